This design comes from an exercise in tuning for small area, a short achievable clock period and few clock cycles per item on the open sky130 flow, not from production work.
Where RTL was checked, it was by simulation tests only, not by an equivalence proof against the original.
Runs are listed by start time; runs that overlapped did not see each other's results, and the first one shown may already differ from the original design.
The series may have gaps, and a smaller design here may also do less where the tests do not look.
Function not checked in runs 2 to 7: the RTL went through the layout flow alone.
Power is estimated from default activity; no workload was simulated.

`flow/design.v`:
```
package bmru_pkg;
    localparam int MAP_BITS_DEFAULT = 2048;
    localparam int CMD_W   = 3;
    localparam int START_W = 12;
    localparam int COUNT_W = 13;
    localparam int POS_W   = 13;
    localparam int WORD_W  = 32;
    localparam int BIT_W   = 5;
    typedef enum logic [CMD_W-1:0] {
        CMD_TEST      = 3'd0,
        CMD_SET       = 3'd1,
        CMD_CLEAR     = 3'd2,
        CMD_TEST_CLR  = 3'd3,
        CMD_FIND_ZERO = 3'd4,
        CMD_FIND_SET  = 3'd5
    } cmd_t;
    function automatic logic [BIT_W-1:0] lowest_set(input logic [WORD_W-1:0] x);
        logic [WORD_W-1:0] y;
        logic [BIT_W-1:0]  idx;
        y   = x & (~x + WORD_W'(1));
        idx = '0;
        for (int j = 0; j < WORD_W; j++)
        begin
            if (y[j])
            begin
                idx = idx | BIT_W'(j);
            end
        end
        lowest_set = idx;
    endfunction
endpackage
module bmru_ram #(
    parameter int WIDTH = 32,
    parameter int DEPTH = 128,
    parameter int AW = (DEPTH > 1) ? $clog2(DEPTH) : 1
) (
    input  logic             clk,
    input  logic             we,
    input  logic [AW-1:0]    waddr,
    input  logic [WIDTH-1:0] wdata,
    input  logic [AW-1:0]    raddr,
    output logic [WIDTH-1:0] rdata
);
    logic [WIDTH-1:0] mem [DEPTH];
    always_ff @(posedge clk)
    begin
        if (we)
        begin
            mem[waddr] <= wdata;
        end
        rdata <= mem[raddr];
    end
endmodule
module bitmap_range_update_and_search #(
    parameter int MAP_BITS = bmru_pkg::MAP_BITS_DEFAULT
) (
    input  logic                          clk,
    input  logic                          rst_n,
    input  logic                          in_valid,
    output logic                          in_stall,
    input  logic [bmru_pkg::CMD_W-1:0]    cmd,
    input  logic [bmru_pkg::START_W-1:0]  start_index,
    input  logic [bmru_pkg::COUNT_W-1:0]  count,
    output logic                          out_valid,
    input  logic                          out_stall,
    output logic [bmru_pkg::POS_W-1:0]    position,
    output logic                          found,
    output logic                          bit_value
);
    localparam int WORDS = MAP_BITS / bmru_pkg::WORD_W;
    localparam int WA_W  = (WORDS > 1) ? $clog2(WORDS) : 1;
    localparam int END_W = ($clog2(MAP_BITS + 1) > 14) ? $clog2(MAP_BITS + 1) : 14;
    localparam logic [END_W-1:0] MAP_END = END_W'(MAP_BITS);
    localparam logic [WA_W-1:0]  LAST_WORD = WA_W'(WORDS - 1);
    localparam int WW = bmru_pkg::WORD_W;
    localparam int BW = bmru_pkg::BIT_W;
    typedef enum logic [1:0] {
        ST_CLEAR,
        ST_IDLE,
        ST_PROC,
        ST_FIN
    } state_t;
    state_t state_reg, state_next;
    logic [WA_W-1:0]                 clr_reg, clr_next;
    bmru_pkg::cmd_t                  cmd_reg, cmd_next;
    logic [bmru_pkg::START_W-1:0]    s_reg, s_next;
    logic [bmru_pkg::COUNT_W-1:0]    lim_reg, lim_next;
    logic [END_W-1:0]                e_last_reg, e_last_next;
    logic [WA_W-1:0]                 cur_w_reg, cur_w_next;
    logic [WA_W-1:0]                 last_w_reg, last_w_next;
    logic [bmru_pkg::POS_W-1:0]      pos_reg, pos_next;
    logic                            fnd_reg, fnd_next;
    logic                            bv_reg, bv_next;
    logic                            out_valid_reg, out_valid_next;
    logic [bmru_pkg::POS_W-1:0]      position_reg, position_next;
    logic                            found_reg, found_next;
    logic                            bit_value_reg, bit_value_next;
    logic                ram_we;
    logic [WA_W-1:0]     ram_waddr;
    logic [WW-1:0]       ram_wdata;
    logic [WA_W-1:0]     ram_raddr;
    logic [WW-1:0]       ram_rdata;
    logic [END_W-1:0]    s_ext, cnt_ext, sum, t1, e_acc, e_m1;
    bmru_pkg::cmd_t      cmd_in;
    logic                trivial;
    logic [WA_W-1:0]     first_w;
    logic [BW-1:0]       lo, hi;
    logic [WW-1:0]       mask, zb, hb;
    logic                is_last, out_free;
    logic [END_W-1:0]    zpos, hpos;
    bmru_ram #(
        .WIDTH (WW),
        .DEPTH (WORDS)
    ) u_ram (
        .clk   (clk),
        .we    (ram_we),
        .waddr (ram_waddr),
        .wdata (ram_wdata),
        .raddr (ram_raddr),
        .rdata (ram_rdata)
    );
    assign in_stall  = (state_reg != ST_IDLE);
    assign out_valid = out_valid_reg;
    assign position  = position_reg;
    assign found     = found_reg;
    assign bit_value = bit_value_reg;
    assign out_free  = !out_valid_reg || !out_stall;
    always_comb
    begin
        s_ext   = END_W'(start_index);
        cnt_ext = END_W'(count);
        sum     = s_ext + cnt_ext;
        t1      = s_ext + END_W'(1);
        cmd_in  = bmru_pkg::cmd_t'(cmd);
        unique case (cmd_in)
            bmru_pkg::CMD_TEST:
            begin
                e_acc = (t1 > MAP_END) ? MAP_END : t1;
            end
            bmru_pkg::CMD_SET, bmru_pkg::CMD_CLEAR, bmru_pkg::CMD_TEST_CLR:
            begin
                e_acc = (sum > MAP_END) ? MAP_END : sum;
            end
            bmru_pkg::CMD_FIND_ZERO, bmru_pkg::CMD_FIND_SET:
            begin
                e_acc = (cnt_ext > MAP_END) ? MAP_END : cnt_ext;
            end
            default:
            begin
                e_acc = '0;
            end
        endcase
        trivial = (s_ext >= e_acc);
        e_m1    = e_acc - END_W'(1);
    end
    always_comb
    begin
        first_w = WA_W'(END_W'(s_reg) >> BW);
        is_last = (cur_w_reg == last_w_reg);
        lo      = (cur_w_reg == first_w) ? s_reg[BW-1:0] : '0;
        hi      = is_last ? e_last_reg[BW-1:0] : BW'(WW - 1);
        mask    = ({WW{1'b1}} << lo) & ({WW{1'b1}} >> (BW'(WW - 1) - hi));
        zb      = ~ram_rdata & mask;
        hb      = ((cmd_reg == bmru_pkg::CMD_FIND_SET) ? ram_rdata : ~ram_rdata) & mask;
        zpos    = END_W'({cur_w_reg, bmru_pkg::lowest_set(zb)});
        hpos    = END_W'({cur_w_reg, bmru_pkg::lowest_set(hb)});
    end
    always_comb
    begin
        state_next     = state_reg;
        clr_next       = clr_reg;
        cmd_next       = cmd_reg;
        s_next         = s_reg;
        lim_next       = lim_reg;
        e_last_next    = e_last_reg;
        cur_w_next     = cur_w_reg;
        last_w_next    = last_w_reg;
        pos_next       = pos_reg;
        fnd_next       = fnd_reg;
        bv_next        = bv_reg;
        out_valid_next = out_valid_reg && out_stall;
        position_next  = position_reg;
        found_next     = found_reg;
        bit_value_next = bit_value_reg;
        ram_we         = 1'b0;
        ram_waddr      = cur_w_reg;
        ram_wdata      = ram_rdata;
        ram_raddr      = cur_w_reg + WA_W'(1);
        unique case (state_reg)
            ST_CLEAR:
            begin
                ram_we    = 1'b1;
                ram_waddr = clr_reg;
                ram_wdata = '0;
                clr_next  = clr_reg + WA_W'(1);
                if (clr_reg == LAST_WORD)
                begin
                    state_next = ST_IDLE;
                end
            end
            ST_IDLE:
            begin
                ram_raddr = WA_W'(s_ext >> BW);
                if (in_valid)
                begin
                    cmd_next    = cmd_in;
                    s_next      = start_index;
                    lim_next    = count;
                    e_last_next = e_m1;
                    cur_w_next  = WA_W'(s_ext >> BW);
                    last_w_next = WA_W'(e_m1 >> BW);
                    fnd_next    = 1'b0;
                    bv_next     = 1'b0;
                    pos_next    = '0;
                    if (trivial)
                    begin
                        if (cmd_in == bmru_pkg::CMD_FIND_ZERO ||
                            cmd_in == bmru_pkg::CMD_FIND_SET)
                        begin
                            pos_next = count;
                        end
                        state_next = ST_FIN;
                    end
                    else
                    begin
                        state_next = ST_PROC;
                    end
                end
            end
            ST_PROC:
            begin
                cur_w_next = cur_w_reg + WA_W'(1);
                unique case (cmd_reg)
                    bmru_pkg::CMD_TEST:
                    begin
                        bv_next    = ram_rdata[s_reg[BW-1:0]];
                        state_next = ST_FIN;
                    end
                    bmru_pkg::CMD_SET:
                    begin
                        ram_we    = 1'b1;
                        ram_wdata = ram_rdata | mask;
                        if (is_last)
                        begin
                            state_next = ST_FIN;
                        end
                    end
                    bmru_pkg::CMD_CLEAR, bmru_pkg::CMD_TEST_CLR:
                    begin
                        ram_we    = 1'b1;
                        ram_wdata = ram_rdata & ~mask;
                        if (cmd_reg == bmru_pkg::CMD_TEST_CLR && !fnd_reg && (zb != '0))
                        begin
                            fnd_next = 1'b1;
                            pos_next = zpos[bmru_pkg::POS_W-1:0];
                        end
                        if (is_last)
                        begin
                            state_next = ST_FIN;
                        end
                    end
                    bmru_pkg::CMD_FIND_ZERO, bmru_pkg::CMD_FIND_SET:
                    begin
                        if (hb != '0)
                        begin
                            fnd_next   = 1'b1;
                            pos_next   = hpos[bmru_pkg::POS_W-1:0];
                            state_next = ST_FIN;
                        end
                        else if (is_last)
                        begin
                            pos_next   = lim_reg;
                            state_next = ST_FIN;
                        end
                    end
                    default:
                    begin
                        state_next = ST_FIN;
                    end
                endcase
            end
            ST_FIN:
            begin
                if (out_free)
                begin
                    out_valid_next = 1'b1;
                    position_next  = pos_reg;
                    found_next     = fnd_reg;
                    bit_value_next = bv_reg;
                    state_next     = ST_IDLE;
                end
            end
            default:
            begin
                state_next = ST_IDLE;
            end
        endcase
    end
    always_ff @(posedge clk or negedge rst_n)
    begin
        if (!rst_n)
        begin
            state_reg     <= ST_CLEAR;
            clr_reg       <= '0;
            out_valid_reg <= 1'b0;
        end
        else
        begin
            state_reg     <= state_next;
            clr_reg       <= clr_next;
            out_valid_reg <= out_valid_next;
        end
    end
    always_ff @(posedge clk)
    begin
        cmd_reg       <= cmd_next;
        s_reg         <= s_next;
        lim_reg       <= lim_next;
        e_last_reg    <= e_last_next;
        cur_w_reg     <= cur_w_next;
        last_w_reg    <= last_w_next;
        pos_reg       <= pos_next;
        fnd_reg       <= fnd_next;
        bv_reg        <= bv_next;
        position_reg  <= position_next;
        found_reg     <= found_next;
        bit_value_reg <= bit_value_next;
    end
endmodule
```
`flow/run.sh`:
```
#!/bin/bash
# synth_recipe.tcl (not shown) runs the flow's synth.tcl, then flattens the netlist and writes it again
# the make line also repeats each setting of config.mk as NAME=value (left out here)
make -C /OpenROAD-flow-scripts/flow DESIGN_CONFIG=/design/flow/config.mk WORK_HOME=/design/flow/orfs CLKGATE_MAP_FILE= SYNTH_SCRIPT=/design/flow/synth_recipe.tcl finish
```
`flow/config.mk`:
```
export PLATFORM = sky130hd
export DESIGN_NAME = bitmap_range_update_and_search
export DESIGN_NICKNAME = bitmap_range_update_and_search
export VERILOG_FILES = /design/flow/design.v
export SDC_FILE = /design/flow/constraint.sdc
export NUM_CORES = 4
export LEC_CHECK = 0
export CAP_MARGIN = 20
export CORE_MARGIN = 2
export CORE_UTILIZATION = 40
export SLEW_MARGIN = 20
```
`flow/constraint.sdc`:
```
create_clock -name core_clock -period 10.0 [get_ports {clk}]
set_input_delay 2.0000 -clock core_clock [delete_from_list [all_inputs] [get_ports {clk}]]
set_output_delay 2.0000 -clock core_clock [all_outputs]
set_load 0.01 [all_outputs]
```
==> flow_summary.ini, run 1 <==
[outcome]
status = complete, no violations

[logic_synthesis]
yosysMostFrequentCell = edfxtp_1
synth_common_cells = edfxtp_1 (2122), mux4_2 (522), nand2_1 (181)
muxShareOfSynthArea_pct = 15.29
yosysTopAreaCell = edfxtp_1
synth_fa_ha_area_share_pct = 0.4887
synthDistinctLibCells = 99
synthArstFlopShare_pct = 0.4161
netlist.area_leader.share_pct = 71.93
postSynthCellCount = 4628
synth_compound_area_share_pct = 5.248
synth_comb_area_leader = multiplexers
syn_area_um2 = 88590
synth_area_leaders = edfxtp_1 (72%), mux4_2 (13%), mux2i_1 (1.9%), a211oi_1 (1.5%), a21oi_1 (0.77%)
ys.flop_type = edfxtp_1
yosys_warnings = 2
synth_edf_count = 2122
syn_area_per_cell_um2 = 19.14
yosysSeqAreaShare_pct = 72.90
synth-simple-area-share_pct = 3.840
synth_xor_area_share_pct = 0.8093
ys_seq_elements = 2163

[clocking]
cts_tree = done
path_clk_slew_ns = 0.06
postCtsSetupBuffers = 0
insertion_delay_ns = 0.85
htreeDepth = 4
cts-root-buf = clkbuf_16
postCtsHoldBufs = 0
post_cts_resized = 0
clock_sinks = 2163
cts_made_buffers = 212
ctsLongestPathBuffers = 3

[detailed_routing]
viasPerCell = 5.857
wl_per_cell_um = 29.95
dr.first_iter.drc_count = 5286
vias = 46420
wirelength_mm = 237.3
drtAntennaViolNets = 0
drc = 0
first_pass_iters = 6

[setup_path]
crit_path_end_kind = flip-flop
arrival_ns = 7.70
required_ns = 10.53
start_kind = primary input
path_class = in -> reg
path_max_fanout = 13

[min_path]
worstHoldPathType = reg -> reg

[cells_and_area]
multi_input_area_um2 = 23620
top_register = u_ram.mem
nets = 4851
drive_gt1_share_pct = 23.16
regArea_um2 = 64590
num-fill-cells = 18590
largest_reg_flops = 2048
syn2layout_area_growth_pct = 14.05
reg.largest.list = u_ram.mem (2048), u_ram.rdata (32)

[sta]
slew-limit-headroom_pct = 13.21
fin_skew_ns = 0.07098
setup_tns_ns = 0
rsz0062_at_grt = no
tightest_slew_ns = 1.293
fmax_mhz = 139.5
report.final.hold_viol_count = 0
slew_viol_final = 0
finalCriticalPeriod_ns = 7.168
timing.final.crit_share_pct = 71.68
setup_violations = 0

[floorplanning]
die_w_um = 474.6
core_um2 = 219900
die_area_um2 = 225300
die_y_um = 474.6
io_pins = 49
rows = 172
initial_core_util_pct = 40.28

[grt]
antenna_found_initial = 7
grt_pass1_wl_mm = 341.3
grt_max_degree = 137
grt_pass1_vias = 46680
grt_overflow = 0
grtUsageTotal_pct = 21.02

[job]
cap_viol_max_count = 0

[place]
dp.final_hpwl_mm = 132.8
port_buffers = 48
gp_congestion = 0.9126
==> layer usage <==
metal  up-vias  global-route usage (%)  wire length (µm)
met3       321                   3.372             15790
li1      19520                       -                 -
met1     24860                   28.86             98640
met2      1718                   34.75            116900
met5         -                       0                 0
met4         0                   5.984              6044
==> cells by family after synthesis <==
kind of cell / after synthesis
DFF: 2163
muxes: 700
adders and majority gates: 34
xor gates and xnor gates: 81
buffers and inverters: 298
and+or+nand+nor: 675
AOI/OAI and AO/OA: 677
==> final timing paths <==
check                                             to  cells past startpoint  slack [ns]                startpoint
setup / recovery                pos_reg[1]$_DFFE_PP_                     22        2.83            start_index[9]
hold / removal             position_reg[7]$_DFFE_PP_                      0        0.42      pos_reg[7]$_DFFE_PP_
setup reg to reg             u_ram.rdata[26]$_DFF_P_                     11        4.71  state_reg[1]$_DFFE_PN0P_
hold reg to reg            position_reg[7]$_DFFE_PP_                      0        0.42      pos_reg[7]$_DFFE_PP_
max in group asynchronous   state_reg[1]$_DFFE_PN0P_                      1        7.90                     rst_n
min in group asynchronous     clr_reg[2]$_DFFE_PN0P_                      1        1.60                     rst_n
==> layout make-up <==
| cell class | count | share of cell area [%] |
|---|---|---|
| antenna | 1 | 0.002477 |
| clock buffer | 267 | 5.537 |
| clock inverter | 128 | 1.521 |
| inverter | 28 | 0.1040 |
| multi-input combinational | 2167 | 23.38 |
| sequential | 2163 | 63.92 |
| tap | 2958 | 3.663 |
| timing repair buffer | 213 | 1.870 |
==> worst max-delay path: stages <==
cell and delay (ns):
clkdlybuf4s50_1 0.93, ha_1 0.40, o21a_1 0.20, or2_1 0.24, o311a_2 0.16, or4_4 0.54
and2_4 0.21, a21o_4 0.21, and2_4 0.18, a222oi_1 0.44, ha_1 0.33, nor2b_1 0.14
o21a_1 0.16, o21a_1 0.16, o21a_1 0.16, o21a_1 0.16, o21a_1 0.18, o21ai_0 0.18
a211oi_1 0.11, buf_4 0.24, o2bb2ai_1 0.14, a211o_1 0.24
==> placed cells by master (no fill, tap or decap), types with 31 or more instances in the layout <==
cell type and n:
edfxtp_1 2122, mux4_2 522, clkbuf_16 214, nand2_1 181, a211oi_1 177, mux2i_1 168, buf_4 151, a21oi_1 135
o21ai_0 116, nor2b_1 107, nor2_4 95, nor2_1 73, xnor2_1 66, clkbuf_1 49, clkdlybuf4s50_1 48, nor3_1 43
clkinv_1 40, nand3_1 37, a22oi_1 37, clkinv_2 35, dfxtp_1 32, ha_1 31
==> through the flow <==
step	std cells	utilization [%]	setup slack [ns]	hold slack (ns)	cell area, µm²
finish	7925	45.94	2.832	0.4192	101000
global route	7925	45.94	2.544	0.4234	101000
CTS	7923	45.91	2.953	0.4181	101000
detailed placement	7528	42.67	2.077	0.4059	93850
global placement	7528	42.67	2.111	0.4039	93850
floorplan	4628	-	3.351	0.4003	88590
Testbench counts, summed over its fixed seeds: cycles 20,056, items 3,200.
Power of run 1 is not shown: the default activity estimate is doubtful for this run.
==> inputs of run 2 (changes only) <==
==> flow/design.v (replaced) <==
package bmru_pkg;
    localparam int MAP_BITS_DEFAULT = 2048;
    localparam int CMD_W   = 3;
    localparam int START_W = 12;
    localparam int COUNT_W = 13;
    localparam int POS_W   = 13;
    localparam int WORD_W  = 32;
    localparam int BIT_W   = 5;
    typedef enum logic [CMD_W-1:0] {
        CMD_TEST      = 3'd0,
        CMD_SET       = 3'd1,
        CMD_CLEAR     = 3'd2,
        CMD_TEST_CLR  = 3'd3,
        CMD_FIND_ZERO = 3'd4,
        CMD_FIND_SET  = 3'd5
    } cmd_t;
    function automatic logic [BIT_W-1:0] lowest_set(input logic [WORD_W-1:0] x);
        logic [WORD_W-1:0] y;
        logic [BIT_W-1:0]  idx;
        y   = x & (~x + WORD_W'(1));
        idx = '0;
        for (int j = 0; j < WORD_W; j++)
        begin
            if (y[j])
            begin
                idx = idx | BIT_W'(j);
            end
        end
        lowest_set = idx;
    endfunction
endpackage
module bmru_ram #(
    parameter int WIDTH = 32,
    parameter int DEPTH = 128,
    parameter int AW = (DEPTH > 1) ? $clog2(DEPTH) : 1
) (
    input  logic             clk,
    input  logic             we,
    input  logic [AW-1:0]    waddr,
    input  logic [WIDTH-1:0] wdata,
    input  logic [AW-1:0]    raddr,
    output logic [WIDTH-1:0] rdata
);
    logic [WIDTH-1:0] mem [DEPTH];
    always_ff @(posedge clk)
    begin
        if (we)
        begin
            mem[waddr] <= wdata;
        end
        rdata <= mem[raddr];
    end
endmodule
module bitmap_range_update_and_search #(
    parameter int MAP_BITS = bmru_pkg::MAP_BITS_DEFAULT
) (
    input  logic                          clk,
    input  logic                          rst_n,
    input  logic                          in_valid,
    output logic                          in_stall,
    input  logic [bmru_pkg::CMD_W-1:0]    cmd,
    input  logic [bmru_pkg::START_W-1:0]  start_index,
    input  logic [bmru_pkg::COUNT_W-1:0]  count,
    output logic                          out_valid,
    input  logic                          out_stall,
    output logic [bmru_pkg::POS_W-1:0]    position,
    output logic                          found,
    output logic                          bit_value
);
    localparam int WW    = bmru_pkg::WORD_W;         
    localparam int BW    = bmru_pkg::BIT_W;          
    localparam int WORDS = 2048 / WW;                
    localparam int WA    = 6;
    localparam int RW    = 15;                       
    localparam int QD    = 3;                        
    logic        acc;
    logic        in_stall_r;
    logic [13:0] sum;
    logic [13:0] upd_last;
    logic [12:0] fnd_last;
    logic [10:0] last_in;
    logic        ne_in;
    logic        is_upd_in, is_set_in, is_tc_in, is_find_in, is_test_in, want_in;
    logic        s_in_map;
    assign acc = in_valid && !in_stall_r;
    always_comb
    begin
        s_in_map   = !start_index[11];
        is_test_in = (cmd == 3'd0);
        is_set_in  = (cmd == 3'd1);
        is_tc_in   = (cmd == 3'd3);
        is_upd_in  = (cmd == 3'd1) || (cmd == 3'd2) || (cmd == 3'd3);
        is_find_in = (cmd == 3'd4) || (cmd == 3'd5);
        want_in    = (cmd == 3'd5) || (cmd == 3'd0);
        sum        = {2'b00, start_index} + {1'b0, count};
        upd_last   = sum - 14'd1;
        fnd_last   = count - 13'd1;
        last_in    = start_index[10:0];
        ne_in      = 1'b0;
        if (is_upd_in)
        begin
            last_in = (sum[13:11] != 3'd0) ? 11'h7FF : upd_last[10:0];
            ne_in   = s_in_map && (count != 13'd0);
        end
        else if (is_find_in)
        begin
            last_in = (count[12:11] != 2'd0) ? 11'h7FF : fnd_last[10:0];
            ne_in   = s_in_map && ({1'b0, start_index} < count);
        end
        else if (is_test_in)
        begin
            ne_in   = s_in_map;
        end
    end
    logic        v2;
    logic        ne2, upd2, set2, tc2, find2, test2, want2;
    logic [10:0] s2, l2;
    logic [12:0] cnt2;
    always_ff @(posedge clk or negedge rst_n)
    begin
        if (!rst_n)
        begin
            v2 <= 1'b0;
        end
        else
        begin
            v2 <= acc;
        end
    end
    always_ff @(posedge clk)
    begin
        ne2   <= ne_in;
        upd2  <= is_upd_in;
        set2  <= is_set_in;
        tc2   <= is_tc_in;
        find2 <= is_find_in;
        test2 <= is_test_in;
        want2 <= want_in;
        s2    <= start_index[10:0];
        l2    <= last_in;
        cnt2  <= count;
    end
    logic              clr;             
    logic [WW-1:0]     map_q [WORDS];
    always_ff @(posedge clk or negedge rst_n)
    begin
        if (!rst_n)
        begin
            clr <= 1'b1;
        end
        else
        begin
            clr <= 1'b0;
        end
    end
    logic [WA-1:0] ws, wl;
    logic [BW-1:0] bs, bl;
    logic          same_w, do_upd, set_v;
    assign ws     = s2[10:5];
    assign bs     = s2[4:0];
    assign wl     = l2[10:5];
    assign bl     = l2[4:0];
    assign same_w = (ws == wl);
    assign do_upd = v2 && ne2 && upd2;
    assign set_v  = set2 && !clr;
    logic [WORDS-1:0] r_mid, r_first, r_last;
    logic [WW-1:0]    c_first, c_last;
    always_comb
    begin
        for (int w = 0; w < WORDS; w++)
        begin
            r_first[w] = do_upd && (WA'(w) == ws);
            r_last[w]  = do_upd && (WA'(w) == wl) && !same_w;
            r_mid[w]   = clr || (do_upd && (WA'(w) > ws) && (WA'(w) < wl));
        end
        for (int b = 0; b < WW; b++)
        begin
            c_last[b]  = (BW'(b) <= bl);
            c_first[b] = (BW'(b) >= bs) && (!same_w || (BW'(b) <= bl));
        end
    end
    always_ff @(posedge clk)
    begin
        for (int w = 0; w < WORDS; w++)
        begin
            for (int b = 0; b < WW; b++)
            begin
                if (r_mid[w] || (r_first[w] && c_first[b]) || (r_last[w] && c_last[b]))
                begin
                    map_q[w][b] <= set_v;
                end
            end
        end
    end
    logic [WORDS-1:0] cand, first_oh;
    logic [WW-1:0]    w_start, w_hit;
    logic [WA-1:0]    hw;
    logic             hwv;
    always_comb
    begin
        for (int w = 0; w < WORDS; w++)
        begin
            cand[w] = (want2 ? (|map_q[w]) : !(&map_q[w])) &&
                      (WA'(w) > ws) && (WA'(w) <= wl);
        end
        first_oh = cand & (~cand + WORDS'(1));
        hwv      = |cand;
        w_start  = '0;
        w_hit    = '0;
        hw       = '0;
        for (int w = 0; w < WORDS; w++)
        begin
            w_start = w_start | (map_q[w] & {WW{WA'(w) == ws}});
            w_hit   = w_hit | (map_q[w] & {WW{first_oh[w]}});
            hw      = hw | (WA'(w) & {WA{first_oh[w]}});
        end
    end
    logic          v3;
    logic          ne3, tc3, find3, test3, want3, hwv3;
    logic [WW-1:0] ws_word3, hw_word3;
    logic [WA-1:0] ws3, wl3, hw3;
    logic [BW-1:0] bs3, bl3;
    logic [12:0]   cnt3;
    always_ff @(posedge clk or negedge rst_n)
    begin
        if (!rst_n)
        begin
            v3 <= 1'b0;
        end
        else
        begin
            v3 <= v2;
        end
    end
    always_ff @(posedge clk)
    begin
        ne3      <= ne2;
        tc3      <= tc2;
        find3    <= find2;
        test3    <= test2;
        want3    <= want2;
        hwv3     <= hwv;
        ws_word3 <= w_start;
        hw_word3 <= w_hit;
        ws3      <= ws;
        wl3      <= wl;
        hw3      <= hw;
        bs3      <= bs;
        bl3      <= bl;
        cnt3     <= cnt2;
    end
    logic [WW-1:0] m0, m1, x0, x1;
    logic          f0, f1, fnd;
    logic [10:0]   idx;
    logic [RW-1:0] res;
    always_comb
    begin
        for (int b = 0; b < WW; b++)
        begin
            m0[b] = (BW'(b) >= bs3) && ((ws3 != wl3) || (BW'(b) <= bl3));
            m1[b] = (hw3 != wl3) || (BW'(b) <= bl3);
        end
        x0  = (want3 ? ws_word3 : ~ws_word3) & m0 & {WW{ne3}};
        x1  = (want3 ? hw_word3 : ~hw_word3) & m1 & {WW{hwv3 && ne3}};
        f0  = |x0;
        f1  = |x1;
        idx = f0 ? {ws3, bmru_pkg::lowest_set(x0)} : {hw3, bmru_pkg::lowest_set(x1)};
        fnd = (f0 || f1) && (tc3 || find3);
        res = '0;
        if (fnd)
        begin
            res[14:2] = {2'b00, idx};
        end
        else if (find3)
        begin
            res[14:2] = cnt3;
        end
        res[1] = fnd;
        res[0] = test3 && f0;
    end
    logic          ov;
    logic [RW-1:0] od;
    logic [RW-1:0] q [QD];
    logic [1:0]    qn;
    logic [2:0]    outst;
    logic          take, load_out;
    assign take      = ov && !out_stall;
    assign load_out  = !ov || !out_stall;
    assign out_valid = ov;
    assign position  = od[14:2];
    assign found     = od[1];
    assign bit_value = od[0];
    assign in_stall  = in_stall_r;
    logic [2:0] outst_next;
    always_comb
    begin
        outst_next = outst + {2'b00, acc} - {2'b00, take};
    end
    always_ff @(posedge clk or negedge rst_n)
    begin
        if (!rst_n)
        begin
            ov         <= 1'b0;
            qn         <= '0;
            outst      <= '0;
            in_stall_r <= 1'b0;
        end
        else
        begin
            outst      <= outst_next;
            in_stall_r <= (outst_next >= 3'd4);
            if (load_out)
            begin
                ov <= (qn != 2'd0) || v3;
            end
            if (load_out && qn != 2'd0)
            begin
                qn <= qn - 2'd1 + {1'b0, v3};
            end
            else if (v3 && !(load_out && qn == 2'd0))
            begin
                qn <= qn + 2'd1;
            end
        end
    end
    always_ff @(posedge clk)
    begin
        if (load_out)
        begin
            od <= (qn != 2'd0) ? q[0] : res;
        end
        for (int i = 0; i < QD; i++)
        begin
            if (load_out && qn != 2'd0)
            begin
                if (i < QD - 1 && 2'(i + 1) < qn)
                begin
                    q[i] <= q[(i + 1) % QD];
                end
                else if (v3 && 2'(i + 1) == qn)
                begin
                    q[i] <= res;
                end
            end
            else if (v3 && !(load_out && qn == 2'd0) && 2'(i) == qn)
            begin
                q[i] <= res;
            end
        end
    end
endmodule
==> flow_summary.ini, run 2 <==
[clocking]
cts-root-buf = clkbuf_16
postCtsSetupBuffers = 0
clock_sinks = 2270
postCtsHoldBufs = 0
ctsLongestPathBuffers = 4
cts_made_buffers = 268
post_cts_resized = 0
htreeDepth = 5

[logic_synthesis]
yosysMostFrequentCell = edfxtp_1
synthDistinctLibCells = 111
ys.flop_type = edfxtp_1
yosysTopAreaCell = edfxtp_1
netlist.area_leader.share_pct = 47.63
synthArstFlopShare_pct = 0.3965
synth_area_leaders = edfxtp_1 (48%), o221ai_1 (12%), clkbuf_1 (3.9%), a22oi_1 (3.6%), nand4_1 (3.5%)
synth_edf_count = 2108
syn_area_um2 = 132900
yosysSeqAreaShare_pct = 50.11
ys_seq_elements = 2270
syn_area_per_cell_um2 = 10.72
postSynthCellCount = 12400
yosys_warnings = 3
synth_common_cells = edfxtp_1 (2108), o221ai_1 (1866), clkbuf_1 (1375)

[grt]
grt_overflow = 12390
grt_max_degree = 263
grt_pass1_vias = 185100
grtUsageTotal_pct = 97.71
grt_pass1_wl_mm = 2229

[floorplanning]
rows = 211
die_w_um = 580.4
initial_core_util_pct = 40.21
die_y_um = 580.4
io_pins = 49

[outcome]
lastStage = 5_1_grt
status = did not finish
error = [ERROR GRT-0116] Global routing finished with congestion. Check the congestion regions in the DRC Viewer.

[place]
dp.final_hpwl_mm = 1144
dpl_worst_slack_ns = 2.228
port_buffers = 48
gp_congestion = 1.671
post_dp_cell_area_um2 = 140800
==> run 2: worst max path at each step <==
stage	slack, ns	end
global placement	0.20	hw_word3[16]$_DFF_P_
CTS	2.20	hw_word3[3]$_DFF_P_
detailed placement	2.23	hw_word3[3]$_DFF_P_
floorplan	-10.13	map_q[0][0]$_DFFE_PP_
==> run 2: power by group through the flow <==
stage | logic [W] | clock network [W] | registers (W)
3_5_place_dp | 0.00433 | 0 | 0.0134
2_1_floorplan | 0.00190 | 0 | 0.0117
4_1_cts | 0.00435 | 0.0101 | 0.0132
3_3_place_gp | 0.00426 | 0 | 0.0134
==> run 2: cells by family after synthesis <==
family	synth area share [%]
AO/OA/AOI/OAI	28.25
XOR/XNOR	0.6920
adder cells (fa/ha/maj)	0.3502
buffers and inverters	4.878
flip-flops	50.11
multiplexers	0.3916
other	0.002822
AND/OR/NAND/NOR	15.33
==> run 2: stage by stage <==
stage                     std cells  power [W]
after CTS                     16450    0.02764
after detailed placement      15970    0.01776
after global placement        15930    0.01769
after floorplan               12400    0.01364
==> run 2: per-layer routing <==
| layer | GRT overflow | track usage, % |
|---|---|---|
| met5 | 179 | 83.83 |
| met4 | 2300 | 95.35 |
| met3 | 1677 | 93.69 |
| met2 | 6586 | 105.4 |
| met1 | 1649 | 95.89 |
==> inputs of run 3 (changes only) <==
--- a/flow/config.mk
+++ b/flow/config.mk
@@ -5,7 +5,10 @@
 export SDC_FILE = /design/flow/constraint.sdc
 export NUM_CORES = 4
 export LEC_CHECK = 0
+export ABC_CLOCK_PERIOD_IN_PS = 4000
 export CAP_MARGIN = 20
 export CORE_MARGIN = 2
-export CORE_UTILIZATION = 40
+export CORE_UTILIZATION = 30
+export PLACE_DENSITY = 0.36
+export SETUP_SLACK_MARGIN = 4
 export SLEW_MARGIN = 20
==> flow_summary.ini, run 3 <==
[floorplanning]
io_pins = 49
initial_core_util_pct = 30.11
die_y_um = 669.6
die_w_um = 669.6
rows = 244

[logic_synthesis]
syn_area_um2 = 132900
synth_common_cells = edfxtp_1 (2108), o221ai_1 (1866), clkbuf_1 (1375)
synth_area_leaders = edfxtp_1 (48%), o221ai_1 (12%), clkbuf_1 (3.9%), a22oi_1 (3.6%), nand4_1 (3.5%)
synthDistinctLibCells = 111
synth_edf_count = 2108
yosys_warnings = 3
yosysSeqAreaShare_pct = 50.11
synthArstFlopShare_pct = 0.3965
syn_area_per_cell_um2 = 10.72
netlist.area_leader.share_pct = 47.63
postSynthCellCount = 12400
yosysTopAreaCell = edfxtp_1
ys_seq_elements = 2270
ys.flop_type = edfxtp_1
yosysMostFrequentCell = edfxtp_1

[outcome]
status = did not finish
lastStage = 5_1_grt
error = [ERROR GRT-0116] Global routing finished with congestion. Check the congestion regions in the DRC Viewer.

[place]
dpl_worst_slack_ns = 1.803
port_buffers = 48
gp_congestion = 1.425
dp.final_hpwl_mm = 1412
post_dp_cell_area_um2 = 147100

[grt]
grt_pass1_vias = 192800
grt_pass1_wl_mm = 2590
grt_overflow = 2968
grt_max_degree = 243
grtUsageTotal_pct = 87.48

[clocking]
htreeDepth = 5
ctsLongestPathBuffers = 4
clock_sinks = 2270
postCtsHoldBufs = 0
cts_made_buffers = 286
cts-root-buf = clkbuf_16
==> run 3: cell counts after synthesis <==
Identical to the previous run, type by type.
==> run 3: metrics by stage <==
stage	power (W)	std cells
after CTS	0.02951	18500
after global placement	0.01849	17790
after floorplan	0.01364	12400
after detailed placement	0.01857	17870
==> run 3: cell families after synthesis <==
| kind of cell | share of synthesized area [%] |
|---|---|
| XOR/XNOR | 0.6920 |
| AO/OA/AOI/OAI | 28.25 |
| buffers and inverters | 4.878 |
| AND/OR/NAND/NOR | 15.33 |
| multiplexers | 0.3916 |
| adder cells (fa/ha/maj) | 0.3502 |
| other | 0.002822 |
| flip-flops | 50.11 |
==> run 3: how the worst max path moves through the flow <==
stage / start / end / slack (ns) / cells after the start
after floorplan: clr$_DFF_PN1_ / map_q[0][0]$_DFFE_PP_ / -10.13 / 3
after global placement: s2[8]$_DFF_P_ / hw_word3[1]$_DFF_P_ / 0.14 / 13
after detailed placement: s2[8]$_DFF_P_ / hw_word3[7]$_DFF_P_ / 1.80 / 14
after CTS: s2[6]$_DFF_P_ / hw_word3[23]$_DFF_P_ / 3.92 / 15
==> run 3: power by group through the flow <==
stage / registers, W / clock network [W] / logic, W
3_3_place_gp: 0.0135 / 0 / 0.00499
3_5_place_dp: 0.0135 / 0 / 0.00509
4_1_cts: 0.0132 / 0.0110 / 0.00527
2_1_floorplan: 0.0117 / 0 / 0.00190
==> run 3: layer usage <==
metal  GRT usage, %  GRT overflow
met1          88.72           242
met2          93.91          1485
met3          82.26           262
met4          82.80           941
met5          69.90            38
==> run 3: what timing repair did <==
action                     in CTS
resized for setup             227
pin swaps                      53
gates cloned                    6
setup buffers                 104
setup endpoints to repair      52
==> inputs of run 4 (changes only) <==
--- a/flow/design.v
+++ b/flow/design.v
@@ -192,7 +192,8 @@
             end
         end
     end
-    logic [WORDS-1:0] cand, first_oh;
+    logic [WORDS-1:0] s_one, s_zero, cand, first_oh, w_eq, w_gt;
+    logic [7:0]       g_any, g_before;
     logic [WW-1:0]    w_start, w_hit;
     logic [WA-1:0]    hw;
     logic             hwv;
@@ -200,17 +201,39 @@
     begin
         for (int w = 0; w < WORDS; w++)
         begin
-            cand[w] = (want2 ? (|map_q[w]) : !(&map_q[w])) &&
-                      (WA'(w) > ws) && (WA'(w) <= wl);
+            s_one[w]  = |map_q[w];
+            s_zero[w] = !(&map_q[w]);
+            w_eq[w]   = (WA'(w) == ws);
+            w_gt[w]   = (WA'(w) > ws);
+            cand[w]   = (want2 ? s_one[w] : s_zero[w]) && w_gt[w];
         end
-        first_oh = cand & (~cand + WORDS'(1));
-        hwv      = |cand;
-        w_start  = '0;
-        w_hit    = '0;
-        hw       = '0;
+        for (int g = 0; g < 8; g++)
+        begin
+            g_any[g] = |cand[8*g +: 8];
+        end
+        for (int g = 0; g < 8; g++)
+        begin
+            g_before[g] = 1'b0;
+            for (int h = 0; h < g; h++)
+            begin
+                g_before[g] = g_before[g] | g_any[h];
+            end
+        end
+        for (int w = 0; w < WORDS; w++)
+        begin
+            first_oh[w] = cand[w] && !g_before[w / 8];
+            for (int u = (w / 8) * 8; u < w; u++)
+            begin
+                first_oh[w] = first_oh[w] && !cand[u];
+            end
+        end
+        hwv     = |g_any;
+        w_start = '0;
+        w_hit   = '0;
+        hw      = '0;
         for (int w = 0; w < WORDS; w++)
         begin
-            w_start = w_start | (map_q[w] & {WW{WA'(w) == ws}});
+            w_start = w_start | (map_q[w] & {WW{w_eq[w]}});
             w_hit   = w_hit | (map_q[w] & {WW{first_oh[w]}});
             hw      = hw | (WA'(w) & {WA{first_oh[w]}});
         end
@@ -258,7 +281,7 @@
         for (int b = 0; b < WW; b++)
         begin
             m0[b] = (BW'(b) >= bs3) && ((ws3 != wl3) || (BW'(b) <= bl3));
-            m1[b] = (hw3 != wl3) || (BW'(b) <= bl3);
+            m1[b] = (hw3 < wl3) || ((hw3 == wl3) && (BW'(b) <= bl3));
         end
         x0  = (want3 ? ws_word3 : ~ws_word3) & m0 & {WW{ne3}};
         x1  = (want3 ? hw_word3 : ~hw_word3) & m1 & {WW{hwv3 && ne3}};
--- a/flow/config.mk
+++ b/flow/config.mk
@@ -8,7 +8,8 @@
 export ABC_CLOCK_PERIOD_IN_PS = 4000
 export CAP_MARGIN = 20
 export CORE_MARGIN = 2
-export CORE_UTILIZATION = 30
-export PLACE_DENSITY = 0.36
-export SETUP_SLACK_MARGIN = 4
+export CORE_UTILIZATION = 25
+export GPL_ROUTABILITY_DRIVEN = 1
+export PLACE_DENSITY = 0.3
+export SETUP_SLACK_MARGIN = 5
 export SLEW_MARGIN = 20
==> flow_summary.ini, run 4 <==
[logic_synthesis]
yosys_warnings = 3
synth_compound_area_share_pct = 28.66
synth_fa_ha_area_share_pct = 0.4078
yosysMostFrequentCell = edfxtp_1
synthArstFlopShare_pct = 0.3965
synth_comb_area_leader = compound AO/OA/AOI/OAI gates
muxShareOfSynthArea_pct = 0.1586
synth_edf_count = 2108
synth-simple-area-share_pct = 14.94
ys_seq_elements = 2270
postSynthCellCount = 12430
syn_area_um2 = 132600
synth_xor_area_share_pct = 0.6673
synth_common_cells = edfxtp_1 (2108), o221ai_1 (1864), clkbuf_1 (1360)
yosysTopAreaCell = edfxtp_1
netlist.area_leader.share_pct = 47.75
syn_area_per_cell_um2 = 10.67
yosysSeqAreaShare_pct = 50.23
synthDistinctLibCells = 108
ys.flop_type = edfxtp_1
synth_area_leaders = edfxtp_1 (48%), o221ai_1 (12%), a22oi_1 (5.3%), clkbuf_1 (3.9%), nand4_1 (3.5%)

[clocking]
htreeDepth = 5
cts-root-buf = clkbuf_16
postCtsHoldBufs = 0
cts_made_buffers = 285
clock_sinks = 2270
ctsLongestPathBuffers = 4

[grt]
grt_pass1_wl_mm = 2499
grt_overflow = 7
grt_pass1_vias = 181100
grt_max_degree = 220
grtUsageTotal_pct = 73.31

[floorplanning]
die_w_um = 732.2
die_y_um = 732.2
rows = 267
io_pins = 49
initial_core_util_pct = 25.08

[place]
gp_congestion = 1.406
port_buffers = 48
dp.final_hpwl_mm = 1451
placed_cells = 19010

[outcome]
error = [ERROR GRT-0116] Global routing finished with congestion. Check the congestion regions in the DRC Viewer.
status = did not finish
lastStage = 5_1_grt
[run 4: per-stage QoR]
stage / area (µm²) / worst slack (ns) / total power, W / utilization [%]
after floorplan: 132600 / -10.28 / 0.01372 / -
after global placement: 146300 / -0.1529 / 0.01877 / 27.68
after detailed placement: 148200 / 1.595 / 0.01886 / 28.04
after CTS: 164100 / 3.821 / 0.03004 / 31.05
[run 4: metal layers]
metal | GRT usage [%] | GRT overflow
met5 | 52.67 | 0
met4 | 69.55 | 4
met3 | 68.40 | 1
met2 | 82.29 | 2
met1 | 72.15 | 0
[run 4: worst min path at each step]
stage / end / slack [ns] / depth (start not counted) / start
floorplan: cnt3[0]$_DFF_P_ / 0.31 / 0 / cnt2[0]$_DFF_P_
global placement: cnt3[3]$_DFF_P_ / 0.31 / 0 / cnt2[3]$_DFF_P_
detailed placement: cnt3[2]$_DFF_P_ / 0.31 / 0 / cnt2[2]$_DFF_P_
CTS: cnt3[2]$_DFF_P_ / 0.33 / 0 / cnt2[2]$_DFF_P_
[run 4: power by group through the flow]
stage	Combinational, W	Clock, W	Sequential [W]
global placement	0.00491	0	0.0139
CTS	0.00554	0.0111	0.0134
floorplan	0.00188	0	0.0118
detailed placement	0.00505	0	0.0138
[run 4: what timing repair did]
item,4_1_cts
hold endpoints to repair,0
cloned,16
gates resized for setup,496
pin swaps,129
setup buffers,431
endpoints found under the setup margin,399
[run 4: logic make-up after synthesis]
| family | count (synthesis) |
|---|---|
| AOI/OAI and AO/OA | 4728 |
| and+or+nand+nor | 3602 |
| DFF | 2270 |
| buffers and inverters | 1662 |
| xor gates and xnor gates | 101 |
| adders and majority gates | 42 |
| muxes | 19 |
| other | 1 |
==> inputs of run 5 (changes only) <==
--- a/flow/design.v
+++ b/flow/design.v
@@ -140,45 +140,72 @@
         l2    <= last_in;
         cnt2  <= count;
     end
-    logic              clr;             
     logic [WW-1:0]     map_q [WORDS];
+    logic [WA-1:0] ws_in, wl_in;
+    logic [BW-1:0] bs_in, bl_in;
+    logic          same_in, do_upd_in;
+    logic [WORDS-1:0] r_mid_d, r_first_d, r_last_d, gt_d;
+    logic [WW-1:0]    c_first_d, c_last_d;
+    logic [7:0]       b_eq_d, lo_eq_d;
+    always_comb
+    begin
+        ws_in     = start_index[10:5];
+        bs_in     = start_index[4:0];
+        wl_in     = last_in[10:5];
+        bl_in     = last_in[4:0];
+        same_in   = (ws_in == wl_in);
+        do_upd_in = acc && ne_in && is_upd_in;
+        for (int w = 0; w < WORDS; w++)
+        begin
+            r_first_d[w] = do_upd_in && (WA'(w) == ws_in);
+            r_last_d[w]  = do_upd_in && (WA'(w) == wl_in) && !same_in;
+            r_mid_d[w]   = do_upd_in && (WA'(w) > ws_in) && (WA'(w) < wl_in);
+            gt_d[w]      = (WA'(w) > ws_in);
+        end
+        for (int b = 0; b < WW; b++)
+        begin
+            c_last_d[b]  = (BW'(b) <= bl_in);
+            c_first_d[b] = (BW'(b) >= bs_in) && (!same_in || (BW'(b) <= bl_in));
+        end
+        for (int k = 0; k < 8; k++)
+        begin
+            b_eq_d[k]  = (ws_in[5:3] == 3'(k));
+            lo_eq_d[k] = (ws_in[2:0] == 3'(k));
+        end
+    end
+    logic [WORDS-1:0] r_mid, r_first, r_last, gt_ws;
+    logic [WW-1:0]    c_first, c_last;
+    logic [7:0]       b_eq, lo_eq;
+    logic             set_v;
     always_ff @(posedge clk or negedge rst_n)
     begin
         if (!rst_n)
         begin
-            clr <= 1'b1;
+            r_mid <= '1;
+            set_v <= 1'b0;
         end
         else
         begin
-            clr <= 1'b0;
+            r_mid <= r_mid_d;
+            set_v <= is_set_in;
         end
     end
+    always_ff @(posedge clk)
+    begin
+        r_first <= r_first_d;
+        r_last  <= r_last_d;
+        c_first <= c_first_d;
+        c_last  <= c_last_d;
+        gt_ws   <= gt_d;
+        b_eq    <= b_eq_d;
+        lo_eq   <= lo_eq_d;
+    end
     logic [WA-1:0] ws, wl;
     logic [BW-1:0] bs, bl;
-    logic          same_w, do_upd, set_v;
     assign ws     = s2[10:5];
     assign bs     = s2[4:0];
     assign wl     = l2[10:5];
     assign bl     = l2[4:0];
-    assign same_w = (ws == wl);
-    assign do_upd = v2 && ne2 && upd2;
-    assign set_v  = set2 && !clr;
-    logic [WORDS-1:0] r_mid, r_first, r_last;
-    logic [WW-1:0]    c_first, c_last;
-    always_comb
-    begin
-        for (int w = 0; w < WORDS; w++)
-        begin
-            r_first[w] = do_upd && (WA'(w) == ws);
-            r_last[w]  = do_upd && (WA'(w) == wl) && !same_w;
-            r_mid[w]   = clr || (do_upd && (WA'(w) > ws) && (WA'(w) < wl));
-        end
-        for (int b = 0; b < WW; b++)
-        begin
-            c_last[b]  = (BW'(b) <= bl);
-            c_first[b] = (BW'(b) >= bs) && (!same_w || (BW'(b) <= bl));
-        end
-    end
     always_ff @(posedge clk)
     begin
         for (int w = 0; w < WORDS; w++)
@@ -192,8 +219,13 @@
             end
         end
     end
-    logic [WORDS-1:0] s_one, s_zero, cand, first_oh, w_eq, w_gt;
-    logic [7:0]       g_any, g_before;
+    localparam int NB = 8;
+    localparam int BWD = WORDS / NB;
+    logic [WORDS-1:0] cand, loc_first;
+    logic [NB-1:0]    b_any, b_first;
+    logic [WW-1:0]    b_start [NB];
+    logic [WW-1:0]    b_hit [NB];
+    logic [2:0]       b_hw [NB];
     logic [WW-1:0]    w_start, w_hit;
     logic [WA-1:0]    hw;
     logic             hwv;
@@ -201,41 +233,43 @@
     begin
         for (int w = 0; w < WORDS; w++)
         begin
-            s_one[w]  = |map_q[w];
-            s_zero[w] = !(&map_q[w]);
-            w_eq[w]   = (WA'(w) == ws);
-            w_gt[w]   = (WA'(w) > ws);
-            cand[w]   = (want2 ? s_one[w] : s_zero[w]) && w_gt[w];
-        end
-        for (int g = 0; g < 8; g++)
-        begin
-            g_any[g] = |cand[8*g +: 8];
+            cand[w] = (want2 ? (|map_q[w]) : !(&map_q[w])) && gt_ws[w];
         end
-        for (int g = 0; g < 8; g++)
+        for (int k = 0; k < NB; k++)
         begin
-            g_before[g] = 1'b0;
-            for (int h = 0; h < g; h++)
+            b_any[k]   = |cand[BWD*k +: BWD];
+                        b_start[k] = '0;
+            b_hit[k]   = '0;
+            b_hw[k]    = '0;
+            for (int j = 0; j < BWD; j++)
             begin
-                g_before[g] = g_before[g] | g_any[h];
+                loc_first[BWD*k+j] = cand[BWD*k+j];
+                for (int u = 0; u < j; u++)
+                begin
+                    loc_first[BWD*k+j] = loc_first[BWD*k+j] && !cand[BWD*k+u];
+                end
+                b_start[k] = b_start[k] | (map_q[BWD*k+j] & {WW{lo_eq[j]}});
+                b_hit[k]   = b_hit[k] | (map_q[BWD*k+j] & {WW{loc_first[BWD*k+j]}});
+                b_hw[k]    = b_hw[k] | (3'(j) & {3{loc_first[BWD*k+j]}});
             end
         end
-        for (int w = 0; w < WORDS; w++)
+        for (int k = 0; k < NB; k++)
         begin
-            first_oh[w] = cand[w] && !g_before[w / 8];
-            for (int u = (w / 8) * 8; u < w; u++)
+            b_first[k] = b_any[k];
+            for (int u = 0; u < k; u++)
             begin
-                first_oh[w] = first_oh[w] && !cand[u];
+                b_first[k] = b_first[k] && !b_any[u];
             end
         end
-        hwv     = |g_any;
+        hwv     = |b_any;
         w_start = '0;
         w_hit   = '0;
         hw      = '0;
-        for (int w = 0; w < WORDS; w++)
+        for (int k = 0; k < NB; k++)
         begin
-            w_start = w_start | (map_q[w] & {WW{w_eq[w]}});
-            w_hit   = w_hit | (map_q[w] & {WW{first_oh[w]}});
-            hw      = hw | (WA'(w) & {WA{first_oh[w]}});
+            w_start = w_start | (b_start[k] & {WW{b_eq[k]}});
+            w_hit   = w_hit | (b_hit[k] & {WW{b_first[k]}});
+            hw      = hw | ({3'(k), b_hw[k]} & {WA{b_first[k]}});
         end
     end
     logic          v3;
==> flow/flow/run.sh (new file) <==
#!/bin/bash
# Standard layout, except that the map's flip-flops are pre-placed in a 64 x 32
# array after the floorplan (flow/preplace.tcl), so that global placement puts the
# per-bit, per-word and per-column logic around a regular grid.
set -euo pipefail
R=orfs/results/${FLOW_PLATFORM}/bitmap_range_update_and_search/base
bash standard.sh synth floorplan > std_floorplan.log 2>&1
IN_ODB=$R/2_floorplan.odb OUT_ODB=$R/2_floorplan_pp.odb ARRAY_FRAC=${ARRAY_FRAC:-0.85} \
    openroad -exit flow/preplace.tcl > preplace.log 2>&1
cp $R/2_floorplan_pp.odb $R/2_floorplan.odb
touch $R/2_floorplan.odb
bash standard.sh > std_finish.log 2>&1
==> flow/flow/preplace.tcl (new file) <==
# Place the map's flip-flops in a 64 x 32 array (word w in band w, bit b in
# column b) and mark them FIRM; global placement then places the rest around them.
read_db $::env(IN_ODB)
set block [ord::get_db_block]
set core [$block getCoreArea]
set cx0 [$core xMin]; set cy0 [$core yMin]; set cx1 [$core xMax]; set cy1 [$core yMax]

# rows sorted by y
set rows {}
foreach r [$block getRows] { lappend rows [list [[$r getBBox] yMin] $r] }
set rows [lsort -integer -index 0 $rows]
set nrows [llength $rows]
set site_w [[[lindex [lindex $rows 0] 1] getSite] getWidth]

# occupied intervals per row (tap cells)
array set occ {}
for {set i 0} {$i < $nrows} {incr i} { set occ($i) {} }
set ry {}
foreach rr $rows { lappend ry [lindex $rr 0] }
foreach inst [$block getInsts] {
  if {[$inst isPlaced]} {
    set bb [$inst getBBox]
    set i [lsearch -exact $ry [$bb yMin]]
    if {$i >= 0} { lappend occ($i) [list [$bb xMin] [$bb xMax]] }
  }
}

set WORDS 64
set BITS 32
set frac $::env(ARRAY_FRAC)
# the array takes the lower part of the core, the rest stays for the control logic
set arr_rows [expr {int($nrows * $frac)}]
set rpw [expr {$arr_rows / $WORDS}]
if {$rpw < 1} { set rpw 1 }
set pitch [expr {($cx1 - $cx0) / double($BITS)}]
puts "rows $nrows array rows [expr {$rpw*$WORDS}] rows/word $rpw pitch [expr {$pitch/1000.0}] um"

proc free_x {i x w} {
  global occ site_w cx0 cx1
  # search outwards from x for a site-aligned free slot of width w
  set base [expr {$cx0 + (($x - $cx0) / $site_w) * $site_w}]
  for {set d 0} {$d < 200} {incr d} {
    foreach s [list $d [expr {-$d}]] {
      set xx [expr {$base + $s * $site_w}]
      if {$xx < $cx0 || $xx + $w > $cx1} continue
      set ok 1
      foreach iv $occ($i) {
        if {$xx < [lindex $iv 1] && $xx + $w > [lindex $iv 0]} { set ok 0; break }
      }
      if {$ok} { return $xx }
    }
  }
  return -1
}

set placed 0
for {set w 0} {$w < $WORDS} {incr w} {
  set i [expr {$w * $rpw + ($rpw - 1) / 2}]
  set row [lindex [lindex $rows $i] 1]
  set y [lindex [lindex $rows $i] 0]
  set orient [$row getOrient]
  for {set b 0} {$b < $BITS} {incr b} {
    set name [format {map_q\[%d\]\[%d\]$_DFFE_PP_} $w $b]
    set inst [$block findInst $name]
    if {$inst == "NULL"} { puts "missing $name"; continue }
    set wd [[$inst getMaster] getWidth]
    set x [expr {int($cx0 + ($b + 0.5) * $pitch - $wd / 2)}]
    set xx [free_x $i $x $wd]
    if {$xx < 0} { puts "no room for $name"; continue }
    $inst setOrient $orient
    $inst setLocation $xx $y
    $inst setPlacementStatus FIRM
    lappend occ($i) [list $xx [expr {$xx + $wd}]]
    incr placed
  }
}
puts "placed $placed flip-flops"
write_db $::env(OUT_ODB)
==> flow/standard.sh (new file) <==
#!/bin/bash
# synth_recipe.tcl (not shown) runs the flow's synth.tcl, then flattens the netlist and writes it again
# the make line also repeats each setting of config.mk as NAME=value (left out here)
make -C /OpenROAD-flow-scripts/flow DESIGN_CONFIG=/design/flow/config.mk WORK_HOME=/design/flow/orfs CLKGATE_MAP_FILE= SYNTH_SCRIPT=/design/flow/synth_recipe.tcl "${@:-finish}"
--- a/flow/config.mk
+++ b/flow/config.mk
@@ -8,8 +8,8 @@
 export ABC_CLOCK_PERIOD_IN_PS = 4000
 export CAP_MARGIN = 20
 export CORE_MARGIN = 2
-export CORE_UTILIZATION = 25
-export GPL_ROUTABILITY_DRIVEN = 1
-export PLACE_DENSITY = 0.3
+export CORE_UTILIZATION = 30
+export MIN_ROUTING_LAYER = met2
+export PLACE_DENSITY = 0.5
 export SETUP_SLACK_MARGIN = 5
 export SLEW_MARGIN = 20
removed: flow/run.sh
==> flow_summary.ini, run 5 <==
[outcome]
status = did not finish
lastStage = 5_1_grt
error = [ERROR GRT-0116] Global routing finished with congestion. Check the congestion regions in the DRC Viewer.

[logic_synthesis]
yosysSeqAreaShare_pct = 50.54
ys_seq_elements = 2604
synth_area_leaders = edfxtp_1 (43%), a221o_1 (14%), a22oi_1 (7.1%), dfxtp_1 (5.8%), clkbuf_1 (3.8%)
yosys_warnings = 6
synth_common_cells = edfxtp_1 (2108), a221o_1 (2071), clkbuf_1 (1495)
postSynthCellCount = 13340
syn_area_per_cell_um2 = 10.93
yosysTopAreaCell = edfxtp_1
synthDistinctLibCells = 108
syn_area_um2 = 145800
netlist.area_leader.share_pct = 43.43
synthArstFlopShare_pct = 2.803
ys.flop_type = edfxtp_1
synth_edf_count = 2108
yosysMostFrequentCell = edfxtp_1

[clocking]
clock_sinks = 2604
htreeDepth = 5
cts-root-buf = clkbuf_16
cts_made_buffers = 330
ctsLongestPathBuffers = 4

[place]
gp_congestion = 1.498
port_buffers = 48
placed_cells = 18660
dp.final_hpwl_mm = 908.8
dpl_worst_slack_ns = 2.075

[floorplanning]
die_y_um = 701.1
rows = 256
initial_core_util_pct = 30.06
die_w_um = 701.1
io_pins = 49

[grt]
grt_pass1_wl_mm = 2139
grtUsageTotal_pct = 92.68
grt_max_degree = 206
grt_overflow = 17980
grt_pass1_vias = 253100
==> run 5: through the flow <==
stage / utilization, % / hold WS, ns / cell area [µm²] / power (W)
after CTS: 34.45 / 0.3222 / 167000 / 0.02970
after floorplan: - / 0.3096 / 145800 / 0.01488
after detailed placement: 31.68 / 0.3121 / 153600 / 0.01740
after global placement: 31.66 / 0.3121 / 153500 / 0.01741
==> run 5: cells by family after synthesis <==
kind of cell,Yosys count,synth area share (%)
other,2,0.005152
xor gates and xnor gates,75,0.4601
buffers and inverters,1969,5.149
muxes,50,0.3622
AOI/OAI and AO/OA,5018,29.25
adders and majority gates,42,0.3708
DFF,2604,50.54
and+or+nand+nor,3575,13.86
==> run 5: how the worst max path moves through the flow <==
stage / slack [ns] / from / to / depth (start not counted)
2_1_floorplan: 0.62 / set_v$_DFF_PN0_ / map_q[0][0]$_DFFE_PP_ / 0
3_3_place_gp: 2.00 / start_index[0] / r_last[32]$_DFF_P_ / 16
3_5_place_dp: 2.07 / start_index[0] / r_last[7]$_DFF_P_ / 16
4_1_cts: 4.89 / want2$_DFF_P_ / hw_word3[21]$_DFF_P_ / 12
==> run 5: repair_timing <==
action                     in CTS
hold buffers                    0
gates cloned                    8
setup endpoints to repair     267
setup buffers                  98
pin swaps                      55
resized for setup             346
==> run 5: per-layer routing <==
layer,overflow,global-route usage (%)
met1,-,-
met2,1358,87.96
met4,843,74.81
met5,1370,92.55
met3,14410,109.7
==> run 5: power groups by stage <==
stage / combinational (W) / clock [W] / sequential (W)
2_1_floorplan: 0.00213 / 0 / 0.0128
3_3_place_gp: 0.00399 / 0 / 0.0134
3_5_place_dp: 0.00400 / 0 / 0.0134
4_1_cts: 0.00414 / 0.0124 / 0.0132
==> inputs of run 6 (changes only) <==
--- a/flow/flow/run.sh
+++ b/flow/flow/run.sh
@@ -9,4 +9,4 @@
     openroad -exit flow/preplace.tcl > preplace.log 2>&1
 cp $R/2_floorplan_pp.odb $R/2_floorplan.odb
 touch $R/2_floorplan.odb
-bash standard.sh > std_finish.log 2>&1
+bash standard.sh SETUP_SLACK_MARGIN=6.5 finish > std_finish.log 2>&1
--- a/flow/config.mk
+++ b/flow/config.mk
@@ -9,7 +9,8 @@
 export CAP_MARGIN = 20
 export CORE_MARGIN = 2
 export CORE_UTILIZATION = 30
+export CTS_CLUSTER_DIAMETER = 60
+export CTS_CLUSTER_SIZE = 20
 export MIN_ROUTING_LAYER = met2
 export PLACE_DENSITY = 0.5
-export SETUP_SLACK_MARGIN = 5
 export SLEW_MARGIN = 20
==> flow_summary.ini, run 6 <==
[logic_synthesis]
syn_area_per_cell_um2 = 10.93
ys_seq_elements = 2604
yosys_warnings = 6
synth_common_cells = edfxtp_1 (2108), a221o_1 (2071), clkbuf_1 (1495)
synthDistinctLibCells = 108
synth_edf_count = 2108
postSynthCellCount = 13340
yosysTopAreaCell = edfxtp_1
syn_area_um2 = 145800
ys.flop_type = edfxtp_1
synth_area_leaders = edfxtp_1 (43%), a221o_1 (14%), a22oi_1 (7.1%), dfxtp_1 (5.8%), clkbuf_1 (3.8%)
synthArstFlopShare_pct = 2.803
netlist.area_leader.share_pct = 43.43
yosysMostFrequentCell = edfxtp_1
yosysSeqAreaShare_pct = 50.54

[grt]
grtUsageTotal_pct = 94.08
grt_pass1_wl_mm = 2166
grt_overflow = 19650
grt_pass1_vias = 256400
grt_max_degree = 206

[clocking]
ctsLongestPathBuffers = 4
htreeDepth = 5
cts-root-buf = clkbuf_16
cts_made_buffers = 353
postCtsHoldBufs = 0
clock_sinks = 2604

[outcome]
status = did not finish
lastStage = 5_1_grt
error = [ERROR GRT-0116] Global routing finished with congestion. Check the congestion regions in the DRC Viewer.

[place]
dp.final_hpwl_mm = 908.8
post_dp_cell_area_um2 = 153600
port_buffers = 48
gp_congestion = 1.498

[floorplanning]
die_y_um = 701.1
io_pins = 49
die_w_um = 701.1
initial_core_util_pct = 30.06
rows = 256
==> run 6: cell counts after synthesis <==
No cell type changed its count.
==> run 6: metal layers <==
metal  track usage [%]  overflow
met1                 -         -
met2             88.58      1537
met3             111.8     15620
met4             76.27       949
met5             95.87      1549
==> run 6: through the flow <==
stage          util (%)  hold slack (ns)  setup WS, ns  std cells
2_1_floorplan         -           0.3096        0.6154      13340
3_3_place_gp      31.66           0.3121         2.000      18660
3_5_place_dp      31.68           0.3121         2.075      18660
4_1_cts           36.26           0.3280         5.120      19710
==> run 6: repair_timing <==
item                                     CTS
pin swaps                                320
endpoints found under the setup margin   553
gates cloned                              40
setup buffers                            367
gates resized for setup                 1414
==> run 6: how the worst min path moves through the flow <==
stage / startpoint / end / slack (ns) / cells after the start
after CTS: l2[1]$_DFF_P_ / bl3[1]$_DFF_P_ / 0.33 / 0
after floorplan: l2[0]$_DFF_P_ / bl3[0]$_DFF_P_ / 0.31 / 0
after detailed placement: s2[9]$_DFF_P_ / ws3[4]$_DFF_P_ / 0.31 / 0
after global placement: s2[3]$_DFF_P_ / bs3[3]$_DFF_P_ / 0.31 / 0
==> run 6: power groups by stage <==
stage,sequential [W],combinational (W),clock (W)
CTS,0.0132,0.00459,0.0136
detailed placement,0.0134,0.00400,0
global placement,0.0134,0.00399,0
floorplan,0.0128,0.00213,0
==> run 6: cells by family after synthesis <==
group | count (synthesis) | share of synthesized area [%]
AOI/OAI and AO/OA | 5018 | 29.25
and+or+nand+nor | 3575 | 13.86
DFF | 2604 | 50.54
buffers and inverters | 1969 | 5.149
xor gates and xnor gates | 75 | 0.4601
muxes | 50 | 0.3622
adders and majority gates | 42 | 0.3708
other | 2 | 0.005152
==> inputs of run 7 (changes only) <==
--- a/flow/flow/run.sh
+++ b/flow/flow/run.sh
@@ -5,8 +5,8 @@
 set -euo pipefail
 R=orfs/results/${FLOW_PLATFORM}/bitmap_range_update_and_search/base
 bash standard.sh synth floorplan > std_floorplan.log 2>&1
-IN_ODB=$R/2_floorplan.odb OUT_ODB=$R/2_floorplan_pp.odb ARRAY_FRAC=${ARRAY_FRAC:-0.85} \
+IN_ODB=$R/2_floorplan.odb OUT_ODB=$R/2_floorplan_pp.odb ARRAY_FRAC=${ARRAY_FRAC:-0.95} \
     openroad -exit flow/preplace.tcl > preplace.log 2>&1
 cp $R/2_floorplan_pp.odb $R/2_floorplan.odb
 touch $R/2_floorplan.odb
-bash standard.sh SETUP_SLACK_MARGIN=6.5 finish > std_finish.log 2>&1
+bash standard.sh > std_finish.log 2>&1
--- a/flow/config.mk
+++ b/flow/config.mk
@@ -7,10 +7,10 @@
 export LEC_CHECK = 0
 export ABC_CLOCK_PERIOD_IN_PS = 4000
 export CAP_MARGIN = 20
+export CELL_PAD_IN_SITES_DETAIL_PLACEMENT = 1
+export CELL_PAD_IN_SITES_GLOBAL_PLACEMENT = 2
 export CORE_MARGIN = 2
 export CORE_UTILIZATION = 30
-export CTS_CLUSTER_DIAMETER = 60
-export CTS_CLUSTER_SIZE = 20
-export MIN_ROUTING_LAYER = met2
 export PLACE_DENSITY = 0.5
+export SETUP_SLACK_MARGIN = 5
 export SLEW_MARGIN = 20
==> flow_summary.ini, run 7 <==
[logic_synthesis]
synth_common_cells = edfxtp_1 (2108), a221o_1 (2071), clkbuf_1 (1495)
yosysSeqAreaShare_pct = 50.54
ys_seq_elements = 2604
postSynthCellCount = 13340
ys.flop_type = edfxtp_1
yosys_warnings = 6
syn_area_um2 = 145800
synthArstFlopShare_pct = 2.803
synth_edf_count = 2108
synthDistinctLibCells = 108
synth_area_leaders = edfxtp_1 (43%), a221o_1 (14%), a22oi_1 (7.1%), dfxtp_1 (5.8%), clkbuf_1 (3.8%)
syn_area_per_cell_um2 = 10.93
yosysMostFrequentCell = edfxtp_1
yosysTopAreaCell = edfxtp_1
netlist.area_leader.share_pct = 43.43

[place]
gp_congestion = 1.125
dp.final_hpwl_mm = 851.8
port_buffers = 48

[floorplanning]
initial_core_util_pct = 30.06
die_w_um = 701.1
io_pins = 49
rows = 256
die_y_um = 701.1

[outcome]
status = did not finish
lastStage = 3_5_place_dp
error = [ERROR DPL-0033] detailed placement checks failed during check placement.
-- run 7: power by group through the flow --
stage	sequential (W)	combinational [W]	clock [W]
floorplan	0.0128	0.00213	0
global placement	0.0133	0.00388	0
-- run 7: worst min path at each step --
stage                              start  cells past startpoint                to  slack (ns)
after floorplan            l2[0]$_DFF_P_                      0    bl3[0]$_DFF_P_        0.31
after global placement  cnt2[12]$_DFF_P_                      0  cnt3[12]$_DFF_P_        0.31
-- run 7: per-stage QoR --
stage	instance area, µm²	power [W]
2_1_floorplan	145800	0.01488
3_3_place_gp	153600	0.01713
-- run 7: logic make-up after synthesis --
logic type      after synthesis  share of synthesized area [%]
flops                      2604                          50.54
simple gates               3575                          13.86
buf+inv                    1969                          5.149
xor+xnor                     75                         0.4601
fa+ha+maj                    42                         0.3708
compound gates             5018                          29.25
mux                          50                         0.3622
other cells                   2                       0.005152
==> inputs of run 8 (changes only) <==
--- a/flow/design.v
+++ b/flow/design.v
@@ -140,72 +140,45 @@
         l2    <= last_in;
         cnt2  <= count;
     end
+    logic              clr;             
     logic [WW-1:0]     map_q [WORDS];
-    logic [WA-1:0] ws_in, wl_in;
-    logic [BW-1:0] bs_in, bl_in;
-    logic          same_in, do_upd_in;
-    logic [WORDS-1:0] r_mid_d, r_first_d, r_last_d, gt_d;
-    logic [WW-1:0]    c_first_d, c_last_d;
-    logic [7:0]       b_eq_d, lo_eq_d;
-    always_comb
-    begin
-        ws_in     = start_index[10:5];
-        bs_in     = start_index[4:0];
-        wl_in     = last_in[10:5];
-        bl_in     = last_in[4:0];
-        same_in   = (ws_in == wl_in);
-        do_upd_in = acc && ne_in && is_upd_in;
-        for (int w = 0; w < WORDS; w++)
-        begin
-            r_first_d[w] = do_upd_in && (WA'(w) == ws_in);
-            r_last_d[w]  = do_upd_in && (WA'(w) == wl_in) && !same_in;
-            r_mid_d[w]   = do_upd_in && (WA'(w) > ws_in) && (WA'(w) < wl_in);
-            gt_d[w]      = (WA'(w) > ws_in);
-        end
-        for (int b = 0; b < WW; b++)
-        begin
-            c_last_d[b]  = (BW'(b) <= bl_in);
-            c_first_d[b] = (BW'(b) >= bs_in) && (!same_in || (BW'(b) <= bl_in));
-        end
-        for (int k = 0; k < 8; k++)
-        begin
-            b_eq_d[k]  = (ws_in[5:3] == 3'(k));
-            lo_eq_d[k] = (ws_in[2:0] == 3'(k));
-        end
-    end
-    logic [WORDS-1:0] r_mid, r_first, r_last, gt_ws;
-    logic [WW-1:0]    c_first, c_last;
-    logic [7:0]       b_eq, lo_eq;
-    logic             set_v;
     always_ff @(posedge clk or negedge rst_n)
     begin
         if (!rst_n)
         begin
-            r_mid <= '1;
-            set_v <= 1'b0;
+            clr <= 1'b1;
         end
         else
         begin
-            r_mid <= r_mid_d;
-            set_v <= is_set_in;
+            clr <= 1'b0;
         end
     end
-    always_ff @(posedge clk)
-    begin
-        r_first <= r_first_d;
-        r_last  <= r_last_d;
-        c_first <= c_first_d;
-        c_last  <= c_last_d;
-        gt_ws   <= gt_d;
-        b_eq    <= b_eq_d;
-        lo_eq   <= lo_eq_d;
-    end
     logic [WA-1:0] ws, wl;
     logic [BW-1:0] bs, bl;
+    logic          same_w, do_upd, set_v;
     assign ws     = s2[10:5];
     assign bs     = s2[4:0];
     assign wl     = l2[10:5];
     assign bl     = l2[4:0];
+    assign same_w = (ws == wl);
+    assign do_upd = v2 && ne2 && upd2;
+    assign set_v  = set2 && !clr;
+    logic [WORDS-1:0] r_mid, r_first, r_last;
+    logic [WW-1:0]    c_first, c_last;
+    always_comb
+    begin
+        for (int w = 0; w < WORDS; w++)
+        begin
+            r_first[w] = do_upd && (WA'(w) == ws);
+            r_last[w]  = do_upd && (WA'(w) == wl) && !same_w;
+            r_mid[w]   = clr || (do_upd && (WA'(w) > ws) && (WA'(w) < wl));
+        end
+        for (int b = 0; b < WW; b++)
+        begin
+            c_last[b]  = (BW'(b) <= bl);
+            c_first[b] = (BW'(b) >= bs) && (!same_w || (BW'(b) <= bl));
+        end
+    end
     always_ff @(posedge clk)
     begin
         for (int w = 0; w < WORDS; w++)
@@ -222,7 +195,7 @@
     localparam int NB = 8;
     localparam int BWD = WORDS / NB;
     logic [WORDS-1:0] cand, loc_first;
-    logic [NB-1:0]    b_any, b_first;
+    logic [NB-1:0]    b_any, b_first, b_eq;
     logic [WW-1:0]    b_start [NB];
     logic [WW-1:0]    b_hit [NB];
     logic [2:0]       b_hw [NB];
@@ -233,12 +206,13 @@
     begin
         for (int w = 0; w < WORDS; w++)
         begin
-            cand[w] = (want2 ? (|map_q[w]) : !(&map_q[w])) && gt_ws[w];
+            cand[w] = (want2 ? (|map_q[w]) : !(&map_q[w])) && (WA'(w) > ws);
         end
         for (int k = 0; k < NB; k++)
         begin
             b_any[k]   = |cand[BWD*k +: BWD];
-                        b_start[k] = '0;
+            b_eq[k]    = (3'(k) == ws[5:3]);
+            b_start[k] = '0;
             b_hit[k]   = '0;
             b_hw[k]    = '0;
             for (int j = 0; j < BWD; j++)
@@ -248,7 +222,7 @@
                 begin
                     loc_first[BWD*k+j] = loc_first[BWD*k+j] && !cand[BWD*k+u];
                 end
-                b_start[k] = b_start[k] | (map_q[BWD*k+j] & {WW{lo_eq[j]}});
+                b_start[k] = b_start[k] | (map_q[BWD*k+j] & {WW{ws[2:0] == 3'(j)}});
                 b_hit[k]   = b_hit[k] | (map_q[BWD*k+j] & {WW{loc_first[BWD*k+j]}});
                 b_hw[k]    = b_hw[k] | (3'(j) & {3{loc_first[BWD*k+j]}});
             end
==> flow/run.sh (new file) <==
#!/bin/bash
# synth_recipe.tcl (not shown) runs the flow's synth.tcl, then flattens the netlist and writes it again
# the make line also repeats each setting of config.mk as NAME=value (left out here)
make -C /OpenROAD-flow-scripts/flow DESIGN_CONFIG=/design/flow/config.mk WORK_HOME=/design/flow/orfs CLKGATE_MAP_FILE= SYNTH_SCRIPT=/design/flow/synth_recipe.tcl finish
--- a/flow/config.mk
+++ b/flow/config.mk
@@ -10,7 +10,8 @@
 export CELL_PAD_IN_SITES_DETAIL_PLACEMENT = 1
 export CELL_PAD_IN_SITES_GLOBAL_PLACEMENT = 2
 export CORE_MARGIN = 2
-export CORE_UTILIZATION = 30
-export PLACE_DENSITY = 0.5
+export CORE_UTILIZATION = 25
+export GPL_ROUTABILITY_DRIVEN = 1
+export PLACE_DENSITY = 0.3
 export SETUP_SLACK_MARGIN = 5
 export SLEW_MARGIN = 20
removed: flow/flow/run.sh
removed: flow/flow/preplace.tcl
removed: flow/standard.sh
==> flow_summary.ini, run 8 <==
[logic_synthesis]
syn_area_per_cell_um2 = 10.53
synth_fa_ha_area_share_pct = 0.4001
synth_comb_area_leader = compound AO/OA/AOI/OAI gates
yosysMostFrequentCell = edfxtp_1
synthDistinctLibCells = 106
yosysSeqAreaShare_pct = 49.29
ys_seq_elements = 2270
postSynthCellCount = 12830
yosysTopAreaCell = edfxtp_1
syn_area_um2 = 135100
ys.flop_type = edfxtp_1
synth_xor_area_share_pct = 0.6159
netlist.area_leader.share_pct = 46.86
yosys_warnings = 6
synth-simple-area-share_pct = 13.73
synth_compound_area_share_pct = 29.64
muxShareOfSynthArea_pct = 1.309
synth_edf_count = 2108
synth_common_cells = edfxtp_1 (2108), o221ai_1 (1872), clkbuf_1 (1396)
synth_area_leaders = edfxtp_1 (47%), o221ai_1 (12%), a22oi_1 (4.9%), clkbuf_1 (3.9%), nand4_1 (2.6%)
synthArstFlopShare_pct = 0.3965

[cells_and_area]
postLayoutCoreUtil_pct = 30.10
drive_gt1_share_pct = 17.41
layout_common_cells = edfxtp_1 (2108), o221ai_1 (1870), a22oi_1 (879)
fin_cells = 20010
regArea_um2 = 66630
largest_reg_flops = 2048
top_register = map_q
num-fill-cells = 58360
syn2layout_area_growth_pct = 19.78
nets = 12500
reg.largest.list = map_q (2048), q (45)
multi_input_area_um2 = 66490
final_common_cell = edfxtp_1

[clocking]
cts_tree = done
insertion_delay_ns = 1.06
htreeDepth = 5
clock_sinks = 2270
cts_made_buffers = 314
ctsLongestPathBuffers = 4
cts-root-buf = clkbuf_16
postCtsHoldBufs = 0
path_clk_slew_ns = 0.06

[grt]
antenna_found_initial = 193
grtUsageTotal_pct = 42.76
grt_overflow = 0
grt_pass1_wl_mm = 1552
grt_pass1_vias = 139400
grt_max_degree = 185

[place]
gp_congestion = 1.028
dp.final_hpwl_mm = 832.3
port_buffers = 48
dpl_worst_slack_ns = 3.138
placed_cells = 19150

[pwr]
p_clk_share_pct = 39.8
p_int_w = 0.01942
p_leak_nw = 48.98
pwr-share-seq_pct = 40.6
p_per_area_nw_per_um2 = 186.8
p_sw_w = 0.01080
ir_drop_mv = 0.1631
p_sw_share_pct = 35.74
power_frac_comb_pct = 19.6

[floorplanning]
die_w_um = 739.1
die_y_um = 739.1
rows = 269
initial_core_util_pct = 25.13
core_um2 = 537500
die_area_um2 = 546300
io_pins = 49

[setup_path]
crit_path_end_kind = flip-flop
path_class = reg -> reg
startpoint = s2[6]$_DFF_P_
required_ns = 10.87
arrival_ns = 6.28
start_kind = flip-flop
path_max_fanout = 65
r2r_start = s2[6]$_DFF_P_

[detailed_routing]
wirelength_mm = 1224
dr.first_iter.drc_count = 25160
drtAntennaViolNets = 0
viasPerCell = 7.427
wl_per_cell_um = 61.17
drc = 0
vias = 148600
first_pass_iters = 10

[sta]
rsz0062_at_grt = yes
tightest_slew_ns = 1.330
setup_ws_ns = 4.591
slew_viol_final = 0
setup_tns_ns = 0
fin_skew_ns = 0.07430
setup_violations = 0
slew-limit-headroom_pct = 10.93
report.final.hold_viol_count = 0
finalCriticalPeriod_ns = 5.409
timing.final.crit_share_pct = 54.09
fmax_mhz = 184.9
whs_ns = 0.3200

[min_path]
min-delay-start = cnt2[7]$_DFF_P_
worstHoldPathType = reg -> reg

[job]
cap_viol_max_count = 0

[outcome]
status = complete, no violations
==> run 8: cell types whose count changed after synthesis, sizes merged, moves of 104 or more <==
| cell | previous run | this run |
|---|---|---|
| a221oi | 150 | 391 |
| a221o | 2071 | 27 |
| a22oi | 1371 | 879 |
| nand2 | 414 | 719 |
| o221ai | 5 | 1872 |
| nor2 | 493 | 649 |
| a21oi | 164 | 316 |
| nand4 | 832 | 568 |
| dfxtp | 423 | 153 |
| inv | 228 | 97 |
| a31oi | 132 | 268 |
| nand3 | 428 | 263 |
| a32oi | 109 | 5 |
==> run 8: power groups by stage <==
stage / Combinational (W) / Clock [W] / Sequential, W
floorplan: 0.00227 / 0 / 0.0118
detailed placement: 0.00535 / 0 / 0.0124
global placement: 0.00528 / 0 / 0.0124
finish: 0.00592 / 0.0120 / 0.0123
CTS: 0.00554 / 0.0121 / 0.0122
global route: 0.00584 / 0.0124 / 0.0123
==> run 8: metal layers <==
layer	track usage, %	wire length, µm	share of wire (%)
met1	49.49	446200	36
met2	64.78	529300	43
met3	13.90	129900	11
met4	34.19	117800	9.6
met5	1.398	591	0.048
==> run 8: final cells by class <==
cell class                      instances  share of cell area [%]
Clock inverter                        190                   1.327
Sequential cell                      2270                   41.18
Multi-Input combinational cell       8816                   41.09
Inverter                               99                  0.2420
Antenna cell                          150                  0.2320
Timing Repair Buffer                  926                   5.265
Tap cell                             7181                   5.553
Clock buffer                          375                   5.114
==> run 8: final timing paths <==
| check | endpoint | slack (ns) | cells past startpoint |
|---|---|---|---|
| setup / recovery | ws_word3[7]$_DFF_P_ | 4.59 | 11 |
| setup reg to reg | ws_word3[7]$_DFF_P_ | 4.59 | 11 |
| min in group asynchronous | v3$_DFF_PN0_ | 1.26 | 1 |
| max in group asynchronous | clr$_DFF_PN1_ | 8.40 | 1 |
| hold reg to reg | cnt3[7]$_DFF_P_ | 0.32 | 0 |
| hold / removal | cnt3[7]$_DFF_P_ | 0.32 | 0 |
==> run 8: logic make-up (layout without fill, tap and decap cells) <==
logic type,after synthesis,in the layout
flops,2270,2270
simple gates,3464,3467
compound gates,5051,5058
mux,153,153
buf+inv,1756,1590
other cells,1,151
fa+ha+maj,42,42
xor+xnor,95,95
==> run 8: metrics by stage <==
step | total power, W | area (µm²)
after floorplan | 0.01410 | 135100
after global placement | 0.01768 | 146400
after detailed placement | 0.01776 | 147300
after CTS | 0.02989 | 160200
after global routing | 0.03054 | 161600
final | 0.03023 | 161800
==> run 8: repair_timing <==
item                                    CTS  global route
endpoints found under the setup margin  820            71
gates cloned                             15             5
endpoints found under the hold margin     0             0
pin swaps                                50            42
setup buffers                            70            41
gates resized for setup                 331           113
==> run 8: critical path, cell delays in order, from the launching register on <==
cell	delay, ns
dfxtp_4	0.40
clkinv_2	0.40
buf_16	0.32
nor2_4	0.08
buf_6	0.59
and2_4	0.46
buf_12	0.31
a221oi_1	0.37
buf_4	0.27
o31ai_2	0.73
o21ai_0	0.38
o221ai_1	0.40
Testbench counts for the RTL of run 8, summed over its fixed seeds: cycles 3,224, items 3,200.

-- re-timing with driven ports --
In the flow no input, the clock included, has a driving cell. The finished layouts below were timed again as built, in two steps. Step 1: set_driving_cell puts a clkbuf_16 on clk and a buf_2 on each other input, an assumption about the parent block. Step 2 moves the port delays by t, midway between the first and last clock arrival at a register: inputs arrive t later, outputs are due t later. That takes back most of the time a late clock gives input paths. Slacks: ideal ports / drivers / drivers and shift; pairs: ideal ports / drivers.
run | t, ns | setup slack, ns | clock arrival spread, ns | worst slew at a driven data input, ns | pins driven straight from the clock port
run 1 | 0.902 | 2.832 / 2.883 / 1.980 | 0.071 / 0.071 | 0.06 | 1
run 8 | 1.187 | 4.591 / 4.591 / 4.262 | 0.095 / 0.096 | 0.05 | 1
After both steps every run listed still meets setup and hold. The setup slack of run 1, which loses most, moves by +0.051 ns with the drivers and by -0.852 ns with both steps.
